Context: an optimization exercise on an open-source flow, tuned for small area, a short achievable clock period and few clock cycles per item. The choices shown serve that exercise and are no tape-out recipe.
RTL that was checked went through simulation tests only; none was proved equivalent to the original.
The runs stand in the order in which they began. Some may have run side by side, so a run need not build on the results above it, and the first need not be the original design.
The series may have gaps, and a smaller design here may also do less where the tests do not look.
Only the layout flow was run in runs 2 to 4; the RTL was not checked for function there.
No activity file was given, so power comes from the tool's default toggle rates.

==> flow/design.v <==
module mdu_ctrl #(
    parameter int MUL_LAT = 4
) (
    input  logic        clk,
    input  logic        rst,
    input  logic        start,
    input  logic [2:0]  op,
    input  logic [31:0] a,
    input  logic [31:0] b,
    output logic        busy,
    output logic        done,
    output logic [31:0] hi,
    output logic [31:0] lo,
    output logic        div0
);
    typedef enum logic [1:0] {IDLE, MUL, DIV, SIGN} state_t;
    state_t      r_state, w_next;
    logic [4:0]  r_cnt;
    logic [31:0] r_a, r_b, r_rem, r_quo, r_hi, r_lo;
    logic        r_sgn, r_neg_q, r_neg_r, r_done;
    logic        w_acc, w_is_mul, w_is_div, w_sgn, w_bz, w_trap;
    logic [63:0] w_prod;
    logic [33:0] w_trial;
    assign w_acc    = start && (r_state == IDLE);
    assign w_is_mul = (op[2:1] == 2'b00);
    assign w_is_div = (op[2:1] == 2'b01);
    assign w_sgn    = !op[0];
    assign w_bz     = (b == 32'd0);
    assign w_prod   = {{32{r_sgn & r_a[31]}}, r_a} * {{32{r_sgn & r_b[31]}}, r_b};
    assign w_trial  = {1'b0, r_rem, r_quo[31]} - {2'b00, r_b};
    assign w_trap = 1'b0;
    assign div0   = 1'b0;
    assign busy = (r_state != IDLE);
    assign done = r_done;
    assign hi   = r_hi;
    assign lo   = r_lo;
    always_ff @(posedge clk)
        r_state <= rst ? IDLE : w_next;
    always_comb begin
        w_next = r_state;
        case (r_state)
            IDLE:    w_next = !w_acc ? IDLE : w_is_mul ? MUL : (w_is_div && !w_trap) ? DIV : IDLE;
            MUL:     w_next = (r_cnt == 5'd0) ? IDLE : MUL;
            DIV:     w_next = (r_cnt == 5'd0) ? SIGN : DIV;
            default: w_next = IDLE;
        endcase
    end
    always_ff @(posedge clk) begin
        if (rst) begin
            r_cnt   <= 5'd0;
            r_a     <= 32'd0;
            r_b     <= 32'd0;
            r_rem   <= 32'd0;
            r_quo   <= 32'd0;
            r_hi    <= 32'd0;
            r_lo    <= 32'd0;
            r_sgn   <= 1'b0;
            r_neg_q <= 1'b0;
            r_neg_r <= 1'b0;
            r_done  <= 1'b0;
        end else begin
            r_done <= 1'b0;
            case (r_state)
                IDLE: begin
                    if (w_acc && (w_is_mul || w_is_div)) begin
                        r_cnt   <= w_is_mul ? 5'(MUL_LAT - 1) : 5'd31;
                        r_a     <= a;
                        r_b     <= (w_is_div && w_sgn && b[31]) ? -b : b;
                        r_quo   <= (w_sgn && a[31]) ? -a : a;
                        r_rem   <= 32'd0;
                        r_sgn   <= w_sgn;
                        r_neg_q <= w_sgn && (a[31] ^ b[31]) && !w_bz;
                        r_neg_r <= w_sgn && a[31];
                        r_done  <= w_trap;
                    end
                    if (w_acc && op == 3'b100) r_hi <= a;
                    if (w_acc && op == 3'b101) r_lo <= a;
                end
                MUL: begin
                    if (r_cnt != 5'd0) r_cnt <= r_cnt - 5'd1;
                    if (r_cnt == 5'd0) begin
                        {r_hi, r_lo} <= w_prod;
                        r_done       <= 1'b1;
                    end
                end
                DIV: begin
                    if (r_cnt != 5'd0) r_cnt <= r_cnt - 5'd1;
                    r_rem <= w_trial[33] ? {r_rem[30:0], r_quo[31]} : w_trial[31:0];
                    r_quo <= {r_quo[30:0], !w_trial[33]};
                end
                default: begin
                    r_lo   <= r_neg_q ? -r_quo : r_quo;
                    r_hi   <= r_neg_r ? -r_rem : r_rem;
                    r_done <= 1'b1;
                end
            endcase
        end
    end
endmodule
==> flow/run.sh <==
#!/bin/bash
# synth_recipe.tcl (not shown) runs the flow's synth.tcl, then flattens the netlist and writes it again
# the make line also repeats each setting of config.mk as NAME=value (left out here)
make -C /OpenROAD-flow-scripts/flow DESIGN_CONFIG=/design/flow/config.mk WORK_HOME=/design/flow/orfs CLKGATE_MAP_FILE= SYNTH_SCRIPT=/design/flow/synth_recipe.tcl finish
==> flow/config.mk <==
export PLATFORM = sky130hd
export DESIGN_NAME = mdu_ctrl
export DESIGN_NICKNAME = mdu_ctrl
export VERILOG_FILES = /design/flow/design.v
export SDC_FILE = /design/flow/constraint.sdc
export NUM_CORES = 4
export LEC_CHECK = 0
export CAP_MARGIN = 20
export CORE_MARGIN = 2
export CORE_UTILIZATION = 40
export SLEW_MARGIN = 20
==> flow/constraint.sdc <==
create_clock -name core_clock -period 10.0 [get_ports {clk}]
set_input_delay 2.0000 -clock core_clock [delete_from_list [all_inputs] [get_ports {clk}]]
set_output_delay 2.0000 -clock core_clock [all_outputs]
set_load 0.01 [all_outputs]
==> results of run 1 <==
==> cells in the mapped netlist, types with 28 or more instances <==
master,instances
a211oi_1,70
o31ai_1,47
or3_1,33
a21o_1,48
o21ai_0,160
nor3_1,64
nor2_1,231
inv_1,1191
and2_1,364
ha_1,253
xor2_1,97
nand3_1,28
nand2_1,969
xnor2_1,110
fa_1,1126
dfxtp_1,203
clkbuf_1,347
a21oi_1,198
a221oi_1,31
==> stage by stage <==
stage	utilization (%)	cell area [sq um]
after floorplan	-	50700
after global placement	42.7	53600
after detailed placement	42.7	53600
after CTS	43.4	54500
after global routing	43.4	54600
final	43.4	54600
==> worst max path at each step <==
stage	startpoint	depth (start not counted)	slack, ps	to
2_1_floorplan	r_a[31]$_SDFFE_PP0P_	29	1800	r_hi[31]$_SDFFE_PP0P_
3_3_place_gp	r_b[24]$_SDFFE_PP0P_	28	910	r_hi[28]$_SDFFE_PP0P_
3_5_place_dp	r_b[11]$_SDFFE_PP0P_	24	900	r_hi[0]$_SDFFE_PP0P_
4_1_cts	r_b[11]$_SDFFE_PP0P_	24	850	r_hi[0]$_SDFFE_PP0P_
5_1_grt	r_b[24]$_SDFFE_PP0P_	29	310	r_hi[28]$_SDFFE_PP0P_
6_report	r_b[11]$_SDFFE_PP0P_	24	760	r_hi[0]$_SDFFE_PP0P_
==> cells by family after synthesis <==
group / share of synthesized area [%]
buf+inv: 11.6
mux: 0.538
xor+xnor: 3.58
other cells: 0.00740
simple gates: 16.6
fa+ha+maj: 50.7
flops: 8.02
compound gates: 9.03
==> sequential cells by signal, indices dropped and copies added, names as in the netlist, 2 cells and up <==
signal and cells:
r_cnt 5, r_rem 32, r_quo 32, r_b 32
r_hi 32, r_lo 32, r_state 2, r_a 32
==> placed cells by master, fill, tap and decap left out, types with 16 or more instances in the layout <==
cell,count
or4_1,16
inv_1,1191
and2_1,364
a21oi_1,197
nand3_1,28
mux2i_1,25
a221oi_1,31
a211oi_1,70
xnor2_1,110
a21o_1,48
nor2_1,228
or3_1,33
or2_2,16
dfxtp_1,195
o211ai_1,25
clkbuf_16,27
clkdlybuf4s50_1,134
nand2_1,969
fa_1,1126
and3_1,25
a31oi_1,19
o41ai_1,16
o31ai_1,47
xor2_1,97
buf_4,114
nor3_1,64
ha_1,251
nand4_1,21
o21ai_0,159
==> where the power goes <==
part / switching, mW / leakage [nW] / total, mW / internal [mW]
logic: 1.31 / 23.3 / 2.03 / 0.723
registers: 0.136 / 1.66 / 1.02 / 0.880
clock network: 0.418 / 0.449 / 1.03 / 0.610
total: 1.86 / 25.4 / 4.08 / 2.21
==> routing by layer <==
layer  share of wire (%)  vias up  GRT usage, %  wire length, um
met5                   0        -             0                0
met4                 3.6        0          7.29             5770
met3                 7.6      268          3.31            12300
met2                  46     1487          40.3            73400
met1                  43    20600          35.9            68800
li1                    -    17800             -                -
==> worst register-to-register path, stage by stage (launching register included) <==
cell and delay (ps):
dfxtp_1 940, buf_4 390, and2_1 180, fa_1 440, fa_1 540, inv_1 50
fa_1 500, fa_1 400, inv_1 70, fa_1 430, fa_1 580, fa_1 520
inv_1 50, fa_1 500, inv_1 50, ha_1 430, nand4_1 250, or4_1 570
nor3_1 730, o21a_1 210, o21ai_0 100, a21o_1 220, and3_1 180, o21ai_0 590
a211oi_1 160
==> final cells by class <==
class / instances / area share [%]
flip-flops and latches: 203 / 7.47
clock buffers: 38 / 1.48
diodes: 4 / 0.0183
clock inverters: 9 / 0.197
repair buffers: 249 / 4.05
well taps: 1650 / 3.78
multi-input cells: 4155 / 74.8
inverters: 1192 / 8.20
==> impl_metrics.tcl, run 1 <==
set metrics [dict create \
    status "complete, no violations" \
    worst_pin_slew_ps 1160 \
    start_util_pct 40.3 \
    clkLatencyLatePin_ps 570 \
    dp_slack_ps 901 \
    crit_family "adder cells" \
    synth_edf_count 0 \
    ys.flop_type "dfxtp_1" \
    cp_common_cell "fa_1" \
    synthTopCellsByArea "fa_1 44%, inv_1 8.8%, dfxtp_1 8.0%" \
    antenna_found_initial 6 \
    gr-total-overflow 0 \
    dp_hpwl_um 130000 \
    hold_class "flop to flop" \
    placed_cells_incl_taps 7449 \
    regToRegEndpoint "r_hi[0]$_SDFFE_PP0P_" \
    synth_nets 7365 \
    clk_pin_slew_ps 70 \
    cts_buffer_depth 3 \
    fin_crit_sh_pct 92.4 \
    routed_wl_um 160000 \
    fin_ws_ps 761 \
    viasPerCell 5.35 \
    instances_no_fill 7500 \
    globalplace.congestion 0.940 \
    min-delay-start "r_a[19]$_SDFFE_PP0P_" \
    area_growth_pct 7.65 \
    fin_tns_setup_ps 0 \
    die-width_um 360 \
    totalPowerFinal_mw 4.08 \
    nFillCells 12500 \
    rows 130 \
    fp.coreArea_sq_um 126000 \
    hold_viol 0 \
    drive_above_1_share_pct 3.51 \
    cts_max_level 1 \
    synth-async-reset-ratio_pct 0 \
    synth_seq_cells 203 \
    ys_warn_count 1 \
    max_slew_margin_pct 22.9 \
    first_iter_violations 3315 \
    r2r-start "r_b[11]$_SDFFE_PP0P_" \
    ys_seq_area_share_pct 8.02 \
    crit_arrival_ps 9650 \
    ys_types 70 \
    p_leak_nw 25.4 \
    critical_path_class "flop to flop" \
    cts_made_buffers 26 \
    synth_top_area_share_pct 44.5 \
    portBuffers 135 \
    crit_buf_inv 5 \
    synthCells 5916 \
    avgSynthCellArea_sq_um 8.57 \
    syn_area_sq_um 50700 \
    fmax_mhz 108 \
    rrSetupSlack_ps 760 \
    rsz0062_at_grt "no" \
    synth.largest_area_cell "fa_1" \
    postCtsSetupRepairBufs 0 \
    multiInputGateArea_sq_um 40800 \
    hold_ws_ps 457 \
    cts_tree "done" \
    io_pins 137 \
    grt_pass1_wl_um 254000 \
    start_kind "flop" \
    drcViolationCount 0 \
    nets 7276 \
    root_buffer "clkbuf_16" \
    period_needed_ps 9240 \
    final_max_slew_viol_count 0 \
    hold_end "r_a[19]$_SDFFE_PP0P_" \
    hold_path_depth 2 \
    reg2reg_depth 24 \
    dieHeight_um 360 \
    grt_max_degree 78 \
    cts.sinks 203 \
    slowest_delay_ps 940 \
    cts-resized-gates 0 \
    vdd_drop_max_v 0.000101 \
    required_ps 10410 \
    drv_cap 0 \
    holdBufCountCts 0 \
    grt_usage_pct 25.2 \
    finalSetupViolCount 0 \
    path_max_fanout 21 \
    crit_slowest_cell "dfxtp_1" \
    wl_per_cell_um 21.4 \
    route.antenna.remaining_nets 0 \
    endpoint_kind "flop" \
    worstPathCellList "buf_4 -> and2_1 -> fa_1 -> fa_1 -> inv_1 -> fa_1 -> fa_1 -> inv_1 -> fa_1 -> fa_1 -> fa_1 -> inv_1 -> fa_1 -> inv_1 -> ha_1 -> nand4_1 -> or4_1 -> nor3_1 -> o21a_1 -> o21ai_0 -> a21o_1 -> and3_1 -> o21ai_0 -> a211oi_1" \
    dr.pass1.iters 6 \
    seqCellArea_sq_um 4070 \
    p_per_area_nw_per_um2 74.7 \
    fin_skew_ps 15.7 \
    dieArea_sq_um 130000 \
    grt_pass1_vias 41600 \
    dr_total_vias 40100 \
]
Testbench counts, summed over its fixed seeds: cycles 110,506, ops 8,000.
==> run 2: changes to the inputs <==
==> flow/design.v (replaced) <==
module mdu_ctrl #(
    parameter int MUL_LAT = 4
) (
    input  logic        clk,
    input  logic        rst,
    input  logic        start,
    input  logic [2:0]  op,
    input  logic [31:0] a,
    input  logic [31:0] b,
    output logic        busy,
    output logic        done,
    output logic [31:0] hi,
    output logic [31:0] lo,
    output logic        div0
);
    localparam int N = 35;
    logic        r_busy, r_done;
    logic        s_mul, s_fix, s_nlo, s_lead, s_step, s_nhi;
    logic [31:0] r_hi, r_lo;
    logic        r_hx;           
    logic [32:0] r_m;            
    logic [5:0]  r_k;            
    logic        r_uns, r_negq, r_negr;
    logic        r_skip;         
    logic        r_hz;           
    logic        c_aacc, c_b1, c_b2, c_blo, c_bhi, c_inv;
    assign busy = r_busy;
    assign done = r_done;
    assign hi   = r_hi;
    assign lo   = r_lo;
    assign div0 = 1'b0;
    logic [N-1:0] w_ma, w_mb, w_sum, w_m35, w_bx, w_g, w_p, w_gg, w_pp;
    assign w_m35 = {{2{r_m[32]}}, r_m};
    assign w_ma = ({N{c_aacc}} & {{2{r_hx}}, r_hx, r_hi})
                | ({N{s_lead}} & {3'd0, r_hi[23:0], r_lo[31:24]})
                | ({N{s_step}} & {r_hx, r_hx, r_hi, r_lo[31]});
    assign w_mb = ({N{c_b2}}  & {w_m35[N-2:0], 1'b0})
                | ({N{c_b1}}  & w_m35)
                | ({N{c_blo}} & {3'd0, r_lo})
                | ({N{c_bhi}} & {3'd0, r_hi});
    assign w_bx = w_mb ^ {N{c_inv}};
    assign w_g  = w_ma & w_bx;
    assign w_p  = w_ma ^ w_bx;
    always_comb begin
        w_gg = w_g;
        w_pp = w_p;
        w_gg[0] = w_g[0] | (w_p[0] & c_inv);
        for (int d = 1; d < 64; d = d * 2)
            for (int i = 2 * d - 1; i < N; i += 2 * d) begin
                w_gg[i] = w_gg[i] | (w_pp[i] & w_gg[i-d]);
                w_pp[i] = w_pp[i] & w_pp[i-d];
            end
        for (int d = 32; d >= 1; d = d / 2)
            for (int i = 3 * d - 1; i < N; i += 2 * d) begin
                w_gg[i] = w_gg[i] | (w_pp[i] & w_gg[i-d]);
                w_pp[i] = w_pp[i] & w_pp[i-d];
            end
    end
    assign w_sum = w_p ^ {w_gg[N-2:0], c_inv};
    logic       w_acc, w_dsign, w_dskip, w_last, w_rneg, w_dend;
    logic [5:0] w_k;
    logic [7:0] w_nlo;
    logic       w_nbp;
    logic       n_mul, n_fix, n_nlo, n_lead, n_step, n_nhi, n_done;
    logic       n_m32, n_hx;
    logic [7:0] w_bw;            
    logic       w_bp;
    assign w_acc   = !r_busy && start;
    assign w_dsign = !op[0] && a[31];
    assign w_dskip = r_hz && w_sum[N-1];
    assign w_k     = r_k + ((s_lead || (s_mul && r_skip)) ? 6'd8 : s_mul ? 6'd2 : 6'd1);
    assign w_last  = w_k[5];
    assign w_rneg  = w_sum[32];            
    assign w_dend  = (s_lead && w_dskip && w_last) || (s_step && w_last);
    assign w_nlo = r_skip ? r_lo[15:8] : r_lo[9:2];
    assign w_nbp = r_skip ? r_lo[7] : r_lo[1];
    assign w_bw  = r_busy ? w_nlo : a[7:0];
    assign w_bp  = r_busy ? w_nbp : 1'b0;
    always_comb begin
        n_mul  = r_busy ? (s_mul && !w_last) : (start && op[2:1] == 2'b00);
        n_fix  = (s_mul && w_last && r_uns && w_nbp) || (s_step && w_last && w_rneg);
        n_lead = (w_acc && op[2:1] == 2'b01 && !w_dsign) || (s_lead && w_dskip && !w_last)
              || (s_nlo && r_k == 6'd0);
        n_step = (s_lead && !w_dskip) || (s_step && !w_last);
        n_nlo  = (w_acc && op[2:1] == 2'b01 && w_dsign)
              || ((w_dend && !(s_step && w_rneg)) || (s_fix && !r_uns)) && r_negq;
        n_nhi  = ((w_dend && !(s_step && w_rneg)) || (s_fix && !r_uns)) && !r_negq && r_negr
              || (s_nlo && r_k != 6'd0 && r_negr);
        n_done = r_busy && !(n_mul || n_fix || n_lead || n_step || n_nlo || n_nhi);
        n_m32  = r_busy ? r_m[32] : (!op[0] && b[31]);
        n_hx   = s_step ? w_rneg : (s_mul && !r_skip) ? w_sum[N-1] : r_busy ? r_hx : 1'b0;
    end
    always_ff @(posedge clk) begin
        if (rst) begin
            r_busy <= 1'b0;
            r_done <= 1'b0;
            s_mul <= 1'b0; s_fix <= 1'b0; s_nlo <= 1'b0;
            s_lead <= 1'b0; s_step <= 1'b0; s_nhi <= 1'b0;
            c_aacc <= 1'b0; c_b1 <= 1'b0; c_b2 <= 1'b0; c_blo <= 1'b0; c_bhi <= 1'b0;
        end else begin
            r_busy <= r_busy ? !n_done : (start && !op[2]);
            r_done <= n_done;
            s_mul  <= n_mul;
            s_fix  <= n_fix;
            s_nlo  <= n_nlo;
            s_lead <= n_lead;
            s_step <= n_step;
            s_nhi  <= n_nhi;
            c_aacc <= n_mul || n_fix;
            c_b2   <= n_mul && (w_bw[0] == w_bp) && (w_bw[1] != w_bw[0]);
            c_b1   <= (n_mul && (w_bw[0] ^ w_bp)) || n_fix || n_lead || n_step;
            c_blo  <= n_nlo;
            c_bhi  <= n_nhi;
        end
    end
    always_ff @(posedge clk) begin
        r_hx  <= n_hx;
        r_m   <= r_busy ? r_m : {!op[0] && b[31], b};
        c_inv <= (n_mul && w_bw[1] && !(w_bw[0] && w_bp)) || (n_fix && n_m32)
              || (n_lead && !n_m32) || (n_step && (n_hx == n_m32)) || n_nlo || n_nhi;
        if (!r_busy) begin
            r_k    <= 6'd0;
            r_uns  <= op[0];
            r_negq <= !op[0] && (a[31] ^ b[31]) && (b != 32'd0);
            r_negr <= w_dsign;
            r_skip <= (a[7:0] == 8'd0);
        end
        if (s_mul) begin
            r_k    <= w_k;
            r_skip <= (w_k <= 6'd24) && (w_nlo == {8{w_nbp}});
        end
        if ((s_lead && w_dskip) || s_step) r_k <= w_k;
    end
    always_ff @(posedge clk) begin
        if (rst) begin
            r_hi <= 32'd0;
            r_lo <= 32'd0;
            r_hz <= 1'b1;
        end else begin
            if (w_acc) begin
                if (op[2:1] != 2'b11 && op != 3'b101) r_hi <= (op == 3'b100) ? a : 32'd0;
                if (op[2:1] != 2'b11 && op != 3'b100) r_lo <= a;
                r_hz <= 1'b1;
            end
            if (s_mul) begin
                if (r_skip) begin
                    r_hi <= {{8{r_hx}}, r_hi[31:8]};
                    r_lo <= {r_hi[7:0], r_lo[31:8]};
                end else begin
                    r_hi <= w_sum[33:2];
                    r_lo <= {w_sum[1:0], r_lo[31:2]};
                end
            end
            if (s_fix || s_nhi) r_hi <= w_sum[31:0];
            if (s_nlo) r_lo <= w_sum[31:0];
            if (s_lead && w_dskip) begin
                {r_hi, r_lo} <= {r_hi[23:0], r_lo, 8'd0};
                r_hz <= (r_hi[23:16] == 8'd0);
            end
            if (s_step) begin
                r_hi <= w_sum[31:0];
                r_lo <= {r_lo[30:0], !w_rneg};
            end
        end
    end
endmodule
--- a/flow/config.mk
+++ b/flow/config.mk
@@ -6,6 +6,8 @@
 export NUM_CORES = 4
 export LEC_CHECK = 0
+export ABC_AREA = 1
 export CAP_MARGIN = 20
 export CORE_MARGIN = 2
 export CORE_UTILIZATION = 40
+export SETUP_SLACK_MARGIN = 5
 export SLEW_MARGIN = 20
==> run 2 against run 1 <==
Flip-flop and latch count shrank 82. Clock power shrank 38%. Synthesized cell count decreased by 76%. Critical path depth shrank 6. Die area down 79%. Via count shrank 70%. First-iteration DRC count is 44% lower. Clock skew decreased by 2.8 ps. Sequential share of layout area is 16 points higher. Largest power group is now registers. Highest routed layer unchanged.
==> impl_metrics.tcl, run 2 <==
set metrics [dict create \
    cts.sinks 121 \
    start_util_pct 40.6 \
    largest_register_ffs 33 \
    start_kind "flop" \
    rows 58 \
    antenna_found_initial 0 \
    dieArea_sq_um 26800 \
    cts_buffer_depth 2 \
    dieHeight_um 164 \
    dr.pass1.iters 6 \
    mostFrequentLayoutCells "269 x nand2_1, 158 x inv_1, 135 x clkdlybuf4s50_1" \
    synth-async-reset-ratio_pct 0 \
    required_ps 10320 \
    cts_tree "done" \
    cp_common_cell "nand2_1" \
    hold_viol 0 \
    root_buffer "clkbuf_16" \
    use_met3_pct 11.7 \
    ys.flop_type "dfxtp_1" \
    nets 1643 \
    max_slew_margin_pct 26.0 \
    syn_area_sq_um 10200 \
    final_common_cell "nand2_1" \
    synthMostInstantiatedCell "nand2_1" \
    grt_pass1_vias 11000 \
    area_growth_pct 22.1 \
    fin_util_pct 49.5 \
    regMostFlops "r_m" \
    portBuffers 135 \
    drive_above_1_share_pct 6.66 \
    fin_tns_setup_ps 0 \
    routed_wl_um 50300 \
    worstPathCellList "buf_4 -> inv_1 -> o221ai_1 -> ha_1 -> a21oi_1 -> nand2_1 -> nand2_1 -> nand2_1 -> a21oi_1 -> nand2_1 -> nand2_1 -> nand2_1 -> nand2_2 -> nand3_4 -> inv_1 -> nand2_1 -> a22oi_1 -> a21oi_1" \
    fmax_mhz 205 \
    route.antenna.remaining_nets 0 \
    crit_slowest_cell "inv_1" \
    ys_types 48 \
    viasPerCell 6.41 \
    avgSynthCellArea_sq_um 7.11 \
    vdd_drop_max_v 0.000102 \
    crit_arrival_ps 5190 \
    synth_edf_count 43 \
    fp.coreArea_sq_um 25100 \
    drcViolationCount 0 \
    status "complete, no violations" \
    ys_seq_area_share_pct 28.0 \
    drv_cap 0 \
    fin_skew_ps 12.9 \
    grt_pass1_wl_um 73000 \
    dp_hpwl_um 33900 \
    grt_max_degree 63 \
    gr-total-overflow 0 \
    die-width_um 164 \
    rsz0062_at_grt "yes" \
    synth_seq_cells 121 \
    critical_path_class "flop to flop" \
    fin_crit_sh_pct 48.7 \
    use_met2_pct 55.3 \
    diodes 0 \
    slowest_delay_ps 600 \
    synth_common_cells "269 x nand2_1, 162 x inv_1, 129 x o21ai_0" \
    io_pins 137 \
    synthTopCellsByArea "dfxtp_1 15%, edfxtp_1 13%, nand2_1 9.9%" \
    met1_usage_pct 49.5 \
    clkLatencyLatePin_ps 440 \
    ys_warn_count 1 \
    final_max_slew_viol_count 0 \
    reg_top3 "r_m (33), r_hi (32), r_lo (32)" \
    worst_pin_slew_ps 1110 \
    synthCells 1432 \
    globalplace.congestion 1.00 \
    synth.largest_area_cell "dfxtp_1" \
    dr_total_vias 11900 \
    clk_pin_slew_ps 70 \
    path_max_fanout 22 \
    placed_cells_incl_taps 1817 \
    first_iter_violations 1864 \
    period_needed_ps 4870 \
    instances_no_fill 1862 \
    cts_made_buffers 17 \
    nFillCells 2629 \
    finalSetupViolCount 0 \
    grt_usage_pct 37.2 \
    cts_max_level 4 \
    wl_per_cell_um 27.0 \
    hold_class "flop to flop" \
    p_leak_nw 4.85 \
    busiest_layer "met2" \
    p_per_area_nw_per_um2 153 \
    synth_nets 1556 \
    synth_top_area_share_pct 15.3 \
    endpoint_kind "flop" \
]
## run 2: layout make-up
type	instances	area [sq um]	area share, %
well taps	330	413	3.32
inverters	170	659	5.30
repair inverters	2	15.0	0.121
clock buffers	17	425	3.42
clock inverters	15	151	1.22
flip-flops and latches	121	2860	23.0
multi-input cells	1046	6330	50.9
repair buffers	161	1580	12.7
## run 2: path summary, 6_finish.rpt
| kind | start | endpoint | slack (ps) | cells after the start |
|---|---|---|---|---|
| setup / recovery | c_aacc$_SDFF_PP0_ | r_lo[20]$_SDFFE_PP0P_ | 5130 | 18 |
| hold / removal | r_negr$_DFFE_PN_ | s_nhi$_SDFF_PP0_ | 520 | 2 |
| setup reg to reg | c_aacc$_SDFF_PP0_ | r_lo[20]$_SDFFE_PP0P_ | 5130 | 18 |
| hold reg to reg | r_negr$_DFFE_PN_ | s_nhi$_SDFF_PP0_ | 520 | 2 |
## run 2: where the power goes
group,leakage [nW],switching (mW),internal [mW]
Clock,0.280,0.289,0.351
Sequential,1.10,0.0994,0.560
Combinational,3.47,0.386,0.223
## run 2: cell families (layout without fill, tap and decap cells)
kind of cell    count (synthesis)  after routing  share of synthesized area [%]
flops                         121            121                           28.0
compound gates                486            486                           30.1
other cells                     1              1                         0.0368
simple gates                  446            449                           18.4
fa+ha+maj                      54             54                           7.96
buf+inv                       268            365                           10.7
xor+xnor                       56             56                           4.81
## run 2: what timing repair did
item / CTS / global route
hold buffers: 0 / 0
resized for setup: 14 / 10
setup buffers: 6 / 2
pin swaps: 1 / 2
gates cloned: 4 / 1
endpoints found under the setup margin: 67 / 45
## run 2: layer usage
layer / part of all wire (%) / vias up
li1: - / 5257
met1: 40 / 5575
met2: 42 / 894
met3: 13 / 201
met4: 5.4 / 0
met5: 0 / -
## run 2: stage by stage
stage,area (sq um),setup slack (ps),power (mW),hold WS [ps]
2_1_floorplan,10200,5820,0.960,477
3_3_place_gp,11600,4620,1.23,498
3_5_place_dp,11600,4490,1.23,507
4_1_cts,12400,5010,1.88,530
5_1_grt,12400,4960,1.97,584
6_report,12400,5130,1.91,522
## run 2: critical path, delay by kind of cell, from the launching register on
kind,cells,cell delay (ps)
DFF,1,310
and+or+nand+nor,9,1330
adders and majority gates,1,330
AOI/OAI and AO/OA,5,1270
buffers and inverters,3,1500
==> run 3: changes to the inputs <==
--- a/flow/design.v
+++ b/flow/design.v
@@ -25,4 +25,5 @@
     logic        r_hz;           
     logic        c_aacc, c_b1, c_b2, c_blo, c_bhi, c_inv;
+    logic        c_madd, c_mskip, c_hsum;
     assign busy = r_busy;
     assign done = r_done;
@@ -60,10 +61,8 @@
     logic       w_acc, w_dsign, w_dskip, w_last, w_rneg, w_dend;
     logic [5:0] w_k;
-    logic [7:0] w_nlo;
-    logic       w_nbp;
+    logic [7:0] w_nlo, w_bw;
+    logic       w_nbp, w_bp, w_nskip;
     logic       n_mul, n_fix, n_nlo, n_lead, n_step, n_nhi, n_done;
     logic       n_m32, n_hx;
-    logic [7:0] w_bw;            
-    logic       w_bp;
     assign w_acc   = !r_busy && start;
     assign w_dsign = !op[0] && a[31];
@@ -73,8 +72,9 @@
     assign w_rneg  = w_sum[32];            
     assign w_dend  = (s_lead && w_dskip && w_last) || (s_step && w_last);
-    assign w_nlo = r_skip ? r_lo[15:8] : r_lo[9:2];
-    assign w_nbp = r_skip ? r_lo[7] : r_lo[1];
-    assign w_bw  = r_busy ? w_nlo : a[7:0];
-    assign w_bp  = r_busy ? w_nbp : 1'b0;
+    assign w_nlo   = r_skip ? r_lo[15:8] : r_lo[9:2];
+    assign w_nbp   = r_skip ? r_lo[7] : r_lo[1];
+    assign w_bw    = r_busy ? w_nlo : a[7:0];
+    assign w_bp    = r_busy ? w_nbp : 1'b0;
+    assign w_nskip = r_busy ? ((w_k <= 6'd24) && (w_nlo == {8{w_nbp}})) : (a[7:0] == 8'd0);
     always_comb begin
         n_mul  = r_busy ? (s_mul && !w_last) : (start && op[2:1] == 2'b00);
@@ -98,18 +98,22 @@
             s_lead <= 1'b0; s_step <= 1'b0; s_nhi <= 1'b0;
             c_aacc <= 1'b0; c_b1 <= 1'b0; c_b2 <= 1'b0; c_blo <= 1'b0; c_bhi <= 1'b0;
+            c_madd <= 1'b0; c_mskip <= 1'b0; c_hsum <= 1'b0;
         end else begin
-            r_busy <= r_busy ? !n_done : (start && !op[2]);
-            r_done <= n_done;
-            s_mul  <= n_mul;
-            s_fix  <= n_fix;
-            s_nlo  <= n_nlo;
-            s_lead <= n_lead;
-            s_step <= n_step;
-            s_nhi  <= n_nhi;
-            c_aacc <= n_mul || n_fix;
-            c_b2   <= n_mul && (w_bw[0] == w_bp) && (w_bw[1] != w_bw[0]);
-            c_b1   <= (n_mul && (w_bw[0] ^ w_bp)) || n_fix || n_lead || n_step;
-            c_blo  <= n_nlo;
-            c_bhi  <= n_nhi;
+            r_busy  <= r_busy ? !n_done : (start && !op[2]);
+            r_done  <= n_done;
+            s_mul   <= n_mul;
+            s_fix   <= n_fix;
+            s_nlo   <= n_nlo;
+            s_lead  <= n_lead;
+            s_step  <= n_step;
+            s_nhi   <= n_nhi;
+            c_aacc  <= n_mul || n_fix;
+            c_b2    <= n_mul && (w_bw[0] == w_bp) && (w_bw[1] != w_bw[0]);
+            c_b1    <= (n_mul && (w_bw[0] ^ w_bp)) || n_fix || n_lead || n_step;
+            c_blo   <= n_nlo;
+            c_bhi   <= n_nhi;
+            c_madd  <= n_mul && !w_nskip;
+            c_mskip <= n_mul && w_nskip;
+            c_hsum  <= n_fix || n_nhi || n_step;
         end
     end
@@ -119,4 +123,5 @@
         c_inv <= (n_mul && w_bw[1] && !(w_bw[0] && w_bp)) || (n_fix && n_m32)
               || (n_lead && !n_m32) || (n_step && (n_hx == n_m32)) || n_nlo || n_nhi;
+        r_skip <= w_nskip;
         if (!r_busy) begin
             r_k    <= 6'd0;
@@ -124,43 +129,36 @@
             r_negq <= !op[0] && (a[31] ^ b[31]) && (b != 32'd0);
             r_negr <= w_dsign;
-            r_skip <= (a[7:0] == 8'd0);
         end
-        if (s_mul) begin
-            r_k    <= w_k;
-            r_skip <= (w_k <= 6'd24) && (w_nlo == {8{w_nbp}});
-        end
-        if ((s_lead && w_dskip) || s_step) r_k <= w_k;
+        if (s_mul || (s_lead && w_dskip) || s_step) r_k <= w_k;
     end
+    logic        w_lead, w_ldhi, w_ldlo, w_hold_hi, w_hold_lo;
+    logic [31:0] w_hi, w_lo;
+    assign w_lead    = s_lead && w_dskip;
+    assign w_ldhi    = w_acc && (!op[2] || op[1:0] == 2'b00);
+    assign w_ldlo    = w_acc && (!op[2] || op[1:0] == 2'b01);
+    assign w_hold_hi = !(c_madd || c_mskip || c_hsum || w_lead || w_ldhi);
+    assign w_hold_lo = !(c_madd || c_mskip || s_nlo || s_step || w_lead || w_ldlo);
+    assign w_hi = ({32{c_madd}}    & w_sum[33:2])
+                | ({32{c_mskip}}   & {{8{r_hx}}, r_hi[31:8]})
+                | ({32{c_hsum}}    & w_sum[31:0])
+                | ({32{w_lead}}    & {r_hi[23:0], r_lo[31:24]})
+                | ({32{w_ldhi && op[2]}} & a)
+                | ({32{w_hold_hi}} & r_hi);
+    assign w_lo = ({32{c_madd}}    & {w_sum[1:0], r_lo[31:2]})
+                | ({32{c_mskip}}   & {r_hi[7:0], r_lo[31:8]})
+                | ({32{s_nlo}}     & w_sum[31:0])
+                | ({32{s_step}}    & {r_lo[30:0], !w_rneg})
+                | ({32{w_lead}}    & {r_lo[23:0], 8'd0})
+                | ({32{w_ldlo}}    & a)
+                | ({32{w_hold_lo}} & r_lo);
     always_ff @(posedge clk) begin
         if (rst) begin
             r_hi <= 32'd0;
             r_lo <= 32'd0;
-            r_hz <= 1'b1;
         end else begin
-            if (w_acc) begin
-                if (op[2:1] != 2'b11 && op != 3'b101) r_hi <= (op == 3'b100) ? a : 32'd0;
-                if (op[2:1] != 2'b11 && op != 3'b100) r_lo <= a;
-                r_hz <= 1'b1;
-            end
-            if (s_mul) begin
-                if (r_skip) begin
-                    r_hi <= {{8{r_hx}}, r_hi[31:8]};
-                    r_lo <= {r_hi[7:0], r_lo[31:8]};
-                end else begin
-                    r_hi <= w_sum[33:2];
-                    r_lo <= {w_sum[1:0], r_lo[31:2]};
-                end
-            end
-            if (s_fix || s_nhi) r_hi <= w_sum[31:0];
-            if (s_nlo) r_lo <= w_sum[31:0];
-            if (s_lead && w_dskip) begin
-                {r_hi, r_lo} <= {r_hi[23:0], r_lo, 8'd0};
-                r_hz <= (r_hi[23:16] == 8'd0);
-            end
-            if (s_step) begin
-                r_hi <= w_sum[31:0];
-                r_lo <= {r_lo[30:0], !w_rneg};
-            end
+            r_hi <= w_hi;
+            r_lo <= w_lo;
         end
+        r_hz <= rst || w_acc || (w_lead ? (r_hi[23:16] == 8'd0) : r_hz);
     end
 endmodule
==> flow/flow/run.sh (new file) <==
#!/bin/bash
# Standard layout with two changes to how it is made: Yosys does not map adders to full-adder
# cells (ABC maps them as plain logic, which is faster here), and timing repair aims below the
# clock period.
set -euo pipefail
export ADDER_MAP_FILE=
export SETUP_SLACK_MARGIN=6.0
bash standard.sh > standard.log 2>&1
==> flow/standard.sh (new file) <==
#!/bin/bash
# synth_recipe.tcl (not shown) runs the flow's synth.tcl, then flattens the netlist and writes it again
# the make line also repeats each setting of config.mk as NAME=value (left out here)
make -C /OpenROAD-flow-scripts/flow DESIGN_CONFIG=/design/flow/config.mk WORK_HOME=/design/flow/orfs CLKGATE_MAP_FILE= SYNTH_SCRIPT=/design/flow/synth_recipe.tcl "${@:-finish}"
--- a/flow/config.mk
+++ b/flow/config.mk
@@ -10,4 +10,3 @@
 export CORE_MARGIN = 2
 export CORE_UTILIZATION = 40
-export SETUP_SLACK_MARGIN = 5
 export SLEW_MARGIN = 20
removed: flow/run.sh
==> run 3 against run 2 <==
Area after synthesis grew 0.75%. Critical endpoint is now hi[17]. Critical path depth fell by 17. Non-clock buffer count down 12. First-iteration DRC count is 15% lower. Fmax increased by 25%. Register-to-register slack gained 1100 ps. Combinational power down about 30%. Clock power up 13%. Via count up 3.7%. Clock skew is 2.1 ps higher. Global-route usage fell by 4.3 points.
==> impl_metrics.tcl, run 3 <==
set metrics [dict create \
    cts_buffer_depth 2 \
    crit_family "flip-flops" \
    p_leak_nw 5.33 \
    synth.largest_area_cell "nand2_1" \
    synth_compound_area_share_pct 18.7 \
    dieArea_sq_um 27000 \
    synthSimpleGateAreaFrac_pct 38.7 \
    synthTopCellsByArea "nand2_1 26%, dfxtp_1 16%, edfxtp_1 12%" \
    status "complete, no violations" \
    comb_power_share_pct 24.1 \
    synthCells 1703 \
    slowest_delay_ps 790 \
    cp-startpoint "r_hi[17]$_SDFF_PP0_" \
    portBuffers 135 \
    synth_comb_area_leader "simple AND/OR/NAND/NOR gates" \
    rrSetupSlack_ps 6260 \
    crit_arrival_ps 1890 \
    hold_path_depth 2 \
    path_max_fanout 9 \
    ys_types 51 \
    rsz0062_at_grt "yes" \
    period_needed_ps 3890 \
    synth_seq_cells 124 \
    routed_wl_um 45000 \
    dr_total_vias 12400 \
    endpoint_kind "primary output" \
    route.antenna.remaining_nets 0 \
    dr.pass1.iters 6 \
    r2r-start "c_b1$_SDFF_PP0_" \
    cts_tree "done" \
    fin_ws_ps 6110 \
    diodes 0 \
    area_growth_pct 21.0 \
    cts_max_level 4 \
    io_pins 137 \
    synth_top_area_share_pct 25.7 \
    final_max_slew_viol_count 0 \
    synth_common_cells "702 x nand2_1, 172 x inv_1, 114 x nor2_1" \
    synth_edf_count 42 \
    hold_end "c_inv$_DFF_P_" \
    grt_max_degree 65 \
    crit_buf_inv 1 \
    dp_hpwl_um 32300 \
    start_util_pct 40.8 \
    final_common_cell "nand2_1" \
    synthMostInstantiatedCell "nand2_1" \
    muxShareOfSynthArea_pct 0 \
    finalSetupViolCount 0 \
    worst_pin_slew_ps 1130 \
    synth_adder_area_share_pct 0 \
    clkLatencyLatePin_ps 430 \
    multiInputGateArea_sq_um 6190 \
    cts.sinks 124 \
    synth-async-reset-ratio_pct 0 \
    rows 58 \
    dp_slack_ps 4800 \
    drcViolationCount 0 \
    seqCellArea_sq_um 2910 \
    fin_crit_sh_pct 38.9 \
    crit_slowest_cell "dfxtp_1" \
    clkPwrFrac_pct 40.9 \
    first_iter_violations 1587 \
    root_buffer "clkbuf_16" \
    synth_xor_area_share_pct 2.73 \
    min-delay-start "r_negr$_DFFE_PN_" \
    nets 1857 \
    nFillCells 2601 \
    synth_nets 1773 \
    dieHeight_um 164 \
    clk_pin_slew_ps 70 \
    hold_class "flop to flop" \
    max_slew_margin_pct 23.4 \
    p_sw_share_pct 34.5 \
    reg_top3 "r_m (33), r_hi (32), r_lo (32)" \
    ys.flop_type "dfxtp_1" \
    globalplace.congestion 0.977 \
    die-width_um 164 \
    hold_viol 0 \
    holdBufCountCts 0 \
    seqPwrFrac_pct 35.1 \
    ys_seq_area_share_pct 28.3 \
    ys_warn_count 1 \
    largest_register_ffs 33 \
    antenna_found_initial 0 \
    required_ps 8000 \
    avgSynthCellArea_sq_um 6.03 \
    viasPerCell 5.81 \
    syn_area_sq_um 10300 \
    wl_per_cell_um 21.1 \
    drv_cap 0 \
    fp.coreArea_sq_um 25200 \
    grt_pass1_wl_um 66600 \
    fin_tns_setup_ps 0 \
    mostFrequentLayoutCells "700 x nand2_1, 172 x inv_1, 134 x clkdlybuf4s50_1" \
    cts_made_buffers 17 \
    regToRegEndpoint "r_hi[27]$_SDFF_PP0_" \
    fmax_mhz 257 \
    drive_above_1_share_pct 5.83 \
    switching_power_uw 610 \
    regMostFlops "r_m" \
    vdd_drop_max_v 0.0000987 \
    gr-total-overflow 0 \
    grt_pass1_vias 11400 \
    p_per_area_nw_per_um2 142 \
    fin_skew_ps 15.0 \
    reg2reg_depth 26 \
    critical_path_class "flop to primary output" \
    worstPathCellList "clkdlybuf4s50_1" \
    internal_power_mw 1.16 \
    start_kind "flop" \
    grt_usage_pct 32.9 \
]
run 3: cell count changes after synthesis, moves of 18 or more:
cell,change
o221ai_1,-47
a21oi_1,-36
a221oi_1,-18
o22ai_1,-33
fa_1,-18
nand3_1,+73
nand2_1,+433
o211ai_1,-20
nor2_1,+19
ha_1,-36
a41oi_1,+18
clkbuf_1,-35
o21ai_0,-86
xor2_1,-22
run 3: tightest hold or removal path: cells and delay by family, from the launching register on:
| kind | cells | cell delay (ps) |
|---|---|---|
| simple gates | 2 | 160 |
| flops | 1 | 350 |
run 3: what timing repair did:
item / 4_1_cts / 5_1_grt
gates cloned: 0 / 1
setup buffers: 0 / 1
setup endpoints to repair: 74 / 75
resized for setup: 9 / 20
run 3: power by group through the flow:
stage / Combinational (mW) / Clock (mW) / Sequential (mW)
floorplan: 0.259 / 0 / 0.600
global route: 0.459 / 0.745 / 0.622
finish: 0.426 / 0.722 / 0.620
CTS: 0.407 / 0.728 / 0.619
detailed placement: 0.404 / 0 / 0.629
global placement: 0.400 / 0 / 0.630
run 3: cells by family (layout without fill, tap and decap cells):
| group | count (synthesis) | after routing |
|---|---|---|
| other | 1 | 1 |
| flip-flops | 124 | 124 |
| XOR/XNOR | 32 | 32 |
| AO/OA/AOI/OAI | 293 | 293 |
| AND/OR/NAND/NOR | 980 | 980 |
| buffers and inverters | 273 | 370 |
run 3: area by class of cell:
type	instances	area share, %
multi-input cells	1306	49.9
flip-flops and latches	124	23.4
repair buffers	149	12.0
inverters	188	5.88
clock buffers	20	3.86
well taps	330	3.32
clock inverters	12	1.57
repair inverters	1	0.0403
run 3: metal layers:
| metal | share of wire [%] | global-route usage [%] |
|---|---|---|
| met5 | 0 | 0 |
| met4 | 6.1 | 18.0 |
| met3 | 11 | 8.01 |
| met2 | 44 | 51.5 |
| met1 | 39 | 41.5 |
run 3: worst max path at each step:
stage / depth (start not counted) / slack, ps / to
3_3_place_gp: 11 / 4900 / r_lo[29]$_SDFF_PP0_
6_report: 1 / 6110 / hi[17]
2_1_floorplan: 12 / 6620 / r_lo[27]$_SDFF_PP0_
3_5_place_dp: 11 / 4800 / r_lo[29]$_SDFF_PP0_
5_1_grt: 24 / 6000 / r_hi[31]$_SDFF_PP0_
4_1_cts: 21 / 6020 / r_hi[31]$_SDFF_PP0_
run 3: through the flow:
step	area [sq um]	hold slack, ps	power (mW)	std cells	utilization [%]
floorplan	10300	466	0.859	1703	-
global placement	11600	512	1.03	2096	46.3
detailed placement	11600	511	1.03	2096	46.3
CTS	12300	541	1.75	2128	49.0
global route	12400	556	1.83	2130	49.3
finish	12400	538	1.77	2130	49.3
==> run 4: changes to the inputs <==
--- a/flow/flow/run.sh
+++ b/flow/flow/run.sh
@@ -5,4 +5,4 @@
 set -euo pipefail
 export ADDER_MAP_FILE=
-export SETUP_SLACK_MARGIN=6.0
+export SETUP_SLACK_MARGIN=6.8
 bash standard.sh > standard.log 2>&1
==> run 4 against run 3 <==
Synthesized cell count did not move. Wire length rose by 9.2%. Register-to-register slack improved by 540 ps. Non-clock buffer count rose by 52. Power fell by 4.1%. Critical endpoint is now hi[14]. Via count rose by 4.7%. Still clean on timing, DRC and antenna. Fmax rose by 21%. Combinational power rose by 18%. Clock skew fell by 2.7 ps. Core utilization rose by 6.0 points.
==> impl_metrics.tcl, run 4 <==
set metrics [dict create \
    status "complete, no violations" \
    clk_pin_slew_ps 60 \
    wl_per_cell_um 22.5 \
    vdd_drop_max_v 0.0000716 \
    dieHeight_um 164 \
    fin_tns_setup_ps 0 \
    cp-startpoint "r_hi[14]$_SDFF_PP0_" \
    grt_usage_pct 34.6 \
    regToRegEndpoint "r_lo[21]$_SDFF_PP0_" \
    fp.coreArea_sq_um 25200 \
    dp_hpwl_um 32800 \
    grt_pass1_wl_um 69100 \
    max_slew_margin_pct 31.1 \
    hold_viol 0 \
    mostFrequentLayoutCells "645 x nand2_1, 168 x inv_1, 95 x nor2_1" \
    post_dp_cell_area_sq_um 11600 \
    gr-total-overflow 0 \
    totalPowerFinal_mw 1.69 \
    grt_pass1_vias 11400 \
    viasPerCell 5.92 \
    cts_made_buffers 17 \
    path_max_fanout 7 \
    regMostFlops "r_m" \
    dieArea_sq_um 27000 \
    antenna_found_initial 0 \
    portBuffers 135 \
    synth_seq_cells 124 \
    holdBufCountCts 0 \
    ys_types 51 \
    nFillCells 2510 \
    endpoint_kind "primary output" \
    required_ps 8000 \
    synth_xor_area_share_pct 2.73 \
    hold_ws_ps 530 \
    final_common_cell "nand2_1" \
    synthSimpleGateAreaFrac_pct 38.7 \
    dr.pass1.iters 8 \
    dr_total_vias 13000 \
    rrSetupSlack_ps 6800 \
    p_leak_nw 6.25 \
    synth_comb_area_leader "simple AND/OR/NAND/NOR gates" \
    synth_edf_count 42 \
    period_needed_ps 3200 \
    diodes 0 \
    first_iter_violations 1654 \
    r2r-start "s_nlo$_SDFF_PP0_" \
    globalplace.congestion 0.982 \
    clkLatencyLatePin_ps 440 \
    hold_path_depth 2 \
    ys_seq_area_share_pct 28.3 \
    synthCells 1703 \
    dp_slack_ps 5410 \
    drv_cap 0 \
    largest_register_ffs 33 \
    cts.sinks 124 \
    crit_arrival_ps 1200 \
    drcViolationCount 0 \
    synthTopCellsByArea "nand2_1 26%, dfxtp_1 16%, edfxtp_1 12%" \
    routed_wl_um 49100 \
    start_kind "flop" \
    grt_max_degree 65 \
    crit_family "flip-flops" \
    synth_compound_area_share_pct 18.7 \
    reg_top3 "r_m (33), r_hi (32), r_lo (32)" \
    nets 1914 \
    synth_common_cells "702 x nand2_1, 172 x inv_1, 114 x nor2_1" \
    fmax_mhz 313 \
    hold_class "flop to flop" \
    slowest_delay_ps 450 \
    fin_skew_ps 12.3 \
    cts_tree "done" \
    root_buffer "clkbuf_16" \
    cts_max_level 4 \
    finalSetupViolCount 0 \
    fin_area_sq_um 13900 \
    cts_buffer_depth 2 \
    worst_pin_slew_ps 1020 \
    fin_util_pct 55.3 \
    synth_nets 1773 \
    syn_area_sq_um 10300 \
    rows 58 \
    synth.largest_area_cell "nand2_1" \
    area_growth_pct 35.7 \
    die-width_um 164 \
    crit_buf_inv 1 \
    p_per_area_nw_per_um2 122 \
    reg2reg_depth 23 \
    avgSynthCellArea_sq_um 6.03 \
    final_max_slew_viol_count 0 \
    ys_warn_count 1 \
    fin_crit_sh_pct 32.0 \
    min-delay-start "r_lo[19]$_SDFF_PP0_" \
    placed_cells_incl_taps 2095 \
    synthMostInstantiatedCell "nand2_1" \
    start_util_pct 40.8 \
    instances_no_fill 2187 \
    muxShareOfSynthArea_pct 0 \
    hold_end "r_lo[19]$_SDFF_PP0_" \
    io_pins 137 \
    synth_top_area_share_pct 25.7 \
    crit_slowest_cell "dfxtp_2" \
    ys.flop_type "dfxtp_1" \
    synth-async-reset-ratio_pct 0 \
    fin_ws_ps 6800 \
    route.antenna.remaining_nets 0 \
    worstPathCellList "dlygate4sd2_1" \
    drive_above_1_share_pct 20.6 \
    rsz0062_at_grt "yes" \
    critical_path_class "flop to primary output" \
    synth_adder_area_share_pct 0 \
]
run 4: cell counts after synthesis:
Identical to the previous run, type by type.
run 4: report_power, final:
part	leakage [nW]	switching [mW]	total, mW	internal, mW
Sequential	1.16	0.0589	0.612	0.553
Combinational	4.84	0.329	0.501	0.171
Clock	0.254	0.265	0.583	0.317
Total	6.25	0.653	1.69	1.04
run 4: what timing repair did:
action | 4_1_cts | 5_1_grt
pin swaps | 16 | 58
setup buffers | 20 | 25
setup endpoints to repair | 159 | 86
resized for setup | 272 | 191
gates cloned | 8 | 7
run 4: cell type report:
class	count	area [sq um]	share of cell area, %
clock buffers	19	433	3.11
clock inverters	13	91.3	0.656
inverters	188	798	5.73
multi-input cells	1306	6970	50.1
flip-flops and latches	124	3100	22.3
well taps	330	413	2.97
repair buffers	201	2060	14.8
repair inverters	6	51.3	0.368
run 4: kinds of logic (layout without fill, tap and decap cells):
group / Yosys count / after routing
other: 1 / 1
buffers and inverters: 273 / 427
flip-flops: 124 / 124
XOR/XNOR: 32 / 32
AO/OA/AOI/OAI: 293 / 293
AND/OR/NAND/NOR: 980 / 980
run 4: worst min-delay path, cell delays in order (launching register included):
cell and delay, ps:
dfxtp_2 360, nand2_1 70, a21oi_1 60
run 4: worst max-delay path by stage:
stage                     slack, ps                   to  cells past startpoint
after floorplan                6780   r_hi[6]$_SDFF_PP0_                      7
final                          6800               hi[14]                      1
after global routing           6660    r_busy$_SDFF_PP0_                     27
after detailed placement       5410  r_lo[29]$_SDFF_PP0_                     11
after CTS                      6800   r_hi[5]$_SDFF_PP0_                      9
after global placement         5470  r_lo[29]$_SDFF_PP0_                     11
run 4: metal layers:
| metal | up-vias | global-route usage (%) | part of all wire, % |
|---|---|---|---|
| met5 | - | 0 | 0 |
| met3 | 245 | 7.88 | 12 |
| met1 | 5889 | 44.5 | 38 |
| met4 | 0 | 21.6 | 7.9 |
| met2 | 914 | 52.3 | 43 |
| li1 | 5906 | - | - |
==> run 5: changes to the inputs <==
--- a/flow/design.v
+++ b/flow/design.v
@@ -84,6 +84,6 @@
         n_step = (s_lead && !w_dskip) || (s_step && !w_last);
         n_nlo  = (w_acc && op[2:1] == 2'b01 && w_dsign)
-              || ((w_dend && !(s_step && w_rneg)) || (s_fix && !r_uns)) && r_negq;
-        n_nhi  = ((w_dend && !(s_step && w_rneg)) || (s_fix && !r_uns)) && !r_negq && r_negr
+              || ((w_dend && !(s_step && w_rneg)) || (s_fix && !r_uns)) && r_negq && !s_lead;
+        n_nhi  = ((w_dend && !(s_step && w_rneg)) || (s_fix && !r_uns)) && !(r_negq && !s_lead) && r_negr
               || (s_nlo && r_k != 6'd0 && r_negr);
         n_done = r_busy && !(n_mul || n_fix || n_lead || n_step || n_nlo || n_nhi);
==> run 5 against run 4 <==
First-iteration DRC count grew 6.8%. Core utilization grew 1.7 points. Critical path depth increased by 22. Wire length increased by 0.82%. Flip-flop and latch count is the same. Count of clock-buffer cells in the layout is 2 higher. Worst setup slack worse by 92 ps. Critical endpoint is now r_hi[17]$_SDFF_PP0_. Clock skew rose by 5.0 ps. Sequential power increased by 1%. Via count up 0.47%. Combinational power rose by 26%.
==> impl_metrics.tcl, run 5 <==
set metrics [dict create \
    synth_xor_area_share_pct 3.02 \
    gr-total-overflow 0 \
    dr_total_vias 13000 \
    cts_buffer_depth 2 \
    crit_arrival_ps 3660 \
    antenna_found_initial 3 \
    route.antenna.remaining_nets 0 \
    cts_made_buffers 17 \
    rrSetupSlack_ps 6710 \
    instances_no_fill 2183 \
    cts_tree "done" \
    hold_viol 0 \
    synth-async-reset-ratio_pct 0 \
    clkLatencyLatePin_ps 450 \
    dieHeight_um 163 \
    reg2reg_depth 23 \
    status "complete, no violations" \
    synth_edf_count 42 \
    cts_max_level 4 \
    synthTopCellsByArea "nand2_1 26%, dfxtp_1 16%, edfxtp_1 12%" \
    synthMostInstantiatedCell "nand2_1" \
    worst_pin_slew_ps 868 \
    fmax_mhz 304 \
    mostFrequentLayoutCells "624 x nand2_1, 149 x inv_1, 85 x nand3_1" \
    globalplace.congestion 0.959 \
    placed_cells_incl_taps 2080 \
    ys_types 56 \
    synthSimpleGateAreaFrac_pct 38.4 \
    cts.sinks 124 \
    fp.coreArea_sq_um 25000 \
    grt_pass1_vias 11800 \
    fin_skew_ps 17.3 \
    muxShareOfSynthArea_pct 0 \
    nets 1909 \
    crit_end "r_hi[17]$_SDFF_PP0_" \
    grt_max_degree 67 \
    seqCellArea_sq_um 3110 \
    r2r-start "s_nlo$_SDFF_PP0_" \
    drv_cap 0 \
    viasPerCell 5.96 \
    dr.pass1.iters 6 \
    reg_top3 "r_m (33), r_hi (32), r_lo (32)" \
    critical_path_class "flop to flop" \
    fin_area_sq_um 14300 \
    synthCells 1686 \
    fin_ws_ps 6710 \
    multiInputGateArea_sq_um 7140 \
    start_kind "flop" \
    holdBufCountCts 0 \
    dp_hpwl_um 33200 \
    fin_tns_setup_ps 0 \
    synth_common_cells "702 x nand2_1, 155 x inv_1, 108 x nand3_1" \
    avgSynthCellArea_sq_um 6.02 \
    finalSetupViolCount 0 \
    cp-startpoint "s_nlo$_SDFF_PP0_" \
    regMostFlops "r_m" \
    largest_register_ffs 33 \
    start_util_pct 40.6 \
    post_dp_cell_area_sq_um 11600 \
    path_max_fanout 6 \
    final_common_cell "nand2_1" \
    routed_wl_um 49500 \
    nFillCells 2411 \
    required_ps 10370 \
    fin_crit_sh_pct 32.9 \
    grt_pass1_wl_um 70100 \
    synth_nets 1756 \
    rsz0062_at_grt "yes" \
    endpoint_kind "flop" \
    ys_warn_count 1 \
    die-width_um 163 \
    drive_above_1_share_pct 23.1 \
    dieArea_sq_um 26700 \
    rows 58 \
    synth_comb_area_leader "simple AND/OR/NAND/NOR gates" \
    p_per_area_nw_per_um2 133 \
    dp_slack_ps 5770 \
    max_slew_margin_pct 42.1 \
    area_growth_pct 40.5 \
    root_buffer "clkbuf_16" \
    synth.largest_area_cell "nand2_1" \
    final_max_slew_viol_count 0 \
    synth_compound_area_share_pct 19.1 \
    synth_adder_area_share_pct 0 \
    regToRegEndpoint "r_hi[17]$_SDFF_PP0_" \
    io_pins 137 \
    drcViolationCount 0 \
    vdd_drop_max_v 0.000103 \
    hold_class "flop to flop" \
    ys_seq_area_share_pct 28.6 \
    clk_pin_slew_ps 70 \
    grt_usage_pct 35.3 \
    synth_seq_cells 124 \
    first_iter_violations 1767 \
    period_needed_ps 3290 \
    wl_per_cell_um 22.7 \
    portBuffers 135 \
    syn_area_sq_um 10200 \
    p_leak_nw 6.32 \
    ys.flop_type "dfxtp_1" \
    synth_top_area_share_pct 25.9 \
]
## run 5: timing repair
action / CTS / global route
cloned: 7 / 4
setup buffers: 21 / 38
endpoints found under the hold margin: 0 / 0
pin swaps: 10 / 71
endpoints found under the setup margin: 160 / 90
gates resized for setup: 275 / 244
## run 5: worst max-delay path, cell delays in order (launching register included)
cell and delay, ps:
dfxtp_4 380, buf_12 170, buf_12 140, nand2_4 90, nand2_4 70, o21ai_4 170, nand2_2 80, nand2_2 70
nand2_2 60, nor2_2 90, nand2_2 70, nand2_2 80, nand2_2 80, nand2_4 80, nand2_4 60, nand2_4 90
nand2_1 80, o21ai_0 270, a21boi_0 160, xor2_1 520, nand2_1 110, nand4_1 120, a21oi_1 50, a21oi_1 110
## run 5: power by group
part | switching, mW | internal, mW | leakage, nW
clock | 0.271 | 0.377 | 0.288
combinational | 0.412 | 0.219 | 4.87
sequential | 0.0652 | 0.556 | 1.16
total | 0.748 | 1.15 | 6.32
## run 5: how the worst min path moves through the flow
stage,from,end,slack (ps),cells after the start
after floorplan,r_negr$_DFFE_PN_,c_inv$_DFF_P_,510,2
after global placement,r_lo[6]$_SDFF_PP0_,r_lo[6]$_SDFF_PP0_,550,2
after detailed placement,r_lo[6]$_SDFF_PP0_,r_lo[6]$_SDFF_PP0_,550,2
after CTS,r_lo[6]$_SDFF_PP0_,r_lo[6]$_SDFF_PP0_,520,2
after global routing,r_lo[6]$_SDFF_PP0_,r_lo[6]$_SDFF_PP0_,560,2
final,r_lo[6]$_SDFF_PP0_,r_lo[6]$_SDFF_PP0_,520,2
## run 5: stage by stage
step / power, mW / utilization [%] / hold WS, ps
CTS: 1.77 / 51.7 / 522
detailed placement: 1.11 / 46.2 / 553
global route: 1.96 / 57.0 / 555
finish: 1.90 / 57.0 / 519
floorplan: 0.906 / - / 505
global placement: 1.11 / 46.2 / 546
## run 5: cells by family after synthesis
| family | after synthesis |
|---|---|
| buffers and inverters | 261 |
| flip-flops | 124 |
| AND/OR/NAND/NOR | 965 |
| AO/OA/AOI/OAI | 300 |
| XOR/XNOR | 35 |
| other | 1 |
## run 5: layout make-up
class | instances | area share (%)
timing repair buffer | 213 | 15.4
sequential | 124 | 21.8
antenna | 1 | 0.0175
timing repair inverter | 5 | 0.456
clock buffer | 21 | 3.41
inverter | 177 | 5.28
multi-input combinational | 1301 | 50.0
clock inverter | 11 | 0.737
tap | 330 | 2.89
## run 5: metal layers
metal	part of all wire, %	track usage, %	wire [um]
met1	37	42.5	18200
met2	45	56.0	22200
met3	11	7.97	5490
met4	7.1	23.9	3540
met5	0.022	0	11
Testbench counts for the RTL of run 5, summed over its fixed seeds: cycles 75,612, ops 8,000.
==> run 6: changes to the inputs <==
==> flow/flow/run.sh (replaced) <==
#!/bin/bash
# Standard layout with three changes to how it is made: Yosys does not map adders to full-adder
# cells (ABC maps them as plain logic, which is faster here), the ports get the smallest buffer
# cell instead of a delay buffer, and timing repair aims below the clock period.
set -euo pipefail
export ADDER_MAP_FILE=
export BUFFER_PORTS_ARGS="-buffer_cell sky130_fd_sc_hd__buf_1"
export SETUP_SLACK_MARGIN=6.8
bash standard.sh > standard.log 2>&1
--- a/flow/config.mk
+++ b/flow/config.mk
@@ -9,4 +9,4 @@
 export CAP_MARGIN = 20
 export CORE_MARGIN = 2
-export CORE_UTILIZATION = 40
+export CORE_UTILIZATION = 45
 export SLEW_MARGIN = 20
==> run 6 against run 5 <==
Still clean. First-iteration DRC count rose by 4.5%. Combinational power hardly changed. Register-to-register slack got worse by 40 ps. Fmax shrank 2.2%. Final cell count shrank 1.7%. Global-route usage is 2.6 points higher. Non-clock buffer count is 8 higher. Sequential share of layout area about the same. Flip-flop and latch count unchanged. Worst setup slack got worse by 73 ps.
==> impl_metrics.tcl, run 6 <==
set metrics [dict create \
    status "complete, no violations" \
    internal_power_mw 1.15 \
    ys.flop_type "dfxtp_1" \
    fmax_mhz 297 \
    synth_nets 1756 \
    crit_buf_inv 5 \
    dp_hpwl_um 31900 \
    start_kind "input pin" \
    hold_ws_ps 540 \
    max_slew_margin_pct 27.2 \
    rrSetupSlack_ps 6670 \
    p_per_area_nw_per_um2 140 \
    routed_wl_um 49700 \
    crit_slowest_cell "a2111oi_4" \
    clkPwrFrac_pct 33.9 \
    diodes 0 \
    clk_pin_slew_ps 60 \
    ys_seq_area_share_pct 28.6 \
    cts_tree "done" \
    cp_num_cells 10 \
    cts.sinks 124 \
    drive_above_1_share_pct 23.0 \
    synth_edf_count 42 \
    cts_buffer_depth 2 \
    ys_warn_count 1 \
    hold_class "flop to flop" \
    period_needed_ps 3360 \
    avgSynthCellArea_sq_um 6.02 \
    synthMostInstantiatedCell "nand2_1" \
    wl_per_cell_um 23.2 \
    regToRegEndpoint "r_hi[5]$_SDFF_PP0_" \
    rsz0062_at_grt "yes" \
    crit_end "r_hi[5]$_SDFF_PP0_" \
    grt_max_degree 67 \
    route.antenna.remaining_nets 0 \
    synth_top_area_share_pct 25.9 \
    cp-startpoint "start" \
    dieHeight_um 154 \
    worst_pin_slew_ps 1080 \
    synth_seq_cells 124 \
    path_max_fanout 8 \
    grt_pass1_vias 11700 \
    switching_power_uw 764 \
    die-width_um 154 \
    portBuffers 135 \
    antenna_found_initial 0 \
    p_leak_nw 5.78 \
    fin_crit_sh_pct 33.6 \
    fin_skew_ps 12.5 \
    largest_register_ffs 33 \
    fp.coreArea_sq_um 22000 \
    mostFrequentLayoutCells "609 x nand2_1, 147 x inv_1, 131 x buf_1" \
    dieArea_sq_um 23800 \
    dr.pass1.iters 7 \
    synthTopCellsByArea "nand2_1 26%, dfxtp_1 16%, edfxtp_1 12%" \
    root_buffer "clkbuf_16" \
    globalplace.congestion 0.996 \
    synthCells 1686 \
    crit_family "compound AO/OA/AOI/OAI gates" \
    first_iter_violations 1847 \
    synth.largest_area_cell "nand2_1" \
    finalSetupViolCount 0 \
    syn_area_sq_um 10200 \
    cts_max_level 4 \
    endpoint_kind "flop" \
    dr_total_vias 13300 \
    comb_power_share_pct 33.0 \
    final_max_slew_viol_count 0 \
    regMostFlops "r_m" \
    synth-async-reset-ratio_pct 0 \
    synth_common_cells "702 x nand2_1, 155 x inv_1, 108 x nand3_1" \
    p_sw_share_pct 40.0 \
    fin_tns_setup_ps 0 \
    vdd_drop_max_v 0.000100 \
    final_common_cell "nand2_1" \
    nets 1923 \
    crit_arrival_ps 3710 \
    worstPathCellList "buf_1 -> nand2_2 -> inv_2 -> a2111oi_4 -> nand2_8 -> buf_12 -> inv_12 -> buf_4 -> nand2_1 -> a41oi_1" \
    reg_top3 "r_m (33), r_hi (32), r_lo (32)" \
    required_ps 10350 \
    reg2reg_depth 27 \
    slowest_delay_ps 620 \
    gr-total-overflow 0 \
    seqPwrFrac_pct 33.1 \
    drcViolationCount 0 \
    start_util_pct 46.2 \
    drv_cap 0 \
    rows 54 \
    clkLatencyLatePin_ps 430 \
    ys_types 56 \
    io_pins 137 \
    grt_pass1_wl_um 68400 \
    totalPowerFinal_mw 1.91 \
    hold_viol 0 \
    critical_path_class "input pin to flop" \
    viasPerCell 6.19 \
    area_growth_pct 34.5 \
    r2r-start "s_nlo$_SDFF_PP0_" \
    cts_made_buffers 17 \
    grt_usage_pct 37.9 \
]
## run 6: layout make-up
| cell class | count | area [sq um] |
|---|---|---|
| well taps | 280 | 350 |
| inverters | 177 | 763 |
| multi-input cells | 1301 | 7230 |
| clock buffers | 18 | 429 |
| repair inverters | 11 | 134 |
| clock inverters | 14 | 161 |
| repair buffers | 221 | 1600 |
| fillers | 2036 | 8310 |
| flip-flops and latches | 124 | 2980 |
## run 6: timing repair
action                     in CTS  in global routing
hold buffers                    0                  0
pin swaps                       3                 66
setup endpoints to repair     114                 95
setup buffers                   8                 56
cloned                          5                 15
gates resized for setup       111                303
## run 6: worst min-delay path by stage
stage | startpoint | end | slack (ps) | cells after the start
6_report | r_negr$_DFFE_PN_ | c_bhi$_SDFF_PP0_ | 540 | 2
3_5_place_dp | r_negr$_DFFE_PN_ | c_bhi$_SDFF_PP0_ | 550 | 2
2_1_floorplan | r_negr$_DFFE_PN_ | c_inv$_DFF_P_ | 510 | 2
4_1_cts | r_lo[18]$_SDFF_PP0_ | r_lo[18]$_SDFF_PP0_ | 570 | 2
5_1_grt | r_negr$_DFFE_PN_ | c_inv$_DFF_P_ | 580 | 2
3_3_place_gp | r_negr$_DFFE_PN_ | c_bhi$_SDFF_PP0_ | 560 | 2
## run 6: worst reg2reg max path: cells and delay by family (launching register included)
family / cells / cell delay (ps)
and+or+nand+nor: 16 / 1370
buffers and inverters: 8 / 1110
AOI/OAI and AO/OA: 3 / 370
DFF: 1 / 410
## run 6: per-layer routing
layer / up-vias / track usage [%] / share of wire, %
li1: 5918 / - / -
met1: 6001 / 47.3 / 36
met2: 1053 / 59.9 / 42
met3: 306 / 9.81 / 14
met4: 4 / 20.9 / 7.8
met5: - / 0 / 0.19
## run 6: power by group through the flow
stage	clock network, mW	logic, mW	registers (mW)
2_1_floorplan	0	0.301	0.605
3_5_place_dp	0	0.434	0.631
5_1_grt	0.671	0.666	0.631
4_1_cts	0.644	0.461	0.621
3_3_place_gp	0	0.433	0.631
6_report	0.647	0.630	0.633
## run 6: through the flow
| stage | setup slack (ps) | cell area [sq um] | std cells | utilization [%] |
|---|---|---|---|---|
| 2_1_floorplan | 6810 | 10200 | 1686 | - |
| 3_3_place_gp | 5520 | 10700 | 2030 | 48.6 |
| 5_1_grt | 6540 | 13700 | 2146 | 62.2 |
| 4_1_cts | 6750 | 11800 | 2075 | 53.7 |
| 3_5_place_dp | 5560 | 10700 | 2030 | 48.6 |
| 6_report | 6640 | 13700 | 2146 | 62.2 |
## run 6: cell families (layout without fill, tap and decap cells)
| group | after synthesis | count (layout) | share of synthesized area [%] |
|---|---|---|---|
| other | 1 | 1 | 0.0369 |
| DFF | 124 | 124 | 28.6 |
| xor gates and xnor gates | 35 | 35 | 3.02 |
| AOI/OAI and AO/OA | 300 | 300 | 19.1 |
| buffers and inverters | 261 | 441 | 10.9 |
| and+or+nand+nor | 965 | 965 | 38.4 |
==> run 7: changes to the inputs <==
--- a/flow/design.v
+++ b/flow/design.v
@@ -59,10 +59,8 @@
     end
     assign w_sum = w_p ^ {w_gg[N-2:0], c_inv};
-    logic       w_acc, w_dsign, w_dskip, w_last, w_rneg, w_dend;
+    logic       w_acc, w_dsign, w_dskip, w_last, w_rneg;
     logic [5:0] w_k;
     logic [7:0] w_nlo, w_bw;
     logic       w_nbp, w_bp, w_nskip;
-    logic       n_mul, n_fix, n_nlo, n_lead, n_step, n_nhi, n_done;
-    logic       n_m32, n_hx;
     assign w_acc   = !r_busy && start;
     assign w_dsign = !op[0] && a[31];
@@ -71,5 +69,4 @@
     assign w_last  = w_k[5];
     assign w_rneg  = w_sum[32];            
-    assign w_dend  = (s_lead && w_dskip && w_last) || (s_step && w_last);
     assign w_nlo   = r_skip ? r_lo[15:8] : r_lo[9:2];
     assign w_nbp   = r_skip ? r_lo[7] : r_lo[1];
@@ -77,50 +74,59 @@
     assign w_bp    = r_busy ? w_nbp : 1'b0;
     assign w_nskip = r_busy ? ((w_k <= 6'd24) && (w_nlo == {8{w_nbp}})) : (a[7:0] == 8'd0);
+    logic        w_late;
+    logic [17:0] w_nx [0:1];
+    assign w_late = (s_lead && w_dskip) || (s_step && w_rneg);
     always_comb begin
-        n_mul  = r_busy ? (s_mul && !w_last) : (start && op[2:1] == 2'b00);
-        n_fix  = (s_mul && w_last && r_uns && w_nbp) || (s_step && w_last && w_rneg);
-        n_lead = (w_acc && op[2:1] == 2'b01 && !w_dsign) || (s_lead && w_dskip && !w_last)
-              || (s_nlo && r_k == 6'd0);
-        n_step = (s_lead && !w_dskip) || (s_step && !w_last);
-        n_nlo  = (w_acc && op[2:1] == 2'b01 && w_dsign)
-              || ((w_dend && !(s_step && w_rneg)) || (s_fix && !r_uns)) && r_negq && !s_lead;
-        n_nhi  = ((w_dend && !(s_step && w_rneg)) || (s_fix && !r_uns)) && !(r_negq && !s_lead) && r_negr
-              || (s_nlo && r_k != 6'd0 && r_negr);
-        n_done = r_busy && !(n_mul || n_fix || n_lead || n_step || n_nlo || n_nhi);
-        n_m32  = r_busy ? r_m[32] : (!op[0] && b[31]);
-        n_hx   = s_step ? w_rneg : (s_mul && !r_skip) ? w_sum[N-1] : r_busy ? r_hx : 1'b0;
+        for (int l = 0; l < 2; l++) begin
+            logic dsk, rng;
+            logic n_mul, n_fix, n_nlo, n_lead, n_step, n_nhi, n_done, n_m32, n_hx, n_dend;
+            dsk    = (l == 1);
+            rng    = (l == 1);
+            n_dend = (s_lead && dsk && w_last) || (s_step && w_last);
+            n_mul  = r_busy ? (s_mul && !w_last) : (start && op[2:1] == 2'b00);
+            n_fix  = (s_mul && w_last && r_uns && w_nbp) || (s_step && w_last && rng);
+            n_lead = (w_acc && op[2:1] == 2'b01 && !w_dsign) || (s_lead && dsk && !w_last)
+                  || (s_nlo && r_k == 6'd0);
+            n_step = (s_lead && !dsk) || (s_step && !w_last);
+            n_nlo  = (w_acc && op[2:1] == 2'b01 && w_dsign)
+                  || ((n_dend && !(s_step && rng)) || (s_fix && !r_uns)) && r_negq && !s_lead;
+            n_nhi  = ((n_dend && !(s_step && rng)) || (s_fix && !r_uns)) && !(r_negq && !s_lead) && r_negr
+                  || (s_nlo && r_k != 6'd0 && r_negr);
+            n_done = r_busy && !(n_mul || n_fix || n_lead || n_step || n_nlo || n_nhi);
+            n_m32  = r_busy ? r_m[32] : (!op[0] && b[31]);
+            n_hx   = s_step ? rng : r_busy ? r_hx : 1'b0;
+            w_nx[l] = {
+                r_busy ? !n_done : (start && !op[2]),                        
+                n_done,                                                      
+                n_mul, n_fix, n_nlo, n_lead, n_step, n_nhi,                  
+                n_mul || n_fix,                                              
+                n_mul && (w_bw[0] == w_bp) && (w_bw[1] != w_bw[0]),         
+                (n_mul && (w_bw[0] ^ w_bp)) || n_fix || n_lead || n_step,    
+                n_nlo,                                                       
+                n_nhi,                                                       
+                n_mul && !w_nskip,                                           
+                n_mul && w_nskip,                                            
+                n_fix || n_nhi || n_step,                                    
+                (n_mul && w_bw[1] && !(w_bw[0] && w_bp)) || (n_fix && n_m32)
+                  || (n_lead && !n_m32) || (n_step && (n_hx == n_m32)) || n_nlo || n_nhi,   
+                n_hx                                                         
+            };
+        end
     end
+    logic [17:0] w_n;
+    assign w_n = w_late ? w_nx[1] : w_nx[0];
     always_ff @(posedge clk) begin
         if (rst) begin
-            r_busy <= 1'b0;
-            r_done <= 1'b0;
-            s_mul <= 1'b0; s_fix <= 1'b0; s_nlo <= 1'b0;
-            s_lead <= 1'b0; s_step <= 1'b0; s_nhi <= 1'b0;
-            c_aacc <= 1'b0; c_b1 <= 1'b0; c_b2 <= 1'b0; c_blo <= 1'b0; c_bhi <= 1'b0;
-            c_madd <= 1'b0; c_mskip <= 1'b0; c_hsum <= 1'b0;
+            {r_busy, r_done, s_mul, s_fix, s_nlo, s_lead, s_step, s_nhi,
+             c_aacc, c_b2, c_b1, c_blo, c_bhi, c_madd, c_mskip, c_hsum} <= '0;
         end else begin
-            r_busy  <= r_busy ? !n_done : (start && !op[2]);
-            r_done  <= n_done;
-            s_mul   <= n_mul;
-            s_fix   <= n_fix;
-            s_nlo   <= n_nlo;
-            s_lead  <= n_lead;
-            s_step  <= n_step;
-            s_nhi   <= n_nhi;
-            c_aacc  <= n_mul || n_fix;
-            c_b2    <= n_mul && (w_bw[0] == w_bp) && (w_bw[1] != w_bw[0]);
-            c_b1    <= (n_mul && (w_bw[0] ^ w_bp)) || n_fix || n_lead || n_step;
-            c_blo   <= n_nlo;
-            c_bhi   <= n_nhi;
-            c_madd  <= n_mul && !w_nskip;
-            c_mskip <= n_mul && w_nskip;
-            c_hsum  <= n_fix || n_nhi || n_step;
+            {r_busy, r_done, s_mul, s_fix, s_nlo, s_lead, s_step, s_nhi,
+             c_aacc, c_b2, c_b1, c_blo, c_bhi, c_madd, c_mskip, c_hsum} <= w_n[17:2];
         end
     end
     always_ff @(posedge clk) begin
-        r_hx  <= n_hx;
+        c_inv <= w_n[1];
+        r_hx  <= (s_mul && !r_skip) ? w_sum[N-1] : w_n[0];
         r_m   <= r_busy ? r_m : {!op[0] && b[31], b};
-        c_inv <= (n_mul && w_bw[1] && !(w_bw[0] && w_bp)) || (n_fix && n_m32)
-              || (n_lead && !n_m32) || (n_step && (n_hx == n_m32)) || n_nlo || n_nhi;
         r_skip <= w_nskip;
         if (!r_busy) begin
==> run 7 against run 6 <==
Sequential power fell by 6.0%. Wire length fell by 0.69%. Fmax rose by 3.5%. Largest cell class unchanged. Final cell count rose by 3.0%. Global-route usage rose by 0.56 points. Final area fell by 3.4%. Flip-flop and latch count did not move. Non-clock buffer count fell by 40. Count of clock-buffer cells in the layout rose by 3. Via count rose by 0.43%. Critical endpoint is now r_negq$_DFFE_PN_.
==> impl_metrics.tcl, run 7 <==
set metrics [dict create \
    synth-async-reset-ratio_pct 0 \
    fin_skew_ps 16.6 \
    endpoint_kind "flop" \
    finalSetupViolCount 0 \
    status "complete, no violations" \
    syn_area_sq_um 10500 \
    route.antenna.remaining_nets 0 \
    start_util_pct 46.2 \
    gr-total-overflow 0 \
    area_growth_pct 25.5 \
    dr.pass1.iters 8 \
    worst_pin_slew_ps 905 \
    synth_seq_cells 124 \
    crit_buf_inv 1 \
    regMostFlops "r_m" \
    synth.largest_area_cell "nand2_1" \
    ys_types 57 \
    io_pins 137 \
    dr_total_vias 13300 \
    cp-startpoint "b[13]" \
    r2r-start "c_blo$_SDFF_PP0_" \
    period_needed_ps 3250 \
    vdd_drop_max_v 0.000119 \
    clkLatencyLatePin_ps 450 \
    critical_path_class "input pin to flop" \
    cts_tree "done" \
    largest_register_ffs 33 \
    cts_made_buffers 17 \
    dp_hpwl_um 33300 \
    crit_family "simple AND/OR/NAND/NOR gates" \
    p_leak_nw 5.51 \
    synth_edf_count 42 \
    reg_top3 "r_m (33), r_hi (32), r_lo (32)" \
    globalplace.congestion 0.955 \
    holdBufCountCts 0 \
    cts.sinks 124 \
    grt_pass1_wl_um 70400 \
    crit_arrival_ps 3440 \
    dieArea_sq_um 24600 \
    p_per_area_nw_per_um2 121 \
    root_buffer "clkbuf_16" \
    fin_crit_sh_pct 32.5 \
    synthCells 1756 \
    cp_num_cells 5 \
    reg2reg_depth 24 \
    first_iter_violations 1834 \
    dieHeight_um 157 \
    fp.coreArea_sq_um 22800 \
    grt_pass1_vias 11800 \
    grt_usage_pct 38.5 \
    worstPathCellList "buf_1 -> nor4_2 -> nand4_1 -> nor2_1 -> a211oi_1" \
    start_kind "input pin" \
    fmax_mhz 308 \
    cts_buffer_depth 2 \
    fin_tns_setup_ps 0 \
    grt_max_degree 60 \
    final_max_slew_viol_count 0 \
    viasPerCell 6.04 \
    hold_class "flop to flop" \
    diodes 0 \
    synthTopCellsByArea "nand2_1 23%, dfxtp_1 16%, edfxtp_1 12%" \
    drcViolationCount 0 \
    ys_seq_area_share_pct 27.6 \
    synth_common_cells "637 x nand2_1, 209 x inv_1, 140 x nor2_1" \
    mostFrequentLayoutCells "586 x nand2_1, 206 x inv_1, 132 x buf_1" \
    routed_wl_um 49400 \
    max_slew_margin_pct 39.3 \
    avgSynthCellArea_sq_um 5.99 \
    crit_slowest_cell "nor4_2" \
    rrSetupSlack_ps 6810 \
    clk_pin_slew_ps 70 \
    required_ps 10190 \
    synth_nets 1826 \
    drive_above_1_share_pct 16.2 \
    portBuffers 135 \
    nets 1954 \
    die-width_um 157 \
    regToRegEndpoint "r_hi[25]$_SDFF_PP0_" \
    antenna_found_initial 0 \
    ys.flop_type "dfxtp_1" \
    totalPowerFinal_mw 1.59 \
    synth_top_area_share_pct 22.7 \
    drv_cap 0 \
    wl_per_cell_um 22.3 \
    crit_end "r_negq$_DFFE_PN_" \
    hold_viol 0 \
    path_max_fanout 2 \
    ys_warn_count 2 \
    rows 55 \
    slowest_delay_ps 640 \
    cts_max_level 4 \
    rsz0062_at_grt "yes" \
    final_common_cell "nand2_1" \
    synthMostInstantiatedCell "nand2_1" \
]
==> run 7: changes by cell type after synthesis, sizes merged, moves of 7 or more <==
cell,delta
a221oi,-18
a31oi,+18
a41oi,-17
buf,-9
inv,+52
nand2,-66
nand3,+18
nand3b,+11
nand4,+10
nor2,+39
nor3,+10
o2111ai,-7
o21ai,-16
o22ai,+37
==> run 7: logic make-up (layout without fill, tap and decap cells) <==
family	count (synthesis)	in the layout	synth area share [%]
other	1	1	0.0357
and+or+nand+nor	989	989	39.2
DFF	124	124	27.6
AOI/OAI and AO/OA	304	304	18.1
buffers and inverters	307	448	12.5
xor gates and xnor gates	31	31	2.58
==> run 7: through the flow <==
stage	instances	hold slack (ps)	setup slack (ps)	instance area, sq um	utilization (%)
detailed placement	2142	497	5750	11100	48.7
finish	2210	511	6750	13200	57.9
global placement	2142	492	5820	11100	48.7
CTS	2181	509	6730	12100	53.2
floorplan	1756	452	6760	10500	-
global route	2210	527	6620	13200	57.9
==> run 7: report_power, final <==
| group | leakage (nW) | internal [mW] | switching (mW) |
|---|---|---|---|
| registers | 1.13 | 0.550 | 0.0449 |
| clock network | 0.288 | 0.397 | 0.268 |
| logic | 4.09 | 0.101 | 0.232 |
==> run 7: tightest hold or removal path, stage by stage (launching register included) <==
cell     delay (ps)
dfxtp_1         340
o21ai_1          80
nand3_1          60
==> run 7: worst min path at each step <==
stage / from / end / cells past startpoint
after floorplan: r_hz$_DFF_P_ / r_hz$_DFF_P_ / 2
after global placement: r_hz$_DFF_P_ / r_hz$_DFF_P_ / 2
after detailed placement: r_hz$_DFF_P_ / r_hz$_DFF_P_ / 2
after CTS: r_hz$_DFF_P_ / r_hz$_DFF_P_ / 2
after global routing: r_hz$_DFF_P_ / r_hz$_DFF_P_ / 2
final: r_hz$_DFF_P_ / r_hz$_DFF_P_ / 2
==> run 7: per-layer routing <==
metal / part of all wire, % / track usage, % / vias to the layer above
met5: 0.063 / 0 / -
met4: 7.1 / 20.6 / 2
met3: 13 / 8.78 / 232
met2: 42 / 59.5 / 915
met1: 37 / 49.8 / 6138
li1: - / - / 6052
==> run 7: what timing repair did <==
action,CTS,global route
resized for setup,76,211
endpoints found under the setup margin,109,96
setup buffers,3,22
gates cloned,4,7
pin swaps,1,47
==> run 7: area by class of cell <==
type                       instances  area (sq um)
clock buffer                      21           482
clock inverter                    11           130
fill                            2298          9580
inverter                         231           993
multi-input combinational       1325          7040
sequential                       124          2950
tap                              313           392
timing repair buffer             181          1160
timing repair inverter             4          50.0
Testbench counts for the RTL of run 7, summed over its fixed seeds: cycles 75,612, ops 8,000.
==> run 8: changes to the inputs <==
==> flow/flow/run.sh (replaced) <==
#!/bin/bash
# Standard layout with three changes to how it is made: Yosys does not map adders to full-adder
# cells (ABC maps them as plain logic, which is faster here), the ports get the smallest buffer
# cell instead of a delay buffer, and timing repair aims below the clock period (harder after
# clock tree synthesis than after global routing).
set -euo pipefail
export ADDER_MAP_FILE=
export BUFFER_PORTS_ARGS="-buffer_cell sky130_fd_sc_hd__buf_1"
SETUP_SLACK_MARGIN=6.8 bash standard.sh cts > standard_cts.log 2>&1
SETUP_SLACK_MARGIN=6.3 bash standard.sh > standard.log 2>&1
--- a/flow/config.mk
+++ b/flow/config.mk
@@ -10,3 +10,4 @@
 export CORE_MARGIN = 2
 export CORE_UTILIZATION = 45
+export CTS_BUF_LIST = sky130_fd_sc_hd__clkbuf_8
 export SLEW_MARGIN = 20
==> run 8 against run 7 <==
Critical path type is now flop to flop. Clock power down 24%. Clock skew up 2.5 ps. Fmax down 3.0%. Critical endpoint is now r_hi[26]$_SDFF_PP0_. Power down 12%. Die area unchanged. Final area down 9.3%. Global-route usage down 0.53 points. Via count down 3.0%. Sequential share of layout area up 2.2 points. Final cell count down 1.1%.
==> impl_metrics.tcl, run 8 <==
set metrics [dict create \
    mostFrequentLayoutCells "634 x nand2_1, 209 x inv_1, 138 x nor2_1" \
    fin_tns_setup_ps 0 \
    ys_warn_count 2 \
    dp_hpwl_um 33300 \
    synth_nets 1826 \
    regMostFlops "r_m" \
    routed_wl_um 47200 \
    area_growth_pct 13.9 \
    drv_cap 0 \
    avgSynthCellArea_sq_um 5.99 \
    critical_path_class "flop to flop" \
    crit_arrival_ps 3720 \
    dieHeight_um 157 \
    first_iter_violations 1839 \
    grt_pass1_wl_um 69500 \
    wl_per_cell_um 21.6 \
    nFillCells 2425 \
    fin_crit_sh_pct 33.5 \
    synthCells 1756 \
    fmax_mhz 298 \
    finalSetupViolCount 0 \
    p_leak_nw 5.10 \
    synth_seq_cells 124 \
    grt_usage_pct 37.9 \
    max_slew_margin_pct 40.9 \
    viasPerCell 5.92 \
    fp.coreArea_sq_um 22800 \
    worst_pin_slew_ps 881 \
    required_ps 10370 \
    synth_top_area_share_pct 22.7 \
    ys.flop_type "dfxtp_1" \
    synthTopCellsByArea "nand2_1 23%, dfxtp_1 16%, edfxtp_1 12%" \
    status "complete, no violations" \
    drcViolationCount 0 \
    start_util_pct 46.2 \
    syn_area_sq_um 10500 \
    portBuffers 135 \
    reg_top3 "r_m (33), r_hi (32), r_lo (32)" \
    endpoint_kind "flop" \
    reg2reg_depth 27 \
    synth_common_cells "637 x nand2_1, 209 x inv_1, 140 x nor2_1" \
    totalPowerFinal_mw 1.40 \
    cts_buffer_depth 2 \
    synthMostInstantiatedCell "nand2_1" \
    hold_viol 0 \
    grt_pass1_vias 11800 \
    fin_util_pct 52.6 \
    final_max_slew_viol_count 0 \
    final_common_cell "nand2_1" \
    p_per_area_nw_per_um2 117 \
    start_kind "flop" \
    root_buffer "clkbuf_8" \
    cp_common_cell "nand2_1" \
    largest_register_ffs 33 \
    grt_max_degree 60 \
    clk_pin_slew_ps 90 \
    synth.largest_area_cell "nand2_1" \
    cts_max_level 4 \
    cts_made_buffers 17 \
    dr_total_vias 12900 \
    period_needed_ps 3350 \
    path_max_fanout 24 \
    vdd_drop_max_v 0.0000752 \
    slowest_delay_ps 440 \
    route.antenna.remaining_nets 0 \
    dr.pass1.iters 12 \
    cts_tree "done" \
    io_pins 137 \
    drive_above_1_share_pct 8.39 \
    fin_skew_ps 19.0 \
    synth-async-reset-ratio_pct 0 \
    rsz0062_at_grt "no" \
    ys_types 57 \
    gr-total-overflow 0 \
    clkLatencyLatePin_ps 480 \
    cts.sinks 124 \
    hold_path_depth 2 \
    dieArea_sq_um 24600 \
    globalplace.congestion 0.955 \
    nets 1929 \
    crit_slowest_cell "dfxtp_2" \
    die-width_um 157 \
    antenna_found_initial 2 \
    hold_class "flop to flop" \
    synth_edf_count 42 \
    rows 55 \
    ys_seq_area_share_pct 27.6 \
]
-- run 8: repair_timing --
action,in CTS,in global routing
pin swaps,1,0
endpoints found under the setup margin,117,1
gates resized for setup,79,3
gates cloned,3,1
setup buffers,7,0
hold buffers,0,0
-- run 8: worst max-delay path: cells and delay by family, from the launching register on --
kind | cells | cell delay, ps
and+or+nand+nor | 21 | 1920
buffers and inverters | 5 | 650
DFF | 1 | 440
AOI/OAI and AO/OA | 1 | 180
-- run 8: metrics by stage --
stage | setup slack (ps) | instance area, sq um | instances | hold WS (ps)
2_1_floorplan | 6760 | 10500 | 1756 | 452
3_3_place_gp | 5820 | 11100 | 2142 | 492
3_5_place_dp | 5750 | 11100 | 2142 | 497
4_1_cts | 6770 | 11900 | 2184 | 513
5_1_grt | 6340 | 12000 | 2186 | 555
6_report | 6650 | 12000 | 2186 | 535
-- run 8: cell families (layout without fill, tap and decap cells) --
| family | count (synthesis) | in the layout | synth area share, % |
|---|---|---|---|
| and+or+nand+nor | 989 | 989 | 39.2 |
| other | 1 | 2 | 0.0357 |
| xor gates and xnor gates | 31 | 31 | 2.58 |
| DFF | 124 | 124 | 27.6 |
| buffers and inverters | 307 | 423 | 12.5 |
| AOI/OAI and AO/OA | 304 | 304 | 18.1 |
-- run 8: cell type report --
| cell class | instances | area [sq um] | share of cell area, % |
|---|---|---|---|
| sequential | 124 | 2940 | 24.6 |
| inverter | 231 | 932 | 7.78 |
| antenna | 1 | 2.50 | 0.0209 |
| multi-input combinational | 1325 | 6420 | 53.6 |
| clock inverter | 13 | 164 | 1.37 |
| clock buffer | 19 | 262 | 2.18 |
| tap | 313 | 392 | 3.27 |
| timing repair buffer | 160 | 861 | 7.19 |
-- run 8: where the power goes --
group | total, mW | leakage [nW] | internal (mW) | switching (mW)
sequential | 0.593 | 1.13 | 0.549 | 0.0437
combinational | 0.300 | 3.76 | 0.0878 | 0.212
clock | 0.508 | 0.207 | 0.261 | 0.247
-- run 8: metal layers --
metal | wire (um) | up-vias | global-route usage, % | share of wire (%)
li1 | - | 5978 | - | -
met1 | 18100 | 5903 | 48.2 | 38
met2 | 20400 | 877 | 59.5 | 43
met3 | 5740 | 181 | 9.14 | 12
met4 | 2920 | 2 | 19.8 | 6.2
met5 | 38 | - | 1.24 | 0.081
-- run 8: final timing paths --
path,from,to,slack [ps]
max reg2reg,c_blo$_SDFF_PP0_,r_hi[26]$_SDFF_PP0_,6650
max,c_blo$_SDFF_PP0_,r_hi[26]$_SDFF_PP0_,6650
min reg2reg,r_hz$_DFF_P_,r_hz$_DFF_P_,530
min,r_hz$_DFF_P_,r_hz$_DFF_P_,530
==> run 9: changes to the inputs <==
--- a/flow/flow/run.sh
+++ b/flow/flow/run.sh
@@ -7,4 +7,4 @@
 export ADDER_MAP_FILE=
 export BUFFER_PORTS_ARGS="-buffer_cell sky130_fd_sc_hd__buf_1"
-SETUP_SLACK_MARGIN=6.8 bash standard.sh cts > standard_cts.log 2>&1
-SETUP_SLACK_MARGIN=6.3 bash standard.sh > standard.log 2>&1
+SETUP_SLACK_MARGIN=7.0 bash standard.sh cts > standard_cts.log 2>&1
+SETUP_SLACK_MARGIN=6.5 bash standard.sh > standard.log 2>&1
--- a/flow/config.mk
+++ b/flow/config.mk
@@ -10,4 +10,3 @@
 export CORE_MARGIN = 2
 export CORE_UTILIZATION = 45
-export CTS_BUF_LIST = sky130_fd_sc_hd__clkbuf_8
 export SLEW_MARGIN = 20
==> run 9 against run 8 <==
Die area unchanged. Largest power group is now the clock network. Wire length up 12%. Flip-flop and latch count is the same. Non-clock buffer count grew 92. Count of clock-buffer cells in the layout is 1 lower. Global-route usage increased by 4.9 points.
==> impl_metrics.tcl, run 9 <==
set metrics [dict create \
    globalplace.congestion 0.945 \
    rsz0062_at_grt "no" \
    antenna_found_initial 0 \
    root_buffer "clkbuf_16" \
    cts_tree "done" \
    cts_max_level 4 \
    viasPerCell 6.00 \
    worst_pin_slew_ps 1010 \
    regMostFlops "r_m" \
    dieHeight_um 157 \
    clk_pin_slew_ps 70 \
    synth_top_area_share_pct 22.7 \
    fin_tns_setup_ps 0 \
    rows 55 \
    ys_warn_count 2 \
    finalSetupViolCount 0 \
    dieArea_sq_um 24600 \
    io_pins 137 \
    fp.coreArea_sq_um 22800 \
    crit_arrival_ps 3610 \
    clkLatencyLatePin_ps 440 \
    synth-async-reset-ratio_pct 0 \
    die-width_um 157 \
    start_kind "flop" \
    synth_seq_cells 124 \
    max_slew_margin_pct 32.3 \
    ys.flop_type "dfxtp_1" \
    fin_skew_ps 11.4 \
    dr.pass1.iters 7 \
    critical_path_class "flop to flop" \
    ys_seq_area_share_pct 27.6 \
    drv_cap 0 \
    hold_ws_ps 511 \
    hold_class "flop to flop" \
    portBuffers 135 \
    largest_register_ffs 33 \
    diodes 0 \
    post_dp_cell_area_sq_um 11200 \
    fin_crit_sh_pct 33.2 \
    grt_usage_pct 42.8 \
    gr-total-overflow 0 \
    nFillCells 2197 \
    grt_max_degree 60 \
    synthTopCellsByArea "nand2_1 23%, dfxtp_1 16%, edfxtp_1 12%" \
    drcViolationCount 0 \
    fin_area_sq_um 13700 \
    instances_no_fill 2282 \
    start_util_pct 46.2 \
    grt_pass1_wl_um 77600 \
    reg_top3 "r_m (33), r_hi (32), r_lo (32)" \
    grt_pass1_vias 12800 \
    cts_made_buffers 17 \
    synth_nets 1826 \
    synth_edf_count 42 \
    mostFrequentLayoutCells "611 x nand2_1, 199 x inv_1, 126 x nor2_1" \
    wl_per_cell_um 23.1 \
    routed_wl_um 52800 \
    fin_ws_ps 6680 \
    cts_buffer_depth 2 \
    cts.sinks 124 \
    holdBufCountCts 0 \
    nets 2026 \
    first_iter_violations 1964 \
    p_leak_nw 5.99 \
    hold_viol 0 \
    status "complete, no violations" \
    synthMostInstantiatedCell "nand2_1" \
    dp_hpwl_um 33400 \
    synth_common_cells "637 x nand2_1, 209 x inv_1, 140 x nor2_1" \
    vdd_drop_max_v 0.000111 \
    synth.largest_area_cell "nand2_1" \
    p_per_area_nw_per_um2 117 \
    path_max_fanout 9 \
    synthCells 1756 \
    dp_slack_ps 5660 \
    syn_area_sq_um 10500 \
    ys_types 57 \
    route.antenna.remaining_nets 0 \
    final_max_slew_viol_count 0 \
    required_ps 10300 \
    drive_above_1_share_pct 20.1 \
    period_needed_ps 3320 \
    avgSynthCellArea_sq_um 5.99 \
    endpoint_kind "flop" \
    area_growth_pct 30.7 \
    dr_total_vias 13700 \
    fin_util_pct 60.3 \
    placed_cells_incl_taps 2139 \
    totalPowerFinal_mw 1.61 \
    final_common_cell "nand2_1" \
    fmax_mhz 302 \
]
-- run 9: changes by cell type in the layout (fill, tap and decap cells not counted), sizes merged --
cell / previous run / this run
buf: 155 / 246
a21oi: 69 / 70
clkinvlp: 4 / 0
diode: 1 / 0
inv: 229 / 235
clkbuf: 21 / 19
bufbuf: 3 / 5
clkinv: 8 / 11
-- run 9: cell type report --
type | count | area (sq um) | area share [%]
clock inverter | 14 | 180 | 1.31
tap | 313 | 392 | 2.85
inverter | 231 | 1000 | 7.27
timing repair buffer | 252 | 1810 | 13.2
timing repair inverter | 4 | 37.5 | 0.273
clock buffer | 18 | 429 | 3.12
multi-input combinational | 1326 | 6780 | 49.4
sequential | 124 | 3120 | 22.7
-- run 9: metal layers --
layer	global-route usage [%]	share of wire, %	vias to the layer above
li1	-	-	6200
met3	11.6	13	283
met2	63.7	42	994
met4	30.6	8.0	0
met5	0	0	-
met1	53.3	38	6206
-- run 9: what timing repair did --
action	CTS	global route
setup buffers	99	0
resized for setup	302	0
endpoints found under the setup margin	152	0
-- run 9: cell families (layout without fill, tap and decap cells) --
group / after synthesis / after routing / share of synthesized area, %
flops: 124 / 124 / 27.6
xor+xnor: 31 / 31 / 2.58
compound gates: 304 / 305 / 18.1
simple gates: 989 / 989 / 39.2
other cells: 1 / 1 / 0.0357
buf+inv: 307 / 519 / 12.5
-- run 9: report_power, final --
| part | switching (mW) | internal, mW | total (mW) |
|---|---|---|---|
| Sequential | 0.0409 | 0.544 | 0.585 |
| Combinational | 0.240 | 0.114 | 0.355 |
| Clock | 0.273 | 0.398 | 0.672 |
| Total | 0.555 | 1.06 | 1.61 |
-- run 9: worst max-delay path, cell delays in order (launching register included) --
cell     delay, ps
dfxtp_4        380
buf_12         150
nand2_1         50
nand2_1        230
o21ai_2        240
nand3_1        140
nand2_2        120
o21a_1         160
nand2_1         80
a21oi_2        220
nand2_4        160
nand3_2        110
nand3_2         80
nand2_2         90
nand2_2         60
nand2_4         80
nand3_4        100
buf_6          150
nand2_8        180
buf_12         150
nor2_4          30
nor3_2         160
nor2_1          50
-- run 9: final timing paths --
check,startpoint,endpoint,slack (ps),cells past startpoint
setup reg to reg,c_b1$_SDFF_PP0_,r_hi[12]$_SDFF_PP0_,6680,22
setup / recovery,c_b1$_SDFF_PP0_,r_hi[12]$_SDFF_PP0_,6680,22
hold / removal,r_hz$_DFF_P_,r_hz$_DFF_P_,510,2
hold reg to reg,r_hz$_DFF_P_,r_hz$_DFF_P_,510,2
==> run 10: changes to the inputs <==
--- a/flow/flow/run.sh
+++ b/flow/flow/run.sh
@@ -7,4 +7,4 @@
 export ADDER_MAP_FILE=
 export BUFFER_PORTS_ARGS="-buffer_cell sky130_fd_sc_hd__buf_1"
-SETUP_SLACK_MARGIN=7.0 bash standard.sh cts > standard_cts.log 2>&1
+SETUP_SLACK_MARGIN=6.8 bash standard.sh cts > standard_cts.log 2>&1
 SETUP_SLACK_MARGIN=6.5 bash standard.sh > standard.log 2>&1
==> run 10 against run 9 <==
Core utilization is 6.4 points lower. Final area shrank 11%. Non-clock buffer count decreased by 90. Synthesized cell count stayed put. Flip-flop and latch count unchanged. Wire length is 9.5% lower. Sequential power rose by 2%. Global-route usage fell by 4.4 points. Still clean. Die area unchanged. Clock skew is 3.4 ps higher. Critical path type is now input pin to flop.
==> impl_metrics.tcl, run 10 <==
set metrics [dict create \
    synth-async-reset-ratio_pct 0 \
    clkLatencyLatePin_ps 450 \
    ys_seq_area_share_pct 27.6 \
    hold_path_depth 2 \
    dieHeight_um 157 \
    dr_total_vias 13000 \
    first_iter_violations 1806 \
    comb_power_share_pct 19.3 \
    drv_cap 0 \
    path_max_fanout 27 \
    route.antenna.remaining_nets 0 \
    cts_tree "done" \
    portBuffers 135 \
    die-width_um 157 \
    crit_arrival_ps 3700 \
    cts.sinks 124 \
    synthCells 1756 \
    crit_slowest_cell "o2111ai_1" \
    rsz0062_at_grt "yes" \
    syn_area_sq_um 10500 \
    status "complete, no violations" \
    cts_made_buffers 17 \
    endpoint_kind "flop" \
    dr.pass1.iters 7 \
    grt_usage_pct 38.5 \
    avgSynthCellArea_sq_um 5.99 \
    cts_buffer_depth 2 \
    dp_slack_ps 5750 \
    mostFrequentLayoutCells "631 x nand2_1, 207 x inv_1, 136 x nor2_1" \
    grt_pass1_wl_um 70400 \
    io_pins 137 \
    worstPathCellList "buf_1 -> nand2_1 -> a21oi_2 -> buf_6 -> inv_1 -> o2111ai_1 -> nand3b_1 -> o21ai_0 -> inv_1" \
    fmax_mhz 301 \
    nets 1932 \
    fin_skew_ps 14.8 \
    synth_edf_count 42 \
    p_leak_nw 5.23 \
    holdBufCountCts 0 \
    regMostFlops "r_m" \
    post_dp_cell_area_sq_um 11100 \
    synthTopCellsByArea "nand2_1 23%, dfxtp_1 16%, edfxtp_1 12%" \
    largest_register_ffs 33 \
    internal_power_mw 1.04 \
    drive_above_1_share_pct 8.64 \
    reg_top3 "r_m (33), r_hi (32), r_lo (32)" \
    wl_per_cell_um 21.8 \
    ys.flop_type "dfxtp_1" \
    viasPerCell 5.94 \
    dp_hpwl_um 33300 \
    start_util_pct 46.2 \
    critical_path_class "input pin to flop" \
    worst_pin_slew_ps 863 \
    rows 55 \
    antenna_found_initial 0 \
    r2r-start "c_blo$_SDFF_PP0_" \
    root_buffer "clkbuf_16" \
    rrSetupSlack_ps 6700 \
    start_kind "input pin" \
    globalplace.congestion 0.955 \
    slowest_delay_ps 410 \
    fin_tns_setup_ps 0 \
    p_sw_share_pct 33.8 \
    clkPwrFrac_pct 42.7 \
    ys_types 57 \
    synth_common_cells "637 x nand2_1, 209 x inv_1, 140 x nor2_1" \
    grt_max_degree 60 \
    fin_ws_ps 6680 \
    seqPwrFrac_pct 38.0 \
    synth_nets 1826 \
    min-delay-start "r_hz$_DFF_P_" \
    switching_power_uw 528 \
    hold_ws_ps 515 \
    clk_pin_slew_ps 70 \
    vdd_drop_max_v 0.000119 \
    reg2reg_depth 22 \
    ys_warn_count 2 \
    hold_class "flop to flop" \
    drcViolationCount 0 \
    diodes 0 \
    p_per_area_nw_per_um2 127 \
    synth_seq_cells 124 \
    required_ps 10380 \
    grt_pass1_vias 11800 \
    fin_area_sq_um 12300 \
    finalSetupViolCount 0 \
    gr-total-overflow 0 \
    dieArea_sq_um 24600 \
    routed_wl_um 47800 \
    final_max_slew_viol_count 0 \
    synth_top_area_share_pct 22.7 \
    hold_viol 0 \
    hold_end "r_hz$_DFF_P_" \
    final_common_cell "nand2_1" \
    cts_max_level 4 \
    fin_crit_sh_pct 33.2 \
    period_needed_ps 3320 \
    synthMostInstantiatedCell "nand2_1" \
    cp_common_cell "inv_1" \
    fp.coreArea_sq_um 22800 \
    regToRegEndpoint "r_k[1]$_SDFFCE_PN0P_" \
    max_slew_margin_pct 42.1 \
    synth.largest_area_cell "nand2_1" \
    area_growth_pct 16.8 \
]
[run 10: kinds of logic (layout without fill, tap and decap cells)]
group	count (synthesis)	count (layout)	share of synthesized area, %
DFF	124	124	27.6
AOI/OAI and AO/OA	304	304	18.1
and+or+nand+nor	989	989	39.2
xor gates and xnor gates	31	31	2.58
other	1	1	0.0357
buffers and inverters	307	426	12.5
[run 10: worst max-delay path: cells and delay by family]
family | cells | cell delay (ps)
AOI/OAI and AO/OA | 3 | 620
buffers and inverters | 4 | 800
and+or+nand+nor | 2 | 270
[run 10: how the worst max path moves through the flow]
stage	startpoint	to	slack, ps	cells after the start
2_1_floorplan	start	r_hi[15]$_SDFF_PP0_	6760	8
3_3_place_gp	c_inv$_DFF_P_	r_lo[23]$_SDFF_PP0_	5820	23
3_5_place_dp	c_inv$_DFF_P_	r_lo[20]$_SDFF_PP0_	5750	23
4_1_cts	c_blo$_SDFF_PP0_	r_hi[26]$_SDFF_PP0_	6730	24
5_1_grt	c_blo$_SDFF_PP0_	r_hi[25]$_SDFF_PP0_	6480	24
6_report	op[0]	r_lo[31]$_SDFF_PP0_	6680	9
[run 10: stage by stage]
step	cells	utilization [%]	total power, mW
global placement	2142	48.7	0.874
CTS	2181	53.2	1.54
detailed placement	2142	48.7	0.876
floorplan	1756	-	0.768
finish	2188	53.9	1.56
global route	2188	53.9	1.61
[run 10: final cells by class]
cell class / count / area, sq um
Inverter: 231 / 948
Clock inverter: 11 / 130
Timing Repair inverter: 1 / 8.76
Sequential cell: 124 / 2930
Fill cell: 2389 / 10500
Tap cell: 313 / 392
Multi-Input combinational cell: 1325 / 6460
Clock buffer: 21 / 482
Timing Repair Buffer: 162 / 930
[run 10: power by group through the flow]
stage	sequential, mW	combinational (mW)	clock (mW)
after global placement	0.600	0.274	0
after CTS	0.590	0.290	0.664
after floorplan	0.586	0.182	0
after global routing	0.594	0.327	0.689
final	0.594	0.301	0.668
after detailed placement	0.600	0.276	0
[run 10: routing by layer]
metal | up-vias | global-route usage (%) | wire length, um
li1 | 5989 | - | -
met1 | 5922 | 49.8 | 18300
met2 | 896 | 59.5 | 20400
met3 | 190 | 8.78 | 6050
met4 | 0 | 20.6 | 2990
met5 | - | 0 | 0
[run 10: repair_timing]
item	4_1_cts	5_1_grt
setup buffers	3	5
resized for setup	76	20
gates cloned	4	2
setup endpoints to repair	109	50
pin swaps	1	0
==> run 11: changes to the inputs <==
--- a/flow/config.mk
+++ b/flow/config.mk
@@ -9,4 +9,5 @@
 export CAP_MARGIN = 20
 export CORE_MARGIN = 2
-export CORE_UTILIZATION = 45
+export CORE_UTILIZATION = 60
+export CTS_BUF_LIST = sky130_fd_sc_hd__clkbuf_8
 export SLEW_MARGIN = 20
==> run 11 against run 10 <==
Worst hold slack got worse by 21 ps. Via count grew 1.7%. First-iteration DRC count is 18% higher. Clock power fell by 34%. Synthesized cell count did not move. Count of clock-buffer cells in the layout shrank 4. Die area decreased by 24%. Critical endpoint is now r_lo[20]$_SDFF_PP0_. Largest power group is now registers. Highest routed layer unchanged.
==> impl_metrics.tcl, run 11 <==
set metrics [dict create \
    cts_tree "done" \
    ys_types 57 \
    route.antenna.remaining_nets 0 \
    crit_slowest_cell "dfxtp_2" \
    synth_xor_area_share_pct 2.58 \
    drive_above_1_share_pct 8.20 \
    drcViolationCount 0 \
    synth.largest_area_cell "nand2_1" \
    p_leak_nw 5.02 \
    fin_tns_setup_ps 0 \
    avgSynthCellArea_sq_um 5.99 \
    synthSimpleGateAreaFrac_pct 39.2 \
    io_pins 137 \
    finalSetupViolCount 0 \
    ys.flop_type "dfxtp_1" \
    hold_class "flop to flop" \
    synth_nets 1826 \
    worst_pin_slew_ps 835 \
    p_per_area_nw_per_um2 113 \
    viasPerCell 6.32 \
    dieHeight_um 136 \
    dieArea_sq_um 18600 \
    synth_adder_area_share_pct 0 \
    cp_common_cell "nand2_1" \
    reg_top3 "r_m (33), r_hi (32), r_lo (32)" \
    mostFrequentLayoutCells "633 x nand2_1, 207 x inv_1, 139 x nor2_1" \
    nFillCells 1659 \
    worstPathCellList "buf_12 -> inv_12 -> o21ai_2 -> o21ai_1 -> nand2_1 -> nand2_1 -> nand3_1 -> nand2_1 -> a21oi_1 -> nand2_1 -> nand2_1 -> nand2_4 -> nand3_2 -> nand3_2 -> nand2_2 -> nand2_2 -> nand2_4 -> nand3_4 -> nand2_4 -> clkinv_8 -> a21oi_1 -> nor2_1" \
    regMostFlops "r_m" \
    fp.coreArea_sq_um 17200 \
    synthMostInstantiatedCell "nand2_1" \
    synthCells 1756 \
    syn_area_sq_um 10500 \
    synthTopCellsByArea "nand2_1 23%, dfxtp_1 16%, edfxtp_1 12%" \
    fin_skew_ps 19.7 \
    ys_seq_area_share_pct 27.6 \
    cts.sinks 124 \
    vdd_drop_max_v 0.0000822 \
    grt_usage_pct 46.7 \
    fin_ws_ps 6670 \
    period_needed_ps 3330 \
    root_buffer "clkbuf_8" \
    synth_common_cells "637 x nand2_1, 209 x inv_1, 140 x nor2_1" \
    cts_made_buffers 17 \
    portBuffers 135 \
    start_util_pct 61.0 \
    rows 48 \
    first_iter_violations 2140 \
    synth_edf_count 42 \
    cts_max_level 4 \
    globalplace.congestion 1.00 \
    grt_pass1_vias 11600 \
    grt_pass1_wl_um 64900 \
    ys_warn_count 2 \
    dp_slack_ps 5800 \
    status "complete, no violations" \
    die-width_um 136 \
    synth_seq_cells 124 \
    synth_comb_area_leader "simple AND/OR/NAND/NOR gates" \
    clk_pin_slew_ps 80 \
    instances_no_fill 2091 \
    dp_hpwl_um 30700 \
    fmax_mhz 300 \
    cts_buffer_depth 2 \
    crit_arrival_ps 3680 \
    rsz0062_at_grt "yes" \
    wl_per_cell_um 20.8 \
    hold_viol 0 \
    max_slew_margin_pct 44.0 \
    path_max_fanout 33 \
    routed_wl_um 43500 \
    area_growth_pct 11.2 \
    placed_cells_incl_taps 2052 \
    endpoint_kind "flop" \
    grt_max_degree 60 \
    holdBufCountCts 0 \
    gr-total-overflow 0 \
    hold_ws_ps 494 \
    dr_total_vias 13200 \
    synth_top_area_share_pct 22.7 \
    required_ps 10350 \
    final_max_slew_viol_count 0 \
    synth-async-reset-ratio_pct 0 \
    final_common_cell "nand2_1" \
    diodes 0 \
    largest_register_ffs 33 \
    synth_compound_area_share_pct 18.1 \
    nets 1923 \
    drv_cap 0 \
    start_kind "flop" \
    critical_path_class "flop to flop" \
    dr.pass1.iters 9 \
    clkLatencyLatePin_ps 490 \
    slowest_delay_ps 430 \
    fin_crit_sh_pct 33.3 \
    antenna_found_initial 0 \
    muxShareOfSynthArea_pct 0 \
]
==> run 11: logic make-up after synthesis <==
logic type / after synthesis
other cells: 1
buf+inv: 307
xor+xnor: 31
compound gates: 304
simple gates: 989
flops: 124
==> run 11: area by class of cell <==
| class | instances | area, sq um | share of cell area [%] |
|---|---|---|---|
| Clock buffer | 17 | 234 | 2.00 |
| Clock inverter | 15 | 136 | 1.17 |
| Inverter | 231 | 935 | 8.00 |
| Multi-Input combinational cell | 1325 | 6390 | 54.7 |
| Sequential cell | 124 | 2950 | 25.3 |
| Tap cell | 225 | 282 | 2.41 |
| Timing Repair Buffer | 154 | 761 | 6.51 |
==> run 11: repair_timing <==
action                     CTS  global route
setup endpoints to repair  118            67
setup buffers                2             3
resized for setup           77            13
gates cloned                 2             0
==> run 11: report_power, final <==
part	internal, mW	switching (mW)	total [mW]	leakage (nW)
Sequential	0.549	0.0452	0.594	1.13
Clock	0.200	0.243	0.443	0.182
Combinational	0.0821	0.205	0.287	3.71
Total	0.831	0.493	1.32	5.02
==> run 11: worst max-delay path, delay by kind of cell (launching register included) <==
kind	cells	cell delay, ps
DFF	1	430
AOI/OAI and AO/OA	4	690
and+or+nand+nor	15	1540
buffers and inverters	3	470
==> run 11: path summary, 6_finish.rpt <==
kind	depth (start not counted)	from	slack [ps]	end
hold / removal	2	r_hz$_DFF_P_	490	r_hz$_DFF_P_
setup / recovery	22	c_blo$_SDFF_PP0_	6670	r_lo[20]$_SDFF_PP0_
hold reg to reg	2	r_hz$_DFF_P_	490	r_hz$_DFF_P_
setup reg to reg	22	c_blo$_SDFF_PP0_	6670	r_lo[20]$_SDFF_PP0_
==> run 11: through the flow <==
step | instance area, sq um | power (mW) | utilization [%]
floorplan | 10500 | 0.768 | -
global placement | 11000 | 0.863 | 63.7
detailed placement | 11000 | 0.868 | 63.7
CTS | 11600 | 1.30 | 67.4
global route | 11700 | 1.37 | 67.8
finish | 11700 | 1.32 | 67.8
==> run 11: metal layers <==
layer | up-vias | wire length [um] | global-route usage [%]
met5 | - | 0 | 0
met4 | 0 | 3680 | 30.4
met3 | 306 | 6330 | 14.3
met2 | 1078 | 18000 | 70.1
met1 | 5856 | 15400 | 57.7
li1 | 5976 | - | -
==> run 12: changes to the inputs <==
--- a/flow/flow/run.sh
+++ b/flow/flow/run.sh
@@ -8,3 +8,3 @@
 export BUFFER_PORTS_ARGS="-buffer_cell sky130_fd_sc_hd__buf_1"
 SETUP_SLACK_MARGIN=6.8 bash standard.sh cts > standard_cts.log 2>&1
-SETUP_SLACK_MARGIN=6.5 bash standard.sh > standard.log 2>&1
+SETUP_SLACK_MARGIN=6.3 bash standard.sh > standard.log 2>&1
==> run 12 against run 11 <==
Still clean. Flip-flop and latch count unchanged. Via count decreased by 1.0%. Sequential power about the same. Final cell count decreased by 0.14%. Largest power group unchanged.
==> impl_metrics.tcl, run 12 <==
set metrics [dict create \
    clkLatencyLatePin_ps 490 \
    final_max_slew_viol_count 0 \
    synth_nets 1826 \
    cts_tree "done" \
    diodes 0 \
    regMostFlops "r_m" \
    ys_types 57 \
    dr_total_vias 13100 \
    grt_pass1_vias 11600 \
    reg_top3 "r_m (33), r_hi (32), r_lo (32)" \
    synthTopCellsByArea "nand2_1 23%, dfxtp_1 16%, edfxtp_1 12%" \
    die-width_um 136 \
    fin_crit_sh_pct 34.2 \
    synth_edf_count 42 \
    muxShareOfSynthArea_pct 0 \
    worst_pin_slew_ps 855 \
    globalplace.congestion 1.00 \
    grt_max_degree 60 \
    synth-async-reset-ratio_pct 0 \
    dr.pass1.iters 6 \
    cp-startpoint "c_blo$_SDFF_PP0_" \
    viasPerCell 6.27 \
    regToRegEndpoint "r_lo[20]$_SDFF_PP0_" \
    ys_seq_area_share_pct 27.6 \
    largest_register_ffs 33 \
    hold_ws_ps 496 \
    path_max_fanout 25 \
    mostFrequentLayoutCells "635 x nand2_1, 207 x inv_1, 139 x nor2_1" \
    start_kind "flop" \
    cts.sinks 124 \
    min-delay-start "r_hz$_DFF_P_" \
    start_util_pct 61.0 \
    synth_comb_area_leader "simple AND/OR/NAND/NOR gates" \
    dieArea_sq_um 18600 \
    synth_seq_cells 124 \
    max_slew_margin_pct 42.7 \
    synth_top_area_share_pct 22.7 \
    p_leak_nw 4.99 \
    required_ps 10350 \
    final_common_cell "nand2_1" \
    dieHeight_um 136 \
    grt_usage_pct 46.7 \
    status "complete, no violations" \
    synthCells 1756 \
    nFillCells 1667 \
    route.antenna.remaining_nets 0 \
    hold_class "flop to flop" \
    drcViolationCount 0 \
    period_needed_ps 3420 \
    grt_pass1_wl_um 64900 \
    clk_pin_slew_ps 80 \
    endpoint_kind "flop" \
    r2r-start "c_blo$_SDFF_PP0_" \
    root_buffer "clkbuf_8" \
    fin_tns_setup_ps 0 \
    reg2reg_depth 24 \
    gr-total-overflow 0 \
    avgSynthCellArea_sq_um 5.99 \
    io_pins 137 \
    fin_skew_ps 21.0 \
    synth_adder_area_share_pct 0 \
    nets 1920 \
    synth.largest_area_cell "nand2_1" \
    fp.coreArea_sq_um 17200 \
    first_iter_violations 2113 \
    finalSetupViolCount 0 \
    ys.flop_type "dfxtp_1" \
    p_per_area_nw_per_um2 114 \
    cts_made_buffers 17 \
    synth_common_cells "637 x nand2_1, 209 x inv_1, 140 x nor2_1" \
    fmax_mhz 292 \
    area_growth_pct 10.5 \
    hold_viol 0 \
    synth_compound_area_share_pct 18.1 \
    drive_above_1_share_pct 7.68 \
    cts_max_level 4 \
    rsz0062_at_grt "no" \
    antenna_found_initial 0 \
    cts_buffer_depth 2 \
    ys_warn_count 2 \
    vdd_drop_max_v 0.0000816 \
    portBuffers 135 \
    dp_hpwl_um 30700 \
    syn_area_sq_um 10500 \
    rrSetupSlack_ps 6580 \
    synthSimpleGateAreaFrac_pct 39.2 \
    crit_arrival_ps 3770 \
    critical_path_class "flop to flop" \
    hold_end "r_hz$_DFF_P_" \
    routed_wl_um 43300 \
    drv_cap 0 \
    wl_per_cell_um 20.8 \
    hold_path_depth 2 \
    holdBufCountCts 0 \
    synth_xor_area_share_pct 2.58 \
    rows 48 \
    synthMostInstantiatedCell "nand2_1" \
]
-- run 12: final cells by class --
cell class	instances	area [sq um]	share of cell area [%]
clock buffers	17	234	2.01
flip-flops and latches	124	2950	25.4
clock inverters	15	136	1.17
repair buffers	151	731	6.29
well taps	225	282	2.42
inverters	231	927	7.98
multi-input cells	1325	6360	54.7
-- run 12: critical path: stages, from the launching register on --
cell and delay (ps):
dfxtp_2 430, buf_12 220, nand2_1 200, nand2_1 120, nor2_1 50, inv_1 40
nand2_1 60, nand2_1 90, nand2_1 70, nand2_1 120, nor2_1 60, a21oi_1 180
nand2_1 110, nand2_1 90, nand2_2 130, nand3_2 130, nand3_2 80, nand2_2 100
nand2_2 70, nand2_4 80, nand3_4 180, nand2_4 240, clkinv_8 160, a21oi_1 180
nor2_1 50
-- run 12: repair_timing --
action | 4_1_cts | 5_1_grt
gates resized for setup | 77 | 0
endpoints found under the setup margin | 118 | 0
setup buffers | 2 | 0
-- run 12: layer usage --
metal	GRT usage, %	part of all wire [%]	up-vias
li1	-	-	5973
met1	57.7	36	5859
met2	70.1	42	985
met3	14.3	14	266
met4	30.4	7.9	0
met5	0	0	-
-- run 12: kinds of logic (layout without fill, tap and decap cells) --
| group | after synthesis | count (layout) |
|---|---|---|
| simple gates | 989 | 989 |
| buf+inv | 307 | 414 |
| compound gates | 304 | 304 |
| flops | 124 | 124 |
| xor+xnor | 31 | 31 |
| other cells | 1 | 1 |
-- run 12: stage by stage --
stage / instance area [sq um] / total power, mW / utilization, % / worst slack (ps) / cells
finish: 11600 / 1.32 / 67.4 / 6580 / 2088
floorplan: 10500 / 0.768 / - / 6760 / 1756
global route: 11600 / 1.36 / 67.4 / 6320 / 2088
global placement: 11000 / 0.863 / 63.7 / 5880 / 2052
CTS: 11600 / 1.30 / 67.4 / 6770 / 2088
detailed placement: 11000 / 0.868 / 63.7 / 5800 / 2052
-- run 12: worst max-delay path by stage --
stage	endpoint	slack (ps)	cells past startpoint
4_1_cts	r_lo[20]$_SDFF_PP0_	6770	24
2_1_floorplan	r_hi[15]$_SDFF_PP0_	6760	8
6_report	r_lo[20]$_SDFF_PP0_	6580	24
5_1_grt	r_lo[31]$_SDFF_PP0_	6320	29
3_3_place_gp	r_negq$_DFFE_PN_	5880	5
3_5_place_dp	r_lo[23]$_SDFF_PP0_	5800	23
-- run 12: power by group --
group,internal [mW],switching (mW)
clock,0.200,0.243
sequential,0.549,0.0449
combinational,0.0818,0.204
==> run 13: changes to the inputs <==
--- a/flow/flow/run.sh
+++ b/flow/flow/run.sh
@@ -8,3 +8,3 @@
 export BUFFER_PORTS_ARGS="-buffer_cell sky130_fd_sc_hd__buf_1"
 SETUP_SLACK_MARGIN=6.8 bash standard.sh cts > standard_cts.log 2>&1
-SETUP_SLACK_MARGIN=6.3 bash standard.sh > standard.log 2>&1
+SETUP_SLACK_MARGIN=6.5 bash standard.sh > standard.log 2>&1
--- a/flow/config.mk
+++ b/flow/config.mk
@@ -9,5 +9,5 @@
 export CAP_MARGIN = 20
 export CORE_MARGIN = 2
-export CORE_UTILIZATION = 60
+export CORE_UTILIZATION = 70
 export CTS_BUF_LIST = sky130_fd_sc_hd__clkbuf_8
 export SLEW_MARGIN = 20
==> run 13 against run 12 <==
Final cell count is 1.7% lower. Via count increased by 5.3%. Register-to-register slack gained 50 ps. Count of clock-buffer cells in the layout increased by 1. First-iteration DRC count is 35% higher. Sequential share of layout area down 0.24 points. Still clean. Global-route usage grew 7.1 points. Area after synthesis is the same. Worst hold slack gained 14 ps. Largest cell class unchanged. Power grew 3.3%. Core utilization rose by 13 points. Synthesized cell count did not move.
==> impl_metrics.tcl, run 13 <==
set metrics [dict create \
    first_iter_violations 2856 \
    root_buffer "clkbuf_8" \
    fin_skew_ps 16.6 \
    worst_pin_slew_ps 850 \
    p_sw_share_pct 36.6 \
    fin_tns_setup_ps 0 \
    period_needed_ps 3420 \
    dp_hpwl_um 29500 \
    path_max_fanout 25 \
    totalPowerFinal_mw 1.36 \
    fmax_mhz 292 \
    p_leak_nw 5.05 \
    ys_warn_count 2 \
    hold_viol 0 \
    reg_top3 "r_m (33), r_hi (32), r_lo (32)" \
    internal_power_uw 865 \
    diodes 0 \
    start_util_pct 72.1 \
    synth_seq_cells 124 \
    cts.sinks 124 \
    clkPwrFrac_pct 35.0 \
    syn_area_sq_um 10500 \
    grt_pass1_wl_um 66500 \
    wl_per_cell_um 21.4 \
    ys.flop_type "dfxtp_1" \
    cts_buffer_depth 2 \
    rsz0062_at_grt "no" \
    cts_max_level 4 \
    synth_common_cells "637 x nand2_1, 209 x inv_1, 140 x nor2_1" \
    largest_register_ffs 33 \
    fin_util_pct 80.2 \
    nFillCells 1095 \
    p_per_area_nw_per_um2 117 \
    synth-async-reset-ratio_pct 0 \
    ys_seq_area_share_pct 27.6 \
    area_growth_pct 11.2 \
    hold_class "flop to flop" \
    fin_crit_sh_pct 34.2 \
    die-width_um 127 \
    synth_top_area_share_pct 22.7 \
    holdBufCountCts 0 \
    viasPerCell 6.71 \
    dr.pass1.iters 22 \
    seqPwrFrac_pct 43.5 \
    drcViolationCount 0 \
    slowest_delay_ps 470 \
    rows 44 \
    cts_tree "done" \
    dieHeight_um 127 \
    clk_pin_slew_ps 80 \
    cp_common_cell "nor2_1" \
    drv_cap 0 \
    globalplace.congestion 1.08 \
    drive_above_1_share_pct 8.03 \
    cts_made_buffers 17 \
    clkLatencyLatePin_ps 490 \
    fp.coreArea_sq_um 14600 \
    final_common_cell "nand2_1" \
    finalSetupViolCount 0 \
    grt_pass1_vias 12400 \
    routed_wl_um 44000 \
    grt_usage_pct 53.8 \
    hold_ws_ps 510 \
    switching_power_uw 500 \
    endpoint_kind "flop" \
    nets 1926 \
    route.antenna.remaining_nets 0 \
    dr_total_vias 13800 \
    synth_edf_count 42 \
    io_pins 137 \
    antenna_found_initial 1 \
    synth_nets 1826 \
    avgSynthCellArea_sq_um 5.99 \
    final_max_slew_viol_count 0 \
    crit_arrival_ps 3840 \
    synthCells 1756 \
    dieArea_sq_um 16000 \
    comb_power_share_pct 21.5 \
    ys_types 57 \
    crit_slowest_cell "nand3_1" \
    vdd_drop_max_v 0.0000831 \
    gr-total-overflow 0 \
    portBuffers 135 \
    critical_path_class "input pin to flop" \
    synthTopCellsByArea "nand2_1 23%, dfxtp_1 16%, edfxtp_1 12%" \
    status "complete, no violations" \
    required_ps 10420 \
    mostFrequentLayoutCells "633 x nand2_1, 208 x inv_1, 139 x nor2_1" \
    synthMostInstantiatedCell "nand2_1" \
    regMostFlops "r_m" \
    max_slew_margin_pct 43.0 \
    grt_max_degree 60 \
    worstPathCellList "buf_1 -> nor2_1 -> nand3_1 -> inv_6 -> nand2_1 -> nand3_1 -> nand3b_1 -> nor2_1 -> nor2_1" \
    synth.largest_area_cell "nand2_1" \
    start_kind "input pin" \
]
## run 13: changes by cell type in the layout (fill, tap and decap cells not counted), moves of 2 or more
cell      change
nand2_1       -2
inv_8         -2
nand2_2       +2
dfxtp_2       -5
nand3_2       +3
inv_6         +2
clkinv_1      -3
buf_4         +2
dfxtp_1       +6
nand3_1       -3
buf_12        +2
## run 13: final cells by class
| cell class | instances | area (sq um) | area share (%) |
|---|---|---|---|
| Timing Repair inverter | 1 | 8.76 | 0.0749 |
| Clock buffer | 18 | 248 | 2.12 |
| Multi-Input combinational cell | 1325 | 6380 | 54.5 |
| Tap cell | 184 | 230 | 1.97 |
| Inverter | 231 | 937 | 8.01 |
| Clock inverter | 14 | 154 | 1.32 |
| Timing Repair Buffer | 156 | 797 | 6.82 |
| Sequential cell | 124 | 2940 | 25.2 |
## run 13: path summary, 6_finish.rpt
check | from | end | slack (ps) | cells past startpoint
max reg2reg | r_lo[28]$_SDFF_PP0_ | r_lo[11]$_SDFF_PP0_ | 6630 | 20
min | r_hz$_DFF_P_ | r_hz$_DFF_P_ | 510 | 2
max | op[0] | r_hi[21]$_SDFF_PP0_ | 6580 | 9
min reg2reg | r_hz$_DFF_P_ | r_hz$_DFF_P_ | 510 | 2
## run 13: metal layers
metal	global-route usage [%]	routed length, um
met5	0	0
met4	40.3	4800
met3	23.0	7320
met2	79.2	17900
met1	61.8	14000
## run 13: critical path: cells and delay by family
kind | cells | cell delay [ps]
buf+inv | 2 | 530
simple gates | 7 | 1300
## run 13: timing repair
item | 4_1_cts | 5_1_grt
gates cloned | 3 | 0
setup buffers | 6 | 0
setup endpoints to repair | 113 | 31
endpoints found under the hold margin | 0 | 0
pin swaps | 0 | 0
resized for setup | 70 | 12
## run 13: cells by family after synthesis
group,after synthesis,synth area share (%)
flops,124,27.6
other cells,1,0.0357
buf+inv,307,12.5
simple gates,989,39.2
compound gates,304,18.1
xor+xnor,31,2.58
## run 13: power by group through the flow
stage	registers, mW	logic [mW]	clock network (mW)
4_1_cts	0.588	0.274	0.467
3_3_place_gp	0.598	0.259	0
5_1_grt	0.593	0.311	0.490
3_5_place_dp	0.599	0.266	0
2_1_floorplan	0.586	0.182	0
6_report	0.594	0.293	0.478
## run 13: through the flow
stage,setup WS (ps),std cells,area (sq um)
2_1_floorplan,6760,1756,10500
3_3_place_gp,5690,2012,10900
3_5_place_dp,5560,2012,10900
4_1_cts,6800,2053,11600
5_1_grt,6500,2053,11700
6_report,6580,2053,11700
==> run 14: changes to the inputs <==
--- a/flow/flow/run.sh
+++ b/flow/flow/run.sh
@@ -7,4 +7,4 @@
 export ADDER_MAP_FILE=
 export BUFFER_PORTS_ARGS="-buffer_cell sky130_fd_sc_hd__buf_1"
-SETUP_SLACK_MARGIN=6.8 bash standard.sh cts > standard_cts.log 2>&1
-SETUP_SLACK_MARGIN=6.5 bash standard.sh > standard.log 2>&1
+SETUP_SLACK_MARGIN=6.9 bash standard.sh cts > standard_cts.log 2>&1
+SETUP_SLACK_MARGIN=6.6 bash standard.sh > standard.log 2>&1
--- a/flow/config.mk
+++ b/flow/config.mk
@@ -9,5 +9,5 @@
 export CAP_MARGIN = 20
 export CORE_MARGIN = 2
-export CORE_UTILIZATION = 70
+export CORE_UTILIZATION = 60
 export CTS_BUF_LIST = sky130_fd_sc_hd__clkbuf_8
 export SLEW_MARGIN = 20
==> run 14 against run 13 <==
Fmax is 5.7% higher. Global-route usage decreased by 5.2 points. Wire length up 4.1%. Register-to-register slack better by 130 ps. Critical path depth increased by 15. First-iteration DRC count shrank 14%. Worst setup slack gained 180 ps. Sequential power barely moved. Largest power group unchanged. Clock power grew 7.9%. Synthesized cell count stayed put. Largest cell class unchanged. Die area grew 16%. Clock skew about the same.
==> impl_metrics.tcl, run 14 <==
set metrics [dict create \
    final_max_slew_viol_count 0 \
    p_sw_share_pct 35.2 \
    hold_end "r_hz$_DFF_P_" \
    portBuffers 135 \
    drv_cap 0 \
    synth.largest_area_cell "nand2_1" \
    area_growth_pct 15.8 \
    dieArea_sq_um 18600 \
    synth_seq_cells 124 \
    synth-async-reset-ratio_pct 0 \
    largest_register_ffs 33 \
    regMostFlops "r_m" \
    crit_arrival_ps 3610 \
    status "complete, no violations" \
    instances_no_fill 2105 \
    fin_tns_setup_ps 0 \
    clkPwrFrac_pct 36.5 \
    fp.coreArea_sq_um 17200 \
    io_pins 137 \
    required_ps 10370 \
    synthTopCellsByArea "nand2_1 23%, dfxtp_1 16%, edfxtp_1 12%" \
    wl_per_cell_um 21.7 \
    first_iter_violations 2468 \
    grt_max_degree 60 \
    hold_ws_ps 528 \
    internal_power_uw 916 \
    clkLatencyLatePin_ps 480 \
    cts_buffer_depth 2 \
    p_per_area_nw_per_um2 116 \
    grt_pass1_wl_um 67600 \
    gr-total-overflow 0 \
    switching_power_uw 497 \
    synthMostInstantiatedCell "nand2_1" \
    drive_above_1_share_pct 11.1 \
    ys_warn_count 2 \
    globalplace.congestion 1.02 \
    hold_class "flop to flop" \
    mostFrequentLayoutCells "634 x nand2_1, 206 x inv_1, 136 x nor2_1" \
    ys_seq_area_share_pct 27.6 \
    dr.pass1.iters 12 \
    reg_top3 "r_m (33), r_hi (32), r_lo (32)" \
    synth_top_area_share_pct 22.7 \
    nets 1937 \
    rows 48 \
    placed_cells_incl_taps 2051 \
    hold_path_depth 2 \
    cts.sinks 124 \
    synth_common_cells "637 x nand2_1, 209 x inv_1, 140 x nor2_1" \
    syn_area_sq_um 10500 \
    holdBufCountCts 0 \
    max_slew_margin_pct 39.5 \
    fmax_mhz 309 \
    worst_pin_slew_ps 908 \
    dr_total_vias 13400 \
    viasPerCell 6.38 \
    vdd_drop_max_v 0.0000830 \
    finalSetupViolCount 0 \
    totalPowerFinal_mw 1.41 \
    root_buffer "clkbuf_8" \
    fin_skew_ps 16.5 \
    synth_edf_count 42 \
    comb_power_share_pct 21.5 \
    seqPwrFrac_pct 42.0 \
    antenna_found_initial 0 \
    start_kind "flop" \
    hold_viol 0 \
    cts_tree "done" \
    seqCellArea_sq_um 3030 \
    avgSynthCellArea_sq_um 5.99 \
    diodes 0 \
    synthCells 1756 \
    ys.flop_type "dfxtp_1" \
    nFillCells 1578 \
    grt_pass1_vias 11900 \
    dp_hpwl_um 30800 \
    synth_nets 1826 \
    rrSetupSlack_ps 6760 \
    p_leak_nw 5.21 \
    final_common_cell "nand2_1" \
    endpoint_kind "flop" \
    route.antenna.remaining_nets 0 \
    fin_crit_sh_pct 32.4 \
    fin_util_pct 70.6 \
    die-width_um 136 \
    regToRegEndpoint "r_lo[23]$_SDFF_PP0_" \
    ys_types 57 \
    multiInputGateArea_sq_um 6480 \
    cts_made_buffers 17 \
    period_needed_ps 3240 \
    start_util_pct 61.0 \
    cts_max_level 4 \
    dieHeight_um 136 \
    rsz0062_at_grt "yes" \
    drcViolationCount 0 \
    grt_usage_pct 48.6 \
    routed_wl_um 45800 \
    path_max_fanout 42 \
    clk_pin_slew_ps 90 \
    min-delay-start "r_hz$_DFF_P_" \
    r2r-start "c_blo$_SDFF_PP0_" \
    reg2reg_depth 24 \
    critical_path_class "flop to flop" \
]
## run 14: cell types whose count changed in the layout (fill, tap and decap cells not counted), moves of 5 or more
cell      before  now
dfxtp_4        2   21
dfxtp_1       55   19
dfxtp_2       25   42
inv_6          9    0
clkinv_4       2    7
buf_4         10   18
## run 14: final cells by class
type	instances	area share [%]
inverters	231	7.85
multi-input cells	1326	53.3
well taps	225	2.31
clock buffers	18	2.04
clock inverters	14	1.61
repair buffers	167	7.99
flip-flops and latches	124	24.9
## run 14: layer usage
layer  global-route usage [%]  part of all wire (%)  wire length (um)  vias to the layer above
met4                     32.4                   8.9              4060                        0
met1                     60.8                    35             16100                     5950
met3                     14.6                    15              6870                      329
met2                     71.9                    41             18700                     1159
met5                        0                     0                 0                        -
li1                         -                     -                 -                     5995
## run 14: how the worst max path moves through the flow
stage	startpoint	end	slack, ps	cells past startpoint
final	c_blo$_SDFF_PP0_	r_lo[23]$_SDFF_PP0_	6760	24
after detailed placement	c_inv$_DFF_P_	r_lo[23]$_SDFF_PP0_	5860	23
after global routing	c_blo$_SDFF_PP0_	r_lo[31]$_SDFF_PP0_	6540	24
after global placement	c_inv$_DFF_P_	r_lo[31]$_SDFF_PP0_	5970	23
after floorplan	a[31]	r_done$_SDFF_PP0_	6900	10
after CTS	op[1]	r_lo[23]$_SDFF_PP0_	6860	9
## run 14: power groups by stage
| stage | sequential (mW) | clock, mW | combinational [mW] |
|---|---|---|---|
| after global routing | 0.593 | 0.525 | 0.324 |
| after floorplan | 0.586 | 0 | 0.185 |
| after detailed placement | 0.601 | 0 | 0.270 |
| after CTS | 0.588 | 0.507 | 0.288 |
| final | 0.593 | 0.516 | 0.304 |
| after global placement | 0.601 | 0 | 0.265 |
## run 14: cell families (layout without fill, tap and decap cells)
family | Yosys count | count (layout) | share of synthesized area (%)
xor+xnor | 31 | 31 | 2.58
simple gates | 989 | 989 | 39.2
other cells | 1 | 1 | 0.0357
flops | 124 | 124 | 27.6
compound gates | 304 | 305 | 18.1
buf+inv | 307 | 430 | 12.5
## run 14: what timing repair did
item,4_1_cts,5_1_grt
cloned,5,1
setup endpoints to repair,147,28
setup buffers,15,1
gates resized for setup,140,12
pin swaps,1,0
## run 14: worst max-delay path, stage by stage, from the launching register on
cell	delay (ps)
dfxtp_4	410
buf_12	190
inv_16	100
o22ai_1	270
o21ai_1	90
nand2_1	90
nor2_1	70
inv_1	50
nand2_1	70
nor2_1	190
nand2_1	110
nor2_1	200
nand3_2	110
nand3_2	80
nand2_2	60
nand2_2	70
nand2_4	70
nand3_4	100
buf_12	120
buf_6	130
inv_16	70
nand2_1	80
nand3b_1	90
o21ai_0	170
inv_1	50
## run 14: stage by stage
step                      worst slack (ps)  area, sq um
after floorplan                       6900        10600
after global placement                5970        11000
after detailed placement              5860        11000
after CTS                             6860        12100
after global routing                  6540        12200
final                                 6760        12200

[separate check: timing with driven ports]
The results above use ideal ports. As a check the final layouts listed here were re-extracted and re-timed, cells and wires unchanged.
Step 1 (the two cells are an assumption about what drives the block):
set clk [get_ports {clk}]
set_driving_cell -lib_cell sky130_fd_sc_hd__clkbuf_16 $clk
set_driving_cell -lib_cell sky130_fd_sc_hd__buf_2 [delete_from_list [all_inputs] $clk]
Step 2 also shifts input and output timing later by t, the mid clock arrival at the registers, as if the neighbouring blocks saw the same clock.
Slacks: ideal / step 1 / step 2; pairs: ideal / step 1.
run | t (ns) | setup WS [ns] | hold WS [ns] | worst setup path at the end | worst slew at a driven data input, ns
run 1 | 0.611 | 0.761 / 0.761 / 0.761 | 0.457 / 0.457 / 0.457 | register to register | 0.14
run 2 | 0.483 | 5.126 / 5.126 / 5.126 | 0.522 / 0.522 / 0.522 | input to register | 0.04
run 3 | 0.478 | 6.114 / 6.063 / 5.690 | 0.538 / 0.538 / 0.538 | input to register | 0.04
run 4 | 0.478 | 6.801 / 6.754 / 6.343 | 0.530 / 0.530 / 0.530 | input to register | 0.04
run 5 | 0.496 | 6.708 / 6.708 / 6.334 | 0.519 / 0.519 / 0.519 | input to register | 0.04
run 6 | 0.474 | 6.635 / 6.666 / 6.192 | 0.540 / 0.540 / 0.540 | input to register | 0.03
run 7 | 0.492 | 6.750 / 6.749 / 6.286 | 0.511 / 0.511 / 0.511 | input to register | 0.04
run 8 | 0.516 | 6.649 / 6.649 / 6.158 | 0.535 / 0.535 / 0.535 | input to register | 0.04
run 9 | 0.481 | 6.683 / 6.683 / 6.432 | 0.511 / 0.511 / 0.511 | input to register | 0.04
run 10 | 0.487 | 6.681 / 6.703 / 6.219 | 0.515 / 0.515 / 0.515 | input to register | 0.04
run 11 | 0.522 | 6.667 / 6.667 / 6.215 | 0.494 / 0.494 / 0.494 | input to register | 0.04
run 12 | 0.520 | 6.578 / 6.578 / 6.192 | 0.496 / 0.496 / 0.496 | input to register | 0.04
run 13 | 0.524 | 6.580 / 6.602 / 6.078 | 0.510 / 0.510 / 0.510 | input to register | 0.04
run 14 | 0.514 | 6.764 / 6.764 / 6.285 | 0.528 / 0.528 / 0.528 | input to register | 0.04
After both steps every run listed still meets setup and hold. For run 13, which loses most, drivers alone change the setup slack by +0.022 ns; drivers and shift together by -0.502 ns.
